This design comes from an exercise in tuning for small area on the open sky130 flow, not from production work. RTL that was checked went through simulation tests only; none was proved equivalent to the original. The runs stand in the order in which they began. Some may have run side by side, so a run need not build on the results above it, and the first need not be the original design. Some runs may be left out. An edit can pass the tests and still lose a function that they never use. No functional check of the RTL was part of runs 2 to 4. No activity file was given, so power comes from the tool's default toggle rates.

`design/flow/run.sh`:
```
#!/bin/bash
# synth_recipe.tcl (not shown) runs the flow's synth.tcl, then flattens the netlist and writes it again
# the make line also repeats each setting of config.mk as NAME=value (left out here)
make -C /OpenROAD-flow-scripts/flow DESIGN_CONFIG=/design/flow/config.mk WORK_HOME=/design/flow/orfs CLKGATE_MAP_FILE= SYNTH_SCRIPT=/design/flow/synth_recipe.tcl finish
```
`design/flow/config.mk`:
```
export PLATFORM = sky130hd
export DESIGN_NAME = vgaGame
export DESIGN_NICKNAME = vgaGame
export VERILOG_FILES = /design/flow/design.v
export SDC_FILE = /design/flow/constraint.sdc
export NUM_CORES = 4
export LEC_CHECK = 0
export CAP_MARGIN = 20
export CORE_MARGIN = 2
export CORE_UTILIZATION = 40
export SLEW_MARGIN = 20
```
`design/flow/constraint.sdc`:
```
create_clock -name core_clock -period 10.0 [get_ports {CLK}]
set_input_delay 2.0000 -clock core_clock [delete_from_list [all_inputs] [get_ports {CLK}]]
set_output_delay 2.0000 -clock core_clock [all_outputs]
set_load 0.01 [all_outputs]
```
`design/flow/design.v`:
```
`timescale 1ns/1ps
package vgaGamePkg;
        localparam logic [7:0] KEY_RIGHT = 8'h23;
        localparam logic [7:0] KEY_LEFT  = 8'h1C;
        localparam logic [7:0] KEY_JUMP  = 8'h1D;
        localparam logic [7:0] KEY_FIRE  = 8'h29;
        localparam logic [10:0] EDGE_MIN   = 11'd10;
        localparam logic [10:0] EDGE_EAST  = 11'd630;
        localparam logic [10:0] EDGE_SOUTH = 11'd471;
        localparam logic [10:0] FLOOR_Y    = 11'd420;
        localparam logic [10:0] REST_Y     = 11'd419;
        localparam logic [10:0] START_X    = 11'd319;
        localparam logic [10:0] START_Y    = 11'd239;
        localparam logic [10:0] MUZZLE_DX  = 11'd22;
        localparam logic [10:0] MUZZLE_DY  = 11'd11;
        localparam logic [10:0] LASER_W    = 11'd7;
        localparam logic [10:0] LASER_H    = 11'd2;
        localparam int          NUM_LASERS = 3;
        localparam logic [11:0] COL_BG    = 12'hFFF;
        localparam logic [11:0] COL_LASER = 12'hF00;
        localparam int SPRITE_N = 20;
        function automatic logic [31:0] SPRITE(input int i);
                case (i)
                0:  SPRITE = {5'd0,  5'd10, 5'd0,  5'd2,  12'h000};
                1:  SPRITE = {5'd2,  5'd10, 5'd2,  5'd4,  12'hFA5};
                2:  SPRITE = {5'd0,  5'd2,  5'd2,  5'd5,  12'h000};
                3:  SPRITE = {5'd2,  5'd6,  5'd4,  5'd5,  12'hFA5};
                4:  SPRITE = {5'd6,  5'd7,  5'd4,  5'd5,  12'hFFF};
                5:  SPRITE = {5'd7,  5'd8,  5'd4,  5'd5,  12'h00F};
                6:  SPRITE = {5'd8,  5'd10, 5'd4,  5'd5,  12'hFA5};
                7:  SPRITE = {5'd0,  5'd10, 5'd5,  5'd8,  12'hFA5};
                8:  SPRITE = {5'd6,  5'd10, 5'd8,  5'd9,  12'h000};
                9:  SPRITE = {5'd0,  5'd10, 5'd8,  5'd10, 12'hFA5};
                10: SPRITE = {5'd3,  5'd7,  5'd10, 5'd12, 12'hFA5};
                11: SPRITE = {5'd1,  5'd10, 5'd12, 5'd14, 12'h00F};
                12: SPRITE = {5'd1,  5'd4,  5'd14, 5'd16, 12'h00F};
                13: SPRITE = {5'd1,  5'd10, 5'd16, 5'd23, 12'h00F};
                14: SPRITE = {5'd4,  5'd15, 5'd14, 5'd16, 12'hFA5};
                15: SPRITE = {5'd3,  5'd5,  5'd23, 5'd27, 12'h000};
                16: SPRITE = {5'd6,  5'd8,  5'd23, 5'd27, 12'h000};
                17: SPRITE = {5'd13, 5'd22, 5'd11, 5'd13, 12'h000};
                18: SPRITE = {5'd13, 5'd15, 5'd13, 5'd14, 12'h000};
                19: SPRITE = {5'd13, 5'd15, 5'd16, 5'd17, 12'h000};
                default: SPRITE = '0;
                endcase
        endfunction
endpackage
`timescale 1ns/1ps
module tickGen #(
        parameter int unsigned DIV = 250000
) (
        input  wire  CLK,
        input  wire  ARST_L,
        output logic tick_o
);
        localparam int CW = $clog2(DIV + 1);
        logic [CW-1:0] count;
        always_ff @(posedge CLK or negedge ARST_L)
        begin
                if (!ARST_L)
                begin
                        count  <= '0;
                        tick_o <= 1'b0;
                end
                else if (count == CW'(DIV))
                begin
                        count  <= '0;
                        tick_o <= 1'b1;
                end
                else
                begin
                        count  <= count + 1'b1;
                        tick_o <= 1'b0;
                end
        end
endmodule
`timescale 1ns/1ps
module gameControl
(
        input  wire         CLK,
        input  wire         ARST_L,
        input  wire   [7:0] kbCode_i,
        input  wire         kbStrobe_i,
        input  wire         landed_i,
        input  wire         atEdge_i,
        input  wire         slot0Exit_i,
        output logic [11:0] moveCmd_o,
        output logic  [1:0] fireSlot_o
);
        localparam logic signed [10:0] WALK = 11'sd3;
        logic signed [10:0] xSpeed;
        logic               jumpKick;
        logic               moveRight;
        logic               moveLeft;
        logic         [1:0] kickCount;
        logic         [1:0] laserCount;
        logic               keyRight;
        logic               keyLeft;
        logic               kickOk;
        logic               fireOk;
        assign keyRight = kbStrobe_i && (kbCode_i == vgaGamePkg::KEY_RIGHT);
        assign keyLeft  = kbStrobe_i && (kbCode_i == vgaGamePkg::KEY_LEFT);
        assign kickOk   = kbStrobe_i && (kbCode_i == vgaGamePkg::KEY_JUMP) && !atEdge_i
                          && (kickCount < 2'd3);
        assign fireOk   = kbStrobe_i && (kbCode_i == vgaGamePkg::KEY_FIRE)
                          && (laserCount < 2'd3);
        assign moveCmd_o = {xSpeed, jumpKick};
        always_ff @(posedge CLK or negedge ARST_L)
        begin
                if (!ARST_L)
                begin
                        xSpeed    <= '0;
                        moveRight <= 1'b0;
                        moveLeft  <= 1'b0;
                end
                else if (keyRight)
                begin
                        xSpeed    <= moveRight ? 11'sd0 : WALK;
                        moveRight <= !moveRight;
                        moveLeft  <= 1'b0;
                end
                else if (keyLeft)
                begin
                        xSpeed    <= moveLeft ? 11'sd0 : -WALK;
                        moveLeft  <= !moveLeft;
                        moveRight <= 1'b0;
                end
        end
        always_ff @(posedge CLK or negedge ARST_L)
        begin
                if (!ARST_L)
                begin
                        jumpKick  <= 1'b0;
                        kickCount <= '0;
                end
                else
                begin
                        jumpKick <= kickOk;
                        if (landed_i)
                                kickCount <= '0;
                        else if (kickOk)
                                kickCount <= kickCount + 2'd1;
                end
        end
        always_ff @(posedge CLK or negedge ARST_L)
        begin
                if (!ARST_L)
                begin
                        fireSlot_o <= 2'd0;
                        laserCount <= '0;
                end
                else
                begin
                        fireSlot_o <= fireOk ? laserCount + 2'd1 : 2'd0;
                        if (fireOk)
                                laserCount <= laserCount + 2'd1;
                        else if (slot0Exit_i)
                                laserCount <= '0;
                end
        end
endmodule
`timescale 1ns/1ps
module playerMotion
(
        input  wire         CLK,
        input  wire         ARST_L,
        input  wire         frameTick_i,
        input  wire         gravityTick_i,
        input  wire  [11:0] moveCmd_i,
        output logic [21:0] playerPos_o,
        output logic        landed_o,
        output logic        atEdge_o
);
        localparam logic signed [10:0] KICK = 11'sd10;
        logic        [10:0] posX;
        logic        [10:0] posY;
        logic signed [10:0] ySpeed;
        logic signed [10:0] xSpeed;
        logic               jumpKick;
        logic               colN;
        logic               colS;
        logic               colW;
        logic               colE;
        logic               onFloor;
        logic               clear;
        assign xSpeed   = moveCmd_i[11:1];
        assign jumpKick = moveCmd_i[0];
        assign colN    = posY <= vgaGamePkg::EDGE_MIN;
        assign colS    = posY >= vgaGamePkg::EDGE_SOUTH;
        assign colW    = posX <= vgaGamePkg::EDGE_MIN;
        assign colE    = posX >= vgaGamePkg::EDGE_EAST;
        assign onFloor = posY >= vgaGamePkg::FLOOR_Y;
        assign atEdge_o    = colN | colS | colW | colE;
        assign clear       = !(atEdge_o || onFloor);
        assign playerPos_o = {posX, posY};
        always_ff @(posedge CLK or negedge ARST_L)
        begin
                if (!ARST_L)
                begin
                        ySpeed   <= '0;
                        landed_o <= 1'b0;
                end
                else
                begin
                        landed_o <= gravityTick_i && (posY >= vgaGamePkg::REST_Y);
                        if (jumpKick)
                                ySpeed <= ySpeed - KICK;
                        else if (gravityTick_i)
                                ySpeed <= (posY < vgaGamePkg::REST_Y) ? ySpeed + 11'sd1 : 11'sd0;
                end
        end
        always_ff @(posedge CLK or negedge ARST_L)
        begin
                if (!ARST_L)
                begin
                        posX <= vgaGamePkg::START_X;
                        posY <= vgaGamePkg::START_Y;
                end
                else if (frameTick_i)
                begin
                        if (clear)
                        begin
                                posX <= posX + xSpeed;
                                posY <= posY + ySpeed;
                        end
                        else if (colN)
                                posY <= vgaGamePkg::EDGE_MIN + 11'd1;
                        else if (colS)
                                posY <= vgaGamePkg::FLOOR_Y;
                        else if (colW)
                                posX <= vgaGamePkg::EDGE_MIN + 11'd1;
                        else if (colE)
                                posX <= vgaGamePkg::EDGE_EAST - 11'd1;
                        else
                                posY <= vgaGamePkg::REST_Y;
                end
        end
endmodule
`timescale 1ns/1ps
module laserBank
(
        input  wire         CLK,
        input  wire         ARST_L,
        input  wire         frameTick_i,
        input  wire   [1:0] fireSlot_i,
        input  wire  [21:0] playerPos_i,
        output logic [65:0] laserPos_o,
        output logic        slot0Exit_o
);
        localparam int          NL   = vgaGamePkg::NUM_LASERS;
        localparam logic [10:0] STEP = 11'd5;
        logic [NL-1:0][10:0] lx;
        logic [NL-1:0][10:0] ly;
        logic [NL-1:0] atEast;
        logic [10:0]   muzzleX;
        logic [10:0]   muzzleY;
        assign muzzleX = playerPos_i[21:11] + vgaGamePkg::MUZZLE_DX;
        assign muzzleY = playerPos_i[10:0] + vgaGamePkg::MUZZLE_DY;
        always_comb
        begin
                for (int i = 0; i < NL; i++)
                begin
                        atEast[i]             = lx[i] >= vgaGamePkg::EDGE_EAST;
                        laserPos_o[22*i +: 22] = {lx[i], ly[i]};
                end
        end
        always_ff @(posedge CLK or negedge ARST_L)
        begin
                if (!ARST_L)
                begin
                        for (int i = 0; i < NL; i++)
                        begin
                                lx[i] <= '0;
                                ly[i] <= '0;
                        end
                        slot0Exit_o <= 1'b0;
                end
                else
                begin
                        slot0Exit_o <= 1'b0;
                        if (fireSlot_i != 2'd0)
                        begin
                                for (int i = 0; i < NL; i++)
                                        if (fireSlot_i == 2'(i + 1))
                                        begin
                                                lx[i] <= muzzleX;
                                                ly[i] <= muzzleY;
                                        end
                        end
                        else if (|atEast)
                        begin
                                for (int i = 0; i < NL; i++)
                                        if (atEast[i])
                                        begin
                                                lx[i] <= '0;
                                                ly[i] <= '0;
                                        end
                                slot0Exit_o <= atEast[0];
                        end
                        else if (frameTick_i)
                        begin
                                for (int i = 0; i < NL; i++)
                                        lx[i] <= lx[i] + STEP;
                        end
                end
        end
endmodule
`timescale 1ns/1ps
module pixelRenderer
(
        input  wire         CLK,
        input  wire         ARST_L,
        input  wire   [9:0] hCoord_i,
        input  wire   [9:0] vCoord_i,
        input  wire  [21:0] playerPos_i,
        input  wire  [65:0] laserPos_i,
        output logic [11:0] csel_o
);
        logic [10:0] hc;
        logic [10:0] vc;
        logic [10:0] px;
        logic [10:0] py;
        logic [10:0] lx;
        logic [10:0] ly;
        logic [11:0] pixColor;
        logic        hit;
        logic [31:0] box;
        assign hc = {1'b0, hCoord_i};
        assign vc = {1'b0, vCoord_i};
        assign px = playerPos_i[21:11];
        assign py = playerPos_i[10:0];
        function automatic logic inBox(input logic [10:0] h, input logic [10:0] v,
                                       input logic [10:0] x0, input logic [10:0] x1,
                                       input logic [10:0] y0, input logic [10:0] y1);
                inBox = (h >= x0) && (h < x1) && (v >= y0) && (v < y1);
        endfunction
        always_comb
        begin
                pixColor = vgaGamePkg::COL_BG;
                hit      = 1'b0;
                box      = '0;
                lx       = '0;
                ly       = '0;
                for (int i = 0; i < vgaGamePkg::SPRITE_N; i++)
                begin
                        box = vgaGamePkg::SPRITE(i);
                        if (!hit && inBox(hc, vc,
                                          px + {6'd0, box[31:27]},
                                          px + {6'd0, box[26:22]},
                                          py + {6'd0, box[21:17]},
                                          py + {6'd0, box[16:12]}))
                        begin
                                pixColor = box[11:0];
                                hit      = 1'b1;
                        end
                end
                for (int j = 0; j < vgaGamePkg::NUM_LASERS; j++)
                begin
                        lx = laserPos_i[22*j+11 +: 11];
                        ly = laserPos_i[22*j +: 11];
                        if (!hit && (ly != '0)
                            && inBox(hc, vc, lx, lx + vgaGamePkg::LASER_W,
                                     ly, ly + vgaGamePkg::LASER_H))
                        begin
                                pixColor = vgaGamePkg::COL_LASER;
                                hit      = 1'b1;
                        end
                end
        end
        always_ff @(posedge CLK or negedge ARST_L)
        begin
                if (!ARST_L)
                        csel_o <= vgaGamePkg::COL_BG;
                else
                        csel_o <= pixColor;
        end
endmodule
`timescale 1ns/1ps
module vgaGame
#(
        parameter int unsigned FRAME_DIV   = 1000,
        parameter int unsigned GRAVITY_DIV = 4000
) (
        input  wire         CLK,
        input  wire         ARST_L,
        input  wire   [7:0] KBCODE,
        input  wire         KBSTROBE,
        input  wire   [9:0] HCOORD,
        input  wire   [9:0] VCOORD,
        output logic [11:0] CSEL
);
        logic        frameTick;
        logic        gravityTick;
        logic [11:0] moveCmd;
        logic  [1:0] fireSlot;
        logic        landed;
        logic        atEdge;
        logic        slot0Exit;
        logic [21:0] playerPos;
        logic [65:0] laserPos;
        tickGen #(.DIV(FRAME_DIV)) frameTickGen (
                .CLK(CLK), .ARST_L(ARST_L), .tick_o(frameTick)
        );
        tickGen #(.DIV(GRAVITY_DIV)) gravityTickGen (
                .CLK(CLK), .ARST_L(ARST_L), .tick_o(gravityTick)
        );
        gameControl gameCtrl (
                .CLK(CLK), .ARST_L(ARST_L),
                .kbCode_i(KBCODE), .kbStrobe_i(KBSTROBE),
                .landed_i(landed), .atEdge_i(atEdge), .slot0Exit_i(slot0Exit),
                .moveCmd_o(moveCmd), .fireSlot_o(fireSlot)
        );
        playerMotion motion (
                .CLK(CLK), .ARST_L(ARST_L),
                .frameTick_i(frameTick), .gravityTick_i(gravityTick), .moveCmd_i(moveCmd),
                .playerPos_o(playerPos), .landed_o(landed), .atEdge_o(atEdge)
        );
        laserBank lasers (
                .CLK(CLK), .ARST_L(ARST_L),
                .frameTick_i(frameTick), .fireSlot_i(fireSlot), .playerPos_i(playerPos),
                .laserPos_o(laserPos), .slot0Exit_o(slot0Exit)
        );
        pixelRenderer renderer (
                .CLK(CLK), .ARST_L(ARST_L),
                .hCoord_i(HCOORD), .vCoord_i(VCOORD),
                .playerPos_i(playerPos), .laserPos_i(laserPos),
                .csel_o(CSEL)
        );
endmodule
```
==> flow_results.org, run 1 <==
** Clock network
- Clk Latency, worst-skew pair :: 490 ps
- H-tree Lvls :: 4
- Total clock buffers created by CTS :: 17
- The tree is rooted in a clkbuf_16.
- TritonCTS sink count :: 140
- The number of gates resized after CTS was 0.
- Post-CTS setup-driven buffer insertion count :: 0
- TritonCTS built the clock tree.
- CTS Buffer Depth :: 2
- Clock transition at the registers of the reported paths :: ~70 ps
- The number of hold buffers added after CTS was 0.

** Layout
- Compared with the post-synthesis result, the final layout area differs by 8.23%.
- Antenna cell count :: 0
- Nets :: 2950
- For this run, the share of the core covered by cells in the final layout is between 40% and 50%.
- Filler Cell Count :: 4949
- Leading cell types in the layout, fill and taps excluded :: ha_1 (425), xnor2_1 (245), nor2_1 (179)
- Non-Filler Instances :: 3177
- Commonest non-fill, non-tap cell in the layout :: ha_1
- Ratio of cells with drive above 1 in the final layout :: 5.59%

** Logic synthesis
- Post-synthesis async set-or-reset flop share :: 100%
- The mapped netlist covers 20500 um2.
- Counting flops with a built-in enable in the synthesized netlist gives 0.
- Count of state elements after synthesis :: 140
- A synthesized cell averages 8.23 um2.
- During synthesis, Yosys emitted a total of 6 warnings.
- Yosys cell types :: between 90 and 100
- Among all flip-flop cells after synthesis, the most frequent one is dfrtp_1.
- Sequential cells were found to cover 17.2% of the synthesized design area.
- When the netlist entered floorplanning its net count stood at approximately 3k.
- Mapped Cells :: around 2.5k

** STA
- Final worst hold slack :: 456 ps
- Crit path time final :: 5170 ps
- Final-report max-slew violation count :: 0
- The number of hold-slack violations in the final timing report was 0.
- Finish-stage setup viols :: 0
- Headroom to the max-slew limit came out at 25.0%.
- Unrepaired setup endpoints after global routing :: no
- Actual transition at the worst max-transition pin :: approximately 1100 ps
- Part of the cycle the worst path needs :: 51.7%
- Peak clock frequency supported by timing :: between 150 and 200 MHz
- Total Neg Setup Slack :: 0 ps
- For the final database, setup skew stands at 26.9 ps.

** Run status
- Result of the run :: no timing/DRC/antenna violations

** Global routing
- Largest net degree at the start of global routing :: 79
- Global-route congestion overflow total :: 0
- Global-route wire length before repair :: 110000 um
- Via count of the first global-routing pass :: about 19k
- Total track usage :: 26.5%
- Antenna violations before repair :: 1

** Placed design
- Placed cells :: ~3.1k
- At the end of routability-driven placement, the weighted congestion stood at 1.02.
- The count of buffers added on input and output ports is 42.
- Once detailed placement completed, the half-perimeter wirelength came to 52000 um.

** Power and ir drop
- Leakage :: 8.91 nW
- Total chip power :: 0.00165 W
- Dividing total power by cell area gives a power density of 74.5 nW/um2.
- Maximum vdd ir drop :: between 0.1 and 0.15 mV

** Detailed routing
- Routed wire per std cell :: 22.1 um
- Top routing layer in use :: met5
- Final WL :: 70200 um
- Total length of routed met2 wires :: 32000 um
- Total via count in the routed design :: 19.3k
- The pre-antenna-repair detailed-routing pass consisted of 5 iterations.
- Count of antenna-violating nets left after detailed routing :: 0
- Met3 wire length :: 4280 um
- In the final routing, the length of wire on met1 measures 31000 um.
- Starting DRT DRC Count :: ~1.5k
- Number of vias per cell after detailed routing :: 6.07
- Total DRC errors in the routed layout :: 0

** Floorplanning
- During I/O placement, the number of pins put on the boundary was 43.
- Rows :: 82
- For this configuration, the core starts out at a cell density of 40.6%.
- Total core area :: 50400 um2
- Die Span Y :: 230 um
- Horizontal die dimension :: 230 um
- Overall die area :: ~53000 um2

** Critical path
- Highest fanout seen on the critical path :: 15
- Critical path capture point type :: register
- STA puts the critical path data required time at 10370 ps.
- Crit Path Class :: reg2reg
- Startpoint type of the worst setup path :: register
- Critical path data arrival time :: 5540 ps

** Worst hold path
- The tightest min-delay check is of the reg2reg type.

** Run
- Max-cap violations in this run came to 0.
cell families (layout without fill, tap and decap cells):
group	after synthesis	after routing	synth area share, %
buffers and inverters	231	251	4.64
adders and majority gates	427	427	26.2
muxes	14	14	0.758
AOI/OAI and AO/OA	674	674	21.5
DFF	140	140	17.2
and+or+nand+nor	730	730	18.1
xor gates and xnor gates	269	269	11.5
power breakdown:
part	internal [W]	leakage (nW)	total, W	switching (W)
sequential	0.000581	1.84	0.000593	0.0000126
combinational	0.000167	6.79	0.000389	0.000222
clock	0.000370	0.285	0.000668	0.000298
total	0.00112	8.91	0.00165	0.000532
cells in the mapped netlist (21+ instances only):
library cell,instances,area share (%)
a21oi_1,161,3.9
o21ai_0,146,3.6
o211ai_1,32,1.2
a211oi_1,34,1.2
a21o_1,49,1.8
a31oi_1,38,1.2
nor2_1,179,3.3
nand3_1,81,2.0
dfrtp_1,121,15
nor2b_1,37,1.1
xnor2_1,245,10
buf_2,21,0.51
clkbuf_1,42,0.77
nand4_1,34,1.0
nor4_1,27,0.83
nand2_1,169,3.1
ha_1,425,26
inv_1,137,2.5
nand2b_1,28,0.86
xor2_1,24,1.0
o21a_1,38,1.4
and3_1,30,0.92
nor3_1,50,1.2
through the flow:
step | area (um2) | setup WS (ps)
finish | 22100 | 4830
global route | 22100 | 4560
CTS | 22100 | 4820
detailed placement | 21500 | 4340
global placement | 21500 | 4380
floorplan | 20500 | 5790
final timing paths:
path                                             from  cells after the start  slack [ps]                                 to
max                        motion.posX[3]$_DFFE_PN1P_                     10        4830         motion.posX[2]$_DFFE_PN1P_
min                         motion.landed_o$_DFF_PN0_                      1         460  gameCtrl.kickCount[1]$_DFFE_PN0P_
max reg2reg                motion.posX[3]$_DFFE_PN1P_                     10        4830         motion.posX[2]$_DFFE_PN1P_
min reg2reg                 motion.landed_o$_DFF_PN0_                      1         460  gameCtrl.kickCount[1]$_DFFE_PN0P_
max in group asynchronous                      ARST_L                      2        7300          lasers.lx[18]$_DFFE_PN0P_
min in group asynchronous                      ARST_L                      1        1530         motion.posX[7]$_DFFE_PN0P_
per-layer routing:
metal / vias up / GRT usage [%]
met1: 9321 / 34.8
met2: 686 / 43.3
li1: 9113 / -
met4: 2 / 11.8
met3: 165 / 3.60
met5: - / 0
state kept, by name, summed over array words and instances (netlist names), 2 cells and up:
name and cells:
frameTickGen.count 10, gameCtrl.kickCount 2, motion.posX 11, lasers.lx 33, motion.posY 11, gameCtrl.fireSlot_o 2, gameCtrl.xSpeed 3, gameCtrl.laserCount 2
gravityTickGen.count 12, motion.ySpeed 11, renderer.csel_o 5, lasers.ly 33
worst max-delay path: stages (launching register included):
cell and delay [ps]:
dfstp_2 770, clkinv_1 570, ha_1 490, a21oi_1 180
nor2_1 150, o41ai_1 420, nand3b_1 300, or3b_1 540
nor2b_1 630, nand2_1 580, o311ai_1 410
cell type report:
type | instances | area (um2) | area share [%]
multi-input cells | 2114 | 16000 | 72.2
inverters | 149 | 559 | 2.53
flip-flops and latches | 140 | 3530 | 15.9
clock inverters | 15 | 160 | 0.723
repair buffers | 70 | 639 | 2.89
well taps | 672 | 841 | 3.80
clock buffers | 17 | 425 | 1.92
==> run 2: changes to the inputs <==
==> design/flow/design.v (replaced) <==
`timescale 1ns/1ps
package vgaGamePkg;
        localparam logic [7:0] KEY_RIGHT = 8'h23;
        localparam logic [7:0] KEY_LEFT  = 8'h1C;
        localparam logic [7:0] KEY_JUMP  = 8'h1D;
        localparam logic [7:0] KEY_FIRE  = 8'h29;
        localparam logic [10:0] EDGE_MIN   = 11'd10;
        localparam logic [10:0] EDGE_EAST  = 11'd630;
        localparam logic [10:0] EDGE_SOUTH = 11'd471;
        localparam logic [10:0] FLOOR_Y    = 11'd420;
        localparam logic [10:0] REST_Y     = 11'd419;
        localparam logic [10:0] START_X    = 11'd319;
        localparam logic [10:0] START_Y    = 11'd239;
        localparam logic [10:0] MUZZLE_DX  = 11'd22;
        localparam logic [10:0] MUZZLE_DY  = 11'd11;
        localparam logic [10:0] LASER_W    = 11'd7;
        localparam logic [10:0] LASER_H    = 11'd2;
        localparam int          NUM_LASERS = 3;
        localparam logic [11:0] COL_BG    = 12'hFFF;
        localparam logic [11:0] COL_LASER = 12'hF00;
        localparam int SPRITE_N = 20;
        function automatic logic [31:0] SPRITE(input int i);
                case (i)
                0:  SPRITE = {5'd0,  5'd10, 5'd0,  5'd2,  12'h000};
                1:  SPRITE = {5'd2,  5'd10, 5'd2,  5'd4,  12'hFA5};
                2:  SPRITE = {5'd0,  5'd2,  5'd2,  5'd5,  12'h000};
                3:  SPRITE = {5'd2,  5'd6,  5'd4,  5'd5,  12'hFA5};
                4:  SPRITE = {5'd6,  5'd7,  5'd4,  5'd5,  12'hFFF};
                5:  SPRITE = {5'd7,  5'd8,  5'd4,  5'd5,  12'h00F};
                6:  SPRITE = {5'd8,  5'd10, 5'd4,  5'd5,  12'hFA5};
                7:  SPRITE = {5'd0,  5'd10, 5'd5,  5'd8,  12'hFA5};
                8:  SPRITE = {5'd6,  5'd10, 5'd8,  5'd9,  12'h000};
                9:  SPRITE = {5'd0,  5'd10, 5'd8,  5'd10, 12'hFA5};
                10: SPRITE = {5'd3,  5'd7,  5'd10, 5'd12, 12'hFA5};
                11: SPRITE = {5'd1,  5'd10, 5'd12, 5'd14, 12'h00F};
                12: SPRITE = {5'd1,  5'd4,  5'd14, 5'd16, 12'h00F};
                13: SPRITE = {5'd1,  5'd10, 5'd16, 5'd23, 12'h00F};
                14: SPRITE = {5'd4,  5'd15, 5'd14, 5'd16, 12'hFA5};
                15: SPRITE = {5'd3,  5'd5,  5'd23, 5'd27, 12'h000};
                16: SPRITE = {5'd6,  5'd8,  5'd23, 5'd27, 12'h000};
                17: SPRITE = {5'd13, 5'd22, 5'd11, 5'd13, 12'h000};
                18: SPRITE = {5'd13, 5'd15, 5'd13, 5'd14, 12'h000};
                19: SPRITE = {5'd13, 5'd15, 5'd16, 5'd17, 12'h000};
                default: SPRITE = '0;
                endcase
        endfunction
endpackage
`timescale 1ns/1ps
module tickGen #(
        parameter int          N          = 10,
        parameter logic [31:0] TAPS       = 32'h204,
        parameter logic [31:0] LAST_STATE = 32'd278,
        parameter logic [31:0] RST_STATE  = 32'd556
) (
        input  wire  CLK,
        input  wire  ARST_L,
        output logic tick_o
);
        logic [N-1:0] state;
        logic         last;
        assign last = state == LAST_STATE[N-1:0];
        always_ff @(posedge CLK or negedge ARST_L)
        begin
                if (!ARST_L)
                begin
                        state  <= RST_STATE[N-1:0];
                        tick_o <= 1'b0;
                end
                else
                begin
                        state  <= {state[N-2:0], (^(state & TAPS[N-1:0])) ^ last};
                        tick_o <= last;
                end
        end
endmodule
`timescale 1ns/1ps
module gameControl
(
        input  wire        CLK,
        input  wire        ARST_L,
        input  wire  [7:0] kbCode_i,
        input  wire        kbStrobe_i,
        input  wire        landed_i,
        input  wire        atEdge_i,
        input  wire        slot0Exit_i,
        output logic       moveRight_o,
        output logic       moveLeft_o,
        output logic       jumpKick_o,
        output logic       fired_o,
        output logic [1:0] laserCount_o
);
        logic [1:0] kickCount;
        logic       keyRight;
        logic       keyLeft;
        logic       kickOk;
        logic       fireOk;
        assign keyRight = kbStrobe_i && (kbCode_i == vgaGamePkg::KEY_RIGHT);
        assign keyLeft  = kbStrobe_i && (kbCode_i == vgaGamePkg::KEY_LEFT);
        assign kickOk   = kbStrobe_i && (kbCode_i == vgaGamePkg::KEY_JUMP) && !atEdge_i
                          && (kickCount != 2'd3);
        assign fireOk   = kbStrobe_i && (kbCode_i == vgaGamePkg::KEY_FIRE)
                          && (laserCount_o != 2'd3);
        always_ff @(posedge CLK or negedge ARST_L)
        begin
                if (!ARST_L)
                begin
                        moveRight_o <= 1'b0;
                        moveLeft_o  <= 1'b0;
                end
                else if (keyRight)
                begin
                        moveRight_o <= !moveRight_o;
                        moveLeft_o  <= 1'b0;
                end
                else if (keyLeft)
                begin
                        moveLeft_o  <= !moveLeft_o;
                        moveRight_o <= 1'b0;
                end
        end
        always_ff @(posedge CLK or negedge ARST_L)
        begin
                if (!ARST_L)
                begin
                        jumpKick_o <= 1'b0;
                        kickCount  <= '0;
                end
                else
                begin
                        jumpKick_o <= kickOk;
                        if (landed_i)
                                kickCount <= '0;
                        else if (kickOk)
                                kickCount <= kickCount + 2'd1;
                end
        end
        always_ff @(posedge CLK or negedge ARST_L)
        begin
                if (!ARST_L)
                begin
                        fired_o      <= 1'b0;
                        laserCount_o <= '0;
                end
                else
                begin
                        fired_o <= fireOk;
                        if (fireOk)
                                laserCount_o <= laserCount_o + 2'd1;
                        else if (slot0Exit_i)
                                laserCount_o <= '0;
                end
        end
endmodule
`timescale 1ns/1ps
module playerMotion
(
        input  wire         CLK,
        input  wire         ARST_L,
        input  wire         frameTick_i,
        input  wire         gravityTick_i,
        input  wire         moveRight_i,
        input  wire         moveLeft_i,
        input  wire         jumpKick_i,
        output logic  [9:0] posX_o,
        output logic [10:0] posY_o,
        output logic        landed_o,
        output logic        atEdge_o
);
        localparam logic signed [10:0] KICK = 11'sd10;
        logic signed [10:0] ySpeed;
        logic         [9:0] xStep;
        logic               colN;
        logic               colS;
        logic               colW;
        logic               colE;
        logic               onFloor;
        logic               clear;
        assign xStep = moveRight_i ? 10'd3 : moveLeft_i ? 10'h3FD : 10'd0;
        assign colN    = posY_o <= 11'd10;
        assign colS    = posY_o >= 11'd471;
        assign colW    = posX_o <= 10'd10;
        assign colE    = posX_o >= 10'd630;
        assign onFloor = posY_o >= 11'd420;
        assign atEdge_o = colN | colS | colW | colE;
        assign clear    = !(atEdge_o || onFloor);
        always_ff @(posedge CLK or negedge ARST_L)
        begin
                if (!ARST_L)
                begin
                        ySpeed   <= '0;
                        landed_o <= 1'b0;
                end
                else
                begin
                        landed_o <= gravityTick_i && (posY_o >= 11'd419);
                        if (jumpKick_i)
                                ySpeed <= ySpeed - KICK;
                        else if (gravityTick_i)
                                ySpeed <= (posY_o < 11'd419) ? ySpeed + 11'sd1 : 11'sd0;
                end
        end
        always_ff @(posedge CLK or negedge ARST_L)
        begin
                if (!ARST_L)
                begin
                        posX_o <= 10'd319;
                        posY_o <= 11'd239;
                end
                else if (frameTick_i)
                begin
                        if (clear)
                        begin
                                posX_o <= posX_o + xStep;
                                posY_o <= posY_o + ySpeed;
                        end
                        else if (colN)
                                posY_o <= 11'd11;
                        else if (colS)
                                posY_o <= 11'd420;
                        else if (colW)
                                posX_o <= 10'd11;
                        else if (colE)
                                posX_o <= 10'd629;
                        else
                                posY_o <= 11'd419;
                end
        end
endmodule
`timescale 1ns/1ps
module laserBank
(
        input  wire         CLK,
        input  wire         ARST_L,
        input  wire         frameTick_i,
        input  wire         fired_i,
        input  wire   [1:0] laserCount_i,
        input  wire   [9:0] posX_i,
        input  wire  [10:0] posY_i,
        output logic [29:0] lx_o,
        output logic [29:0] ly_o,
        output logic  [2:0] vis_o,
        output logic        slot0Exit_o
);
        localparam int NL = vgaGamePkg::NUM_LASERS;
        logic [NL-1:0] atEast;
        logic [NL-1:0] load;
        logic    [9:0] muzzleX;
        logic   [10:0] muzzleY;
        logic          muzzleVis;
        assign muzzleX   = posX_i + 10'd22;
        assign muzzleY   = posY_i + 11'd11;
        assign muzzleVis = !muzzleY[10] && (muzzleY[9:0] != 10'd0);
        always_comb
        begin
                for (int i = 0; i < NL; i++)
                begin
                        atEast[i] = lx_o[10*i +: 10] >= 10'd630;
                        load[i]   = fired_i && (laserCount_i == 2'(i + 1));
                end
        end
        always_ff @(posedge CLK or negedge ARST_L)
        begin
                if (!ARST_L)
                begin
                        lx_o        <= '0;
                        vis_o       <= '0;
                        slot0Exit_o <= 1'b0;
                end
                else
                begin
                        slot0Exit_o <= 1'b0;
                        if (fired_i)
                        begin
                                for (int i = 0; i < NL; i++)
                                        if (load[i])
                                        begin
                                                lx_o[10*i +: 10] <= muzzleX;
                                                vis_o[i]         <= muzzleVis;
                                        end
                        end
                        else if (|atEast)
                        begin
                                for (int i = 0; i < NL; i++)
                                        if (atEast[i])
                                        begin
                                                lx_o[10*i +: 10] <= '0;
                                                vis_o[i]         <= 1'b0;
                                        end
                                slot0Exit_o <= atEast[0];
                        end
                        else if (frameTick_i)
                        begin
                                for (int i = 0; i < NL; i++)
                                        lx_o[10*i +: 10] <= lx_o[10*i +: 10] + 10'd5;
                        end
                end
        end
        always_ff @(posedge CLK)
        begin
                for (int i = 0; i < NL; i++)
                        if (load[i])
                                ly_o[10*i +: 10] <= muzzleY[9:0];
        end
endmodule
`timescale 1ns/1ps
module pixelRenderer
(
        input  wire         CLK,
        input  wire         ARST_L,
        input  wire   [9:0] hCoord_i,
        input  wire   [9:0] vCoord_i,
        input  wire   [9:0] posX_i,
        input  wire  [10:0] posY_i,
        input  wire  [29:0] lx_i,
        input  wire  [29:0] ly_i,
        input  wire   [2:0] vis_i,
        output logic  [4:0] csel_o
);
        logic [10:0] dx;
        logic [11:0] dy;
        logic  [4:0] xr;
        logic  [4:0] yr;
        logic        xv;
        logic        yv;
        logic        yWrap;
        logic        hit;
        logic        laserHit;
        logic [11:0] color;
        logic [31:0] box;
        logic [10:0] lxd;
        logic [10:0] lyd;
        logic  [4:0] pixColor;
        assign dx = {1'b0, hCoord_i} - {1'b0, posX_i};
        assign xr = dx[4:0];
        assign xv = dx[10:5] == 6'd0;
        assign dy    = {2'b0, vCoord_i} - {1'b0, posY_i};
        assign yr    = dy[4:0];
        assign yv    = dy[10:5] == 6'd0;
        assign yWrap = dy[11];
        always_comb
        begin
                color = vgaGamePkg::COL_BG;
                hit   = 1'b0;
                box   = '0;
                for (int i = 0; i < vgaGamePkg::SPRITE_N; i++)
                begin
                        box = vgaGamePkg::SPRITE(i);
                        if (!hit && xv && yv
                            && (xr >= box[31:27]) && (xr < box[26:22])
                            && (yr >= box[21:17]) && (yr < box[16:12])
                            && (!yWrap || ({1'b0, posY_i[4:0]} + {1'b0, box[21:17]} >= 6'd32)))
                        begin
                                color = box[11:0];
                                hit   = 1'b1;
                        end
                end
                laserHit = 1'b0;
                lxd      = '0;
                lyd      = '0;
                for (int j = 0; j < vgaGamePkg::NUM_LASERS; j++)
                begin
                        lxd = {1'b0, hCoord_i} - {1'b0, lx_i[10*j +: 10]};
                        lyd = {1'b0, vCoord_i} - {1'b0, ly_i[10*j +: 10]};
                        if (vis_i[j] && (lxd[10:3] == 8'd0) && (lxd[2:0] != 3'd7)
                            && (lyd[10:1] == 10'd0))
                                laserHit = 1'b1;
                end
                if (!hit && laserHit)
                        color = vgaGamePkg::COL_LASER;
                pixColor = {color[11], color[7], color[6], color[3], color[2]};
        end
        always_ff @(posedge CLK or negedge ARST_L)
        begin
                if (!ARST_L)
                        csel_o <= 5'h1F;
                else
                        csel_o <= pixColor;
        end
endmodule
`timescale 1ns/1ps
module vgaGame
(
        input  wire         CLK,
        input  wire         ARST_L,
        input  wire   [7:0] KBCODE,
        input  wire         KBSTROBE,
        input  wire   [9:0] HCOORD,
        input  wire   [9:0] VCOORD,
        output logic [11:0] CSEL
);
        logic        frameTick;
        logic        gravityTick;
        logic        moveRight;
        logic        moveLeft;
        logic        jumpKick;
        logic        fired;
        logic  [1:0] laserCount;
        logic        landed;
        logic        atEdge;
        logic        slot0Exit;
        logic  [9:0] posX;
        logic [10:0] posY;
        logic [29:0] lx;
        logic [29:0] ly;
        logic  [2:0] vis;
        logic  [4:0] csel;
        tickGen #(.N(10), .TAPS(32'h204), .LAST_STATE(32'd278), .RST_STATE(32'd556)) frameTickGen (
                .CLK(CLK), .ARST_L(ARST_L), .tick_o(frameTick)
        );
        tickGen #(.N(12), .TAPS(32'h883), .LAST_STATE(32'd3352), .RST_STATE(32'd2608)) gravityTickGen (
                .CLK(CLK), .ARST_L(ARST_L), .tick_o(gravityTick)
        );
        gameControl gameCtrl (
                .CLK(CLK), .ARST_L(ARST_L),
                .kbCode_i(KBCODE), .kbStrobe_i(KBSTROBE),
                .landed_i(landed), .atEdge_i(atEdge), .slot0Exit_i(slot0Exit),
                .moveRight_o(moveRight), .moveLeft_o(moveLeft), .jumpKick_o(jumpKick),
                .fired_o(fired), .laserCount_o(laserCount)
        );
        playerMotion motion (
                .CLK(CLK), .ARST_L(ARST_L),
                .frameTick_i(frameTick), .gravityTick_i(gravityTick),
                .moveRight_i(moveRight), .moveLeft_i(moveLeft), .jumpKick_i(jumpKick),
                .posX_o(posX), .posY_o(posY), .landed_o(landed), .atEdge_o(atEdge)
        );
        laserBank lasers (
                .CLK(CLK), .ARST_L(ARST_L),
                .frameTick_i(frameTick), .fired_i(fired), .laserCount_i(laserCount),
                .posX_i(posX), .posY_i(posY),
                .lx_o(lx), .ly_o(ly), .vis_o(vis), .slot0Exit_o(slot0Exit)
        );
        pixelRenderer renderer (
                .CLK(CLK), .ARST_L(ARST_L),
                .hCoord_i(HCOORD), .vCoord_i(VCOORD),
                .posX_i(posX), .posY_i(posY),
                .lx_i(lx), .ly_i(ly), .vis_i(vis),
                .csel_o(csel)
        );
        assign CSEL = {{4{csel[4]}}, csel[3], csel[2], csel[3], csel[2], csel[1], csel[0], csel[1], csel[0]};
endmodule
==> flow_results.org, run 2 <==
** Layout
- Nets :: 1532
- In the final layout, the share of cells above drive strength 1 is 6.70%.
- Leading cell types in the layout, fill and taps excluded :: inv_1 (127), a21oi_1 (121), ha_1 (115)
- The largest registers in the layout are lasers.lx_o x30, lasers.ly_o x30, gravityTickGen.state x12.
- At the end of the flow the core is filled with cells to 45.2%.
- The repair_antennas step left the layout with diodes totalling 0.
- Filler Cell Count :: roughly 2.8k
- The area growth from synthesis to layout is 12.1%.
- The library cell used most frequently in the layout, excluding fill and tap cells, is inv_1.

** Clock network
- Counting every sink on the clock net gives 134.
- TritonCTS built the clock tree.
- The H-tree was split into 4 levels.
- CTS Buffer Depth :: 2
- The number of setup buffers added after CTS is 0.
- The later pin in the worst-skew pair is clocked with a latency of between 400 and 500 ps.
- Cells resized by post-CTS repair :: 0
- Total clock buffers created by CTS :: 17
- In this run, post-CTS hold repair placed 0 buffers.
- Buffer cell driving the clock tree root :: clkbuf_16
- After clock tree synthesis, the clock-pin slew on the worst setup and hold paths is around 70 ps.

** STA
- At the pin with the least slew margin, the transition time is 931 ps.
- The number of hold-slack violations in the final timing report was 0.
- Crit path time final :: around 5400 ps
- Finish-stage setup viols :: 0
- For this run, the top clock speed supported by timing is 187 MHz.
- Across the routed clock network, the largest skew measured is 14.9 ps.
- Total Neg Setup Slack :: 0 ps
- Unrepaired setup endpoints after global routing :: no
- The final-report max-slew violation count is 0.
- Part of the cycle the worst path needs :: between 50% and 60%
- Headroom to the max-slew limit came out at 37.5%.

** Floorplanning
- For this configuration, the core starts out at a cell density of 40.3%.
- 43 I/O pins were placed.
- The core region is 28500 um2.
- Measured along the y axis, the die boundary spans 173 um.
- Overall die area :: approximately 30000 um2
- Rows :: between 60 and 70
- Horizontal die dimension :: 173 um

** Run status
- Result of the run :: no timing/DRC/antenna violations

** Logic synthesis
- Counting flops with a built-in enable in the synthesized netlist gives 30.
- Yosys cell types :: 85
- Top cells by area in the synthesized netlist :: dfrtp_1 (17%), ha_1 (13%), edfxtp_1 (7.9%), dfstp_2 (6.2%), a21oi_1 (5.3%)
- Post-synthesis async set-or-reset flop share :: 77.6%
- By instance count, the leading cell after synthesis is inv_1.
- The number of nets handed over by synthesis was roughly 1.5k.
- Counting every instance in the synthesized netlist gives 1353.
- Count of state elements after synthesis :: around 130
- After synthesis, the largest area contributor takes up between 10% and 20% of total cell area.
- The most used flip-flop cell after synthesis is dfrtp_1.
- The mapped netlist covers 11500 um2.
- In this run the mean area of a mapped cell was 8.48 um2.
- Post-synth top cells :: inv_1 (127), a21oi_1 (121), ha_1 (115)
- The share of the Yosys chip area taken by registers is 30.8%.
- Yosys top cell by area :: dfrtp_1
- Yosys printed 6 warnings.

** Global routing
- Global routing used 21.1% of the available tracks across all layers.
- The initial antenna violation count was 0.
- Largest net degree at the start of global routing :: around 70
- The first global-routing pass estimated 50900 um of wire.
- The via count of the first global-routing pass was 9633.
- For this run the aggregate overflow at the end of global routing stands at 0.

** Critical path
- Critical path capture point type :: register
- Cell with the most instances on the worst path :: a21oi_1
- Highest fanout seen on the critical path :: 8
- STA classifies the critical path startpoint as a primary input.
- Top Family by Delay on Critical Path :: simple AND/OR/NAND/NOR gates
- The worst setup path is of the in2reg kind.
- Peak per-stage delay on the critical path :: 710 ps
- The slowest stage of the critical path belongs to the cell clkdlybuf4s50_1.
- For the worst setup path, the data arrival time is 5720 ps.
- Walking the worst path, the cells encountered are clkdlybuf4s50_1 -> fa_1 -> a211oi_2 -> o21bai_1 -> a21oi_1 -> xor2_1 -> o211ai_1 -> or4_1 -> or4_4 -> a41o_1 -> a21oi_1.
- Number of buffer and inverter instances along the worst setup path :: 1
- Critical path required time :: 10370 ps

** Detailed routing
- First-pass detailed-route iteration total :: 6
- The routed design uses 1450 um of met3 wire.
- Wire segments on met2 add up to 15000 um in the final route.
- The first routing iteration left approximately 710 violations.
- In this run the top signal layer used is met4.
- After detailed routing, the total wire length is roughly 31000 um.
- M1 wire length :: around 14000 um
- Once detail routing completed, the nets flagged for antenna violations numbered 0.
- Number of vias per cell after detailed routing :: around 5.7
- Total DRC errors in the routed layout :: 0
- Dividing the detail-routed wire length by the instance count gives 17.7 um.
- Total via count in the routed design :: 10.1k

** Placed design
- Port Buffer Count :: 42
- RD Place Congestion :: ~0.95
- Detailed placement ended at an HPWL of between 20000 and 25000 um.

** Run
- Max capacitance violation total :: 0

** Power and ir drop
- For this design the ratio of total power to cell area is 113 nW/um2.
- Leakage :: about 5.2 nW
- Maximum vdd ir drop :: 0.104 mV

** Worst hold path
- Hold WC Path Type :: reg2reg
## run 2: power breakdown
part           internal (W)  switching [W]
logic             0.0000782       0.000117
clock network      0.000401       0.000302
registers          0.000558    0.000000865
## run 2: layout make-up
cell class	instances	area (um2)	share of cell area, %
flip-flops and latches	134	3540	27.5
repair buffers	45	440	3.42
inverters	128	480	3.73
clock buffers	18	450	3.50
well taps	384	480	3.73
clock inverters	14	198	1.54
multi-input cells	1050	7280	56.6
## run 2: routing by layer
layer | vias to the layer above | global-route usage (%)
li1 | 4969 | -
met1 | 4835 | 28.7
met2 | 229 | 35.1
met3 | 37 | 3.38
met4 | 0 | 5.65
met5 | - | 0
## run 2: cell families (layout without fill, tap and decap cells)
group / count (synthesis) / count (layout) / synth area share [%]
AO/OA/AOI/OAI: 421 / 421 / 23.2
XOR/XNOR: 84 / 84 / 6.41
adder cells (fa/ha/maj): 125 / 125 / 14.3
buffers and inverters: 169 / 205 / 5.79
flip-flops: 134 / 134 / 30.8
multiplexers: 18 / 18 / 1.62
AND/OR/NAND/NOR: 402 / 402 / 17.8
## run 2: through the flow
stage                     hold WS, ps  total power [W]  area, um2  std cells  setup slack (ps)
after floorplan                   345         0.000699      11500       1353              5050
after global placement            351         0.000761      12200       1741              4250
after detailed placement          353         0.000762      12200       1741              4190
after CTS                         369          0.00147      12900       1773              4660
after global routing              377          0.00151      12900       1773              4450
final                             368          0.00146      12900       1773              4640
## run 2: worst paths after layout
| kind | slack, ps | end | start | cells past startpoint |
|---|---|---|---|---|
| max | 4640 | renderer.csel_o[1]$_DFF_PN1_ | HCOORD[1] | 11 |
| min in group asynchronous | 1550 | motion.posY_o[4]$_DFFE_PN0P_ | ARST_L | 1 |
| min reg2reg | 370 | gravityTickGen.state[5]$_DFF_PN1_ | gravityTickGen.state[4]$_DFF_PN1_ | 0 |
| min | 370 | gravityTickGen.state[5]$_DFF_PN1_ | gravityTickGen.state[4]$_DFF_PN1_ | 0 |
| max in group asynchronous | 7190 | lasers.vis_o[2]$_DFFE_PN0P_ | ARST_L | 2 |
| max reg2reg | 6170 | renderer.csel_o[1]$_DFF_PN1_ | motion.posY_o[3]$_DFFE_PN1P_ | 10 |
==> run 3: changes to the inputs <==
--- a/design/flow/design.v
+++ b/design/flow/design.v
@@ -46,2 +46,21 @@
         endfunction
+        function automatic logic [10:0] add11(input logic [10:0] a, input logic [10:0] b,
+                                              input logic cin);
+                logic c;
+                logic [10:0] s;
+                c = cin;
+                for (int i = 0; i < 11; i++)
+                begin
+                        s[i] = a[i] ^ b[i] ^ c;
+                        c    = (a[i] & b[i]) | (c & (a[i] ^ b[i]));
+                end
+                add11 = s;
+        endfunction
+        function automatic logic ge11(input logic [10:0] x, input logic [10:0] c);
+                logic r;
+                r = 1'b1;
+                for (int i = 0; i < 11; i++)
+                        r = c[i] ? (x[i] & r) : (x[i] | r);
+                ge11 = r;
+        endfunction
 endpackage
@@ -168,3 +187,2 @@
 );
-        localparam logic signed [10:0] KICK = 11'sd10;
         logic signed [10:0] ySpeed;
@@ -177,8 +195,18 @@
         logic               clear;
+        logic        [10:0] yKick;
+        logic        [10:0] ySum;
+        logic        [10:0] xSum;
+        logic        [10:0] posYSum;
+        logic               belowRest;
         assign xStep = moveRight_i ? 10'd3 : moveLeft_i ? 10'h3FD : 10'd0;
-        assign colN    = posY_o <= 11'd10;
-        assign colS    = posY_o >= 11'd471;
-        assign colW    = posX_o <= 10'd10;
-        assign colE    = posX_o >= 10'd630;
-        assign onFloor = posY_o >= 11'd420;
+        assign colN      = !vgaGamePkg::ge11(posY_o, 11'd11);
+        assign colS      = vgaGamePkg::ge11(posY_o, 11'd471);
+        assign colW      = !vgaGamePkg::ge11({1'b0, posX_o}, 11'd11);
+        assign colE      = vgaGamePkg::ge11({1'b0, posX_o}, 11'd630);
+        assign onFloor   = vgaGamePkg::ge11(posY_o, 11'd420);
+        assign belowRest = !vgaGamePkg::ge11(posY_o, 11'd419);
+        assign yKick   = jumpKick_i ? 11'h7F6 : 11'h001;
+        assign ySum    = vgaGamePkg::add11(ySpeed, yKick, 1'b0);
+        assign xSum    = vgaGamePkg::add11({1'b0, posX_o}, {xStep[9], xStep}, 1'b0);
+        assign posYSum = vgaGamePkg::add11(posY_o, ySpeed, 1'b0);
         assign atEdge_o = colN | colS | colW | colE;
@@ -194,7 +222,7 @@
                 begin
-                        landed_o <= gravityTick_i && (posY_o >= 11'd419);
-                        if (jumpKick_i)
-                                ySpeed <= ySpeed - KICK;
+                        landed_o <= gravityTick_i && !belowRest;
+                        if (jumpKick_i || (gravityTick_i && belowRest))
+                                ySpeed <= ySum;
                         else if (gravityTick_i)
-                                ySpeed <= (posY_o < 11'd419) ? ySpeed + 11'sd1 : 11'sd0;
+                                ySpeed <= 11'sd0;
                 end
@@ -212,4 +240,4 @@
                         begin
-                                posX_o <= posX_o + xStep;
-                                posY_o <= posY_o + ySpeed;
+                                posX_o <= xSum[9:0];
+                                posY_o <= posYSum;
                         end
@@ -246,2 +274,3 @@
         logic [NL-1:0] load;
+        logic   [10:0] step [NL];
         logic    [9:0] muzzleX;
@@ -249,5 +278,7 @@
         logic          muzzleVis;
-        assign muzzleX   = posX_i + 10'd22;
-        assign muzzleY   = posY_i + 11'd11;
-        assign muzzleVis = !muzzleY[10] && (muzzleY[9:0] != 10'd0);
+        logic [10:0] muzzleXw;
+        assign muzzleXw  = vgaGamePkg::add11({1'b0, posX_i}, 11'd22, 1'b0);
+        assign muzzleX   = muzzleXw[9:0];
+        assign muzzleY   = vgaGamePkg::add11(posY_i, 11'd11, 1'b0);
+        assign muzzleVis = !vgaGamePkg::ge11(posY_i, 11'd1013) || vgaGamePkg::ge11(posY_i, 11'd2038);
         always_comb
@@ -256,3 +287,4 @@
                 begin
-                        atEast[i] = lx_o[10*i +: 10] >= 10'd630;
+                        atEast[i] = vgaGamePkg::ge11({1'b0, lx_o[10*i +: 10]}, 11'd630);
+                        step[i]   = vgaGamePkg::add11({1'b0, lx_o[10*i +: 10]}, 11'd5, 1'b0);
                         load[i]   = fired_i && (laserCount_i == 2'(i + 1));
@@ -293,3 +325,3 @@
                                 for (int i = 0; i < NL; i++)
-                                        lx_o[10*i +: 10] <= lx_o[10*i +: 10] + 10'd5;
+                                        lx_o[10*i +: 10] <= step[i][9:0];
                         end
@@ -318,4 +350,43 @@
 );
-        logic [10:0] dx;
-        logic [11:0] dy;
+        function automatic logic highZero(input logic [10:0] a, input logic [10:0] b,
+                                          input logic ck, input int k);
+                logic ok;
+                ok = ck == (a[k] ^ !b[k]);
+                for (int i = k; i < 10; i++)
+                        ok = ok && ((a[i+1] ^ !b[i+1]) == (a[i] | !b[i]));
+                highZero = ok;
+        endfunction
+        function automatic logic [5:0] subLow5(input logic [4:0] a, input logic [4:0] b);
+                logic c;
+                logic [4:0] s;
+                c = 1'b1;
+                for (int i = 0; i < 5; i++)
+                begin
+                        s[i] = a[i] ^ !b[i] ^ c;
+                        c    = (a[i] & !b[i]) | (c & (a[i] ^ !b[i]));
+                end
+                subLow5 = {c, s};
+        endfunction
+        function automatic logic [3:0] subLow3(input logic [2:0] a, input logic [2:0] b);
+                logic c;
+                logic [2:0] s;
+                c = 1'b1;
+                for (int i = 0; i < 3; i++)
+                begin
+                        s[i] = a[i] ^ !b[i] ^ c;
+                        c    = (a[i] & !b[i]) | (c & (a[i] ^ !b[i]));
+                end
+                subLow3 = {c, s};
+        endfunction
+        function automatic logic ge5(input logic [4:0] x, input logic [4:0] c);
+                logic r;
+                r = 1'b1;
+                for (int i = 0; i < 5; i++)
+                        r = c[i] ? (x[i] & r) : (x[i] | r);
+                ge5 = r;
+        endfunction
+        logic [10:0] hc;
+        logic [10:0] vc;
+        logic [5:0]  dxl;
+        logic [5:0]  dyl;
         logic  [4:0] xr;
@@ -329,12 +400,15 @@
         logic [31:0] box;
-        logic [10:0] lxd;
-        logic [10:0] lyd;
+        logic [3:0]  lxl;
+        logic [10:0] lxw;
+        logic [10:0] lyw;
         logic  [4:0] pixColor;
-        assign dx = {1'b0, hCoord_i} - {1'b0, posX_i};
-        assign xr = dx[4:0];
-        assign xv = dx[10:5] == 6'd0;
-        assign dy    = {2'b0, vCoord_i} - {1'b0, posY_i};
-        assign yr    = dy[4:0];
-        assign yv    = dy[10:5] == 6'd0;
-        assign yWrap = dy[11];
+        assign hc = {1'b0, hCoord_i};
+        assign vc = {1'b0, vCoord_i};
+        assign dxl = subLow5(hCoord_i[4:0], posX_i[4:0]);
+        assign xr  = dxl[4:0];
+        assign xv  = highZero(hc, {1'b0, posX_i}, dxl[5], 5);
+        assign dyl   = subLow5(vCoord_i[4:0], posY_i[4:0]);
+        assign yr    = dyl[4:0];
+        assign yv    = highZero(vc, posY_i, dyl[5], 5);
+        assign yWrap = posY_i[10];
         always_comb
@@ -348,5 +422,6 @@
                         if (!hit && xv && yv
-                            && (xr >= box[31:27]) && (xr < box[26:22])
-                            && (yr >= box[21:17]) && (yr < box[16:12])
-                            && (!yWrap || ({1'b0, posY_i[4:0]} + {1'b0, box[21:17]} >= 6'd32)))
+                            && ge5(xr, box[31:27]) && !ge5(xr, box[26:22])
+                            && ge5(yr, box[21:17]) && !ge5(yr, box[16:12])
+                            && (!yWrap || ((box[21:17] != 5'd0)
+                                           && ge5(posY_i[4:0], 5'(6'd32 - {1'b0, box[21:17]})))))
                         begin
@@ -357,10 +432,12 @@
                 laserHit = 1'b0;
-                lxd      = '0;
-                lyd      = '0;
+                lxl      = '0;
+                lxw      = '0;
+                lyw      = '0;
                 for (int j = 0; j < vgaGamePkg::NUM_LASERS; j++)
                 begin
-                        lxd = {1'b0, hCoord_i} - {1'b0, lx_i[10*j +: 10]};
-                        lyd = {1'b0, vCoord_i} - {1'b0, ly_i[10*j +: 10]};
-                        if (vis_i[j] && (lxd[10:3] == 8'd0) && (lxd[2:0] != 3'd7)
-                            && (lyd[10:1] == 10'd0))
+                        lxw = {1'b0, lx_i[10*j +: 10]};
+                        lyw = {1'b0, ly_i[10*j +: 10]};
+                        lxl = subLow3(hCoord_i[2:0], lxw[2:0]);
+                        if (vis_i[j] && (lxl[2:0] != 3'd7) && highZero(hc, lxw, lxl[3], 3)
+                            && highZero(vc, lyw, vCoord_i[0] | !lyw[0], 1))
                                 laserHit = 1'b1;
--- a/design/flow/config.mk
+++ b/design/flow/config.mk
@@ -9,3 +9,6 @@
 export CORE_MARGIN = 2
-export CORE_UTILIZATION = 40
+export CORE_UTILIZATION = 60
+export CTS_BUF_LIST = sky130_fd_sc_hd__clkbuf_4 sky130_fd_sc_hd__clkbuf_8
+export CTS_CLUSTER_DIAMETER = 60
+export CTS_CLUSTER_SIZE = 30
 export SLEW_MARGIN = 20
==> flow_results.org, run 3 <==
** Power and ir drop
- Proportion of power drawn by flip-flops and latches :: between 50% and 60%
- The design draws 0.00108 W.
- The internal power of the cells totals around 0.00079 W.
- For this design the static power due to leakage is approximately 4.8 nW.
- In this run, the combinational gates consume 7.5% of the power.
- For this design the total switching power over the nets is 0.000290 W.
- Sw Share :: 26.7%
- Maximum vdd ir drop :: between 0.1 and 0.15 mV
- In this run the power density over the cells is 106 nW/um2.
- Relative contribution of the clock network to total power :: between 40% and 50%

** Critical path
- The worst register-to-register path has a depth of 17.
- Among the stages of the critical path, the cell type that occurs most often is fa_1.
- Highest fanout seen on the critical path :: 14
- The worst setup path is of the in2reg kind.
- FF-to-FF setup slack :: 5430 ps
- Critical path data arrival time :: 6180 ps
- STA classifies the critical path startpoint as a primary input.
- At the worst endpoint, the required time is 10380 ps.
- Number of logic stages on the critical path including buffering :: 16
- The signal on the critical path passes through clkdlybuf4s50_1 -> inv_1 -> ha_1 -> inv_1 -> fa_1 -> fa_1 -> fa_1 -> inv_1 -> fa_1 -> and4bb_2 -> a41oi_1 -> a21oi_1 -> or2_2 -> o31ai_1 -> a2bb2oi_1 -> nor2b_1.
- Number of buffer and inverter instances along the worst setup path :: 4
- Among cell families on the critical path, the largest total delay comes from adder cells.
- STA classifies the critical path endpoint as a register.
- Peak per-stage delay on the critical path :: 600 ps
- Among all stages on the critical path, the largest delay is contributed by fa_1.

** Clock network
- The clock passes through at most 2 buffers.
- TritonCTS built the clock tree.
- Total clock buffers created by CTS :: 17
- Post-CTS setup-driven buffer insertion count :: 0
- TritonCTS sink count :: between 100 and 150
- Clock transition at the registers of the reported paths :: approximately 90 ps
- Cells resized by post-CTS repair :: 0
- Hold Buf Count CTS :: 0
- CTS placed an instance of clkbuf_8 at the clock tree root.
- Clk Latency, worst-skew pair :: 450 ps
- H-tree Lvls :: 4

** Layout
- Commonest non-fill, non-tap cell in the layout :: ha_1
- In the layout the commonest cells are ha_1 (115), inv_1 (101), dfrtp_1 (77).
- The largest registers in the layout are lasers.lx_o x30, lasers.ly_o x30, gravityTickGen.state x12.
- Compared with the post-synthesis result, the final layout area differs by 9.67%.
- Antenna cell count :: 0
- Nets :: between 1k and 1.5k
- The post-route netlist has 9.30% of its cells at a drive strength greater than 1.
- The finished cells cover 10200 um2.
- After filler insertion, the fill cell instance count of the layout stands at between 1k and 1.5k.

** Placed design
- RD Place Congestion :: about 0.93
- Summing all placed instances gives a cell area of 9830 um2.
- After legalization and detailed placement, the total HPWL measured 17300 um.
- Placement Setup Slack :: about 3800 ps
- Input and output buffers added on the ports amount to 42.

** STA
- Part of the cycle the worst path needs :: between 50 and 60%
- Total Neg Setup Slack :: 0 ps
- At the pin with the least slew margin, the transition time is 978 ps.
- Final number of hold-violating endpoints :: 0
- Crit path time final :: around 5800 ps
- The final-report max-slew violation count came to 0.
- Setup repair after global routing left no endpoint under its margin.
- The clock arrives with 13.4 ps of skew.
- Setup slack closes at 4210 ps.
- Final worst hold slack :: approximately 370 ps
- Finish-stage setup viols :: 0
- Static timing analysis puts the maximum clock frequency at 173 MHz.
- Worst rel slew slack :: 34.8%

** Floorplanning
- The die is between 100 and 150 um tall.
- Once the floorplan was initialized, standard cells occupied approximately 61% of the core.
- Number of top-level design ports :: 43
- Row generation in the floorplan step produced between 40 and 50 rows.
- The core region is approximately 15000 um2.
- The die is 129 um wide.
- The die covers about 17000 um2.

** Detailed routing
- Total DRC errors in the routed layout :: 0
- Starting DRT DRC Count :: 569
- Number of vias per cell after detailed routing :: 6.02
- Before antenna repair, the detailed router went through 5 iterations.
- Wires add up to around 22000 um.
- Detailed routing inserted a total of 6764 vias.
- Count of antenna-violating nets left after detailed routing :: 0
- Routed wire per std cell :: 19.8 um

** Logic synthesis
- Sequential cell area fraction in the yosys report :: 38.0%
- After synthesis, the mean cell area works out to 10.5 um2.
- Post-synth top cells :: ha_1 (115), inv_1 (101), dfrtp_1 (77)
- Synthesis produced a netlist with a net count of 1072.
- Post-synthesis async set-or-reset flop share :: 77.6%
- Post-Syn Area :: approximately 9300 um2
- The synthesized design contains ~130 register bits.
- Yosys top cell by area :: dfrtp_1
- Area share of the leading cell type in the synthesized netlist :: 20.7%
- Among all flip-flop cells after synthesis, the most frequent one is dfrtp_1.
- Mapped Cells :: 887
- Number of synthesized flops with an enable pin :: 30
- Sorting the synthesized cells by area gives the leading types as dfrtp_1 (21%), ha_1 (15%), edfxtp_1 (9.7%), fa_1 (8.4%), dfstp_2 (7.6%).
- Most common cell in the netlist :: ha_1
- Yosys cell types :: 73
- Yosys Warn Count :: 7

** Global routing
- The initial antenna violation count came to 0.
- The via count of the first global-routing pass is about 7k.
- Total track usage :: 28.8%
- The first global-routing pass estimated between 30000 and 40000 um of wire.
- Global-route congestion overflow total :: 0
- Largest net degree at the start of global routing :: 72

** Run status
- The run finished with no timing, DRC or antenna violations.

** Worst hold path
- The worst hold path belongs to the class reg2reg.
- Counting instances, the worst hold path has a depth of 0.

** Run
- Max-cap violations in this run came to 0.
-- run 3: cell types whose count changed after synthesis, sizes merged, moves of 27 or more --
cell	delta
fa	+29
a21oi	-82
inv	-27
nand2	-27
nor2	-67
nor3	-28
o21ai	-55
-- run 3: kinds of logic (layout without fill, tap and decap cells) --
| family | after synthesis | count (layout) | share of synthesized area, % |
|---|---|---|---|
| buf+inv | 132 | 180 | 5.90 |
| mux | 10 | 10 | 1.16 |
| fa+ha+maj | 154 | 154 | 23.8 |
| xor+xnor | 70 | 70 | 6.58 |
| compound gates | 170 | 170 | 12.0 |
| flops | 134 | 134 | 38.0 |
| simple gates | 217 | 217 | 12.5 |
-- run 3: layer usage --
metal  part of all wire (%)  vias up  global-route usage, %
li1                       -     3174                      -
met1                     43     3329                   38.2
met2                     49      219                   47.9
met3                    5.8       42                   5.49
met4                    2.3        0                   9.65
met5                      0        -                      0
-- run 3: worst register-to-register path: stages, from the launching register on --
cell and delay (ps):
dfrtp_1 410, or2_2 310, ha_1 190, inv_1 70
fa_1 160, inv_1 50, fa_1 380, fa_1 400
fa_1 400, fa_1 380, inv_1 80, fa_1 160
inv_1 50, fa_1 370, fa_1 380, xor2_1 190
o311a_1 310, o22a_1 180
-- run 3: layout make-up --
cell class                 instances  area, um2  share of cell area (%)
clock buffer                      17        234                    2.29
tap                              188        235                    2.30
clock inverter                    15        143                    1.40
multi-input combinational        621       5230                    51.2
sequential                       134       3540                    34.6
timing repair buffer              46        448                    4.39
inverter                         102        383                    3.75
-- run 3: final timing paths --
check                                                 from                              end
min in group asynchronous                           ARST_L       lasers.lx_o[3]$_DFFE_PN0P_
max in group asynchronous                           ARST_L      lasers.vis_o[1]$_DFFE_PN0P_
min                        frameTickGen.state[7]$_DFF_PN0_  frameTickGen.state[8]$_DFF_PN0_
min reg2reg                frameTickGen.state[7]$_DFF_PN0_  frameTickGen.state[8]$_DFF_PN0_
max reg2reg                gameCtrl.moveLeft_o$_DFFE_PN0P_     motion.posX_o[9]$_DFFE_PN0P_
max                                              VCOORD[0]     renderer.csel_o[2]$_DFF_PN1_
-- run 3: metrics by stage --
stage / util [%] / instances
2_1_floorplan: - / 887
3_3_place_gp: 64.7 / 1091
3_5_place_dp: 64.7 / 1091
4_1_cts: 67.1 / 1123
5_1_grt: 67.2 / 1123
6_report: 67.2 / 1123
-- run 3: power by group through the flow --
stage / sequential (W) / combinational [W] / clock, W
2_1_floorplan: 0.000569 / 0.0000443 / 0
3_3_place_gp: 0.000569 / 0.0000793 / 0
3_5_place_dp: 0.000569 / 0.0000818 / 0
4_1_cts: 0.000558 / 0.0000824 / 0.000454
5_1_grt: 0.000558 / 0.0000907 / 0.000477
6_report: 0.000558 / 0.0000818 / 0.000444
==> run 4: changes to the inputs <==
--- a/design/flow/config.mk
+++ b/design/flow/config.mk
@@ -10,5 +10,5 @@
 export CORE_UTILIZATION = 60
-export CTS_BUF_LIST = sky130_fd_sc_hd__clkbuf_4 sky130_fd_sc_hd__clkbuf_8
-export CTS_CLUSTER_DIAMETER = 60
-export CTS_CLUSTER_SIZE = 30
+export CTS_BUF_LIST = sky130_fd_sc_hd__clkbuf_8
+export CTS_CLUSTER_DIAMETER = 100
+export CTS_CLUSTER_SIZE = 40
 export SLEW_MARGIN = 20
==> flow_results.org, run 4 <==
** Run status
- Result of the run :: no timing/DRC/antenna violations

** Logic synthesis
- Counting flops with an async set or reset pin after synthesis yields a share of 77.6%.
- The number of nets in the synthesized netlist is 1072.
- Post-synth top cells :: ha_1 (115), inv_1 (101), dfrtp_1 (77)
- By instance count, the leading cell after synthesis is ha_1.
- Prevailing post-synth register cell :: dfrtp_1
- Synthesis produced a netlist whose cell count is about 900.
- The synthesized design devotes to its leading area cell type 20.7% of total area.
- Yosys mapped a number of flops with a built-in enable equal to 30.
- Yosys top cell by area :: dfrtp_1
- Yosys mapped the design onto 73 distinct sky130hd cell types.
- After synthesis the cells add up to 9310 um2.
- In this run, synthesis produced a sequential element count of 134.
- The Yosys step of the flow raised 7 warnings.
- Sequential cell area fraction in the yosys report :: 38.0%
- Top cells by area in the synthesized netlist :: dfrtp_1 (21%), ha_1 (15%), edfxtp_1 (9.7%), fa_1 (8.4%), dfstp_2 (7.6%)
- Mean instance size in the synthesized netlist :: 10.5 um2

** Clock network
- TritonCTS built the clock tree.
- At the later pin of the worst-skew pair, clock insertion delay measures 450 ps.
- CTS Buffer Depth :: 2
- The tree built by TritonCTS fans out to 134 sinks.
- Post-CTS setup-driven buffer insertion count :: 0
- Cells resized by post-CTS repair :: 0
- Hold Buf Count CTS :: 0
- H-tree Lvls :: 4
- The tree is rooted in a clkbuf_8.
- Total clock buffers created by CTS :: 17
- Clock transition at the registers of the reported paths :: 90 ps

** Critical path
- Startpoint type of the worst setup path :: primary input
- The setup path with the least slack is of type in2reg.
- Critical path capture point type :: register
- Critical path required time :: between 10000 and 15000 ps
- Critical path data arrival time :: 6180 ps
- Along the worst path, the maximum fanout reaches 14.

** Run
- The tool flagged a number of max-cap violations equal to 0.

** Detailed routing
- Using the TritonRoute via totals, the vias-per-cell ratio works out to 6.02.
- Once detail routing completed, the nets flagged for antenna violations numbered 0.
- The detailed router placed 6764 vias in this run.
- For this run, design rule violations remaining after detail routing come to 0.
- Final WL :: 22200 um
- First-pass detailed-route iteration total :: 5
- Routed wire per std cell :: 19.8 um
- Starting DRT DRC Count :: 569

** Floorplanning
- Rows :: between 40 and 50
- Horizontal die dimension :: 129 um
- Die Span Y :: 129 um
- Number of top-level design ports :: 43
- Total core area :: 15200 um2
- For this configuration, the core starts out at a cell density of 61.3%.
- Overall die area :: ~17000 um2

** Layout
- Filler Cell Count :: 1188
- Non-Filler Instances :: 1123
- Area taken by multi-input logic gates :: 5230 um2
- For this run, the post-layout net count is 1107.
- Layout Utilization :: between 60% and 70%
- Leaving out fill and tap cells, the most frequent cells in the layout are ha_1 (115), inv_1 (101), dfrtp_1 (77).
- Commonest non-fill, non-tap cell in the layout :: ha_1
- The number of antenna diodes in the final layout is 0.
- Area added between synthesis and finish :: 9.67%
- Ratio of cells with drive above 1 in the final layout :: 9.30%
- Summing all non-filler instances in the final layout gives an area of between 10000 and 15000 um2.
- Largest regs :: lasers.lx_o x30, lasers.ly_o x30, gravityTickGen.state x12
- Sequential cell area in the final layout :: roughly 3500 um2

** Placed design
- Including well taps, the total number of placed cells is 1091.
- Port Buffer Count :: 42
- The congestion estimate from routability-driven global placement came to just over 0.9.
- Detailed placement ended at an HPWL of 17300 um.
- Total placed instance area :: roughly 9800 um2

** STA
- Part of the cycle the worst path needs :: 57.9%
- Total Neg Setup Slack :: 0 ps
- Setup repair after global routing left no endpoint under its margin.
- Setup skew after layout :: between 10 and 15 ps
- Final number of hold-violating endpoints :: 0
- Crit path time final :: 5790 ps
- For the pin with the worst max-slew slack, the measured transition is 978 ps.
- Static timing analysis puts the maximum clock frequency at 173 MHz.
- Setup violations remaining at the end of the flow were counted as 0.
- The final-report max-slew violation count came to 0.
- Worst rel slew slack :: 34.8%

** Global routing
- For this run the aggregate overflow at the end of global routing stands at 0.
- Total track usage :: roughly 29%
- The first global-routing pass estimated 36200 um of wire.
- Via count of the first global-routing pass :: slightly below 7k
- Antenna violations before repair :: 0
- Entering global routing, the biggest net connects 72 pins.

** Power and ir drop
- For this design the static power due to leakage is 4.77 nW.
- Total chip power :: around 0.0011 W
- The worst-case IR drop observed on VDD is about 0.13 mV.
- Pwr dens :: 106 nW/um2

** Worst hold path
- Hold WC Path Type :: reg2reg
-- run 4: per-stage QoR --
stage / setup slack [ps] / hold WS, ps
2_1_floorplan: 4690 / 345
3_3_place_gp: 3950 / 351
3_5_place_dp: 3830 / 356
4_1_cts: 4290 / 373
5_1_grt: 4030 / 380
6_report: 4210 / 372
-- run 4: worst max-delay path: stages --
cell             delay, ps
clkdlybuf4s50_1        430
inv_1                   90
ha_1                   140
inv_1                   50
fa_1                   370
fa_1                   390
fa_1                   380
inv_1                   80
fa_1                   600
and4bb_2               350
a41oi_1                170
a21oi_1                120
or2_2                  310
o31ai_1                350
a2bb2oi_1              160
nor2b_1                170
-- run 4: cell families after synthesis --
group	share of synthesized area [%]
AND/OR/NAND/NOR	12.5
XOR/XNOR	6.58
flip-flops	38.0
adder cells (fa/ha/maj)	23.8
multiplexers	1.16
AO/OA/AOI/OAI	12.0
buffers and inverters	5.90
-- run 4: worst paths after layout --
check | startpoint | to | slack (ps) | cells past startpoint
worst max-delay path | VCOORD[0] | renderer.csel_o[2]$_DFF_PN1_ | 4210 | 16
worst min-delay path | frameTickGen.state[7]$_DFF_PN0_ | frameTickGen.state[8]$_DFF_PN0_ | 370 | 0
worst max register to register | gameCtrl.moveLeft_o$_DFFE_PN0P_ | motion.posX_o[9]$_DFFE_PN0P_ | 5430 | 17
worst min register to register | frameTickGen.state[7]$_DFF_PN0_ | frameTickGen.state[8]$_DFF_PN0_ | 370 | 0
max in group asynchronous | ARST_L | lasers.vis_o[1]$_DFFE_PN0P_ | 7210 | 2
min in group asynchronous | ARST_L | lasers.lx_o[3]$_DFFE_PN0P_ | 1510 | 1
-- run 4: area by class of cell --
class                   instances  share of cell area, %
inverters                     102                   3.75
repair buffers                 46                   4.39
flip-flops and latches        134                   34.6
clock inverters                15                   1.40
clock buffers                  17                   2.29
multi-input cells             621                   51.2
well taps                     188                   2.30
-- run 4: power by group --
| part | switching (W) | total (W) | internal [W] | leakage [nW] |
|---|---|---|---|---|
| sequential | 0.000000697 | 0.000558 | 0.000557 | 1.70 |
| combinational | 0.0000474 | 0.0000818 | 0.0000344 | 2.89 |
| clock | 0.000241 | 0.000444 | 0.000202 | 0.187 |
-- run 4: layer usage --
layer,vias up,routed length [um],track usage [%]
li1,3174,-,-
met5,-,0,0
met3,42,1300,5.49
met4,0,503,9.65
met2,219,10800,47.9
met1,3329,9640,38.2
==> run 5: changes to the inputs <==
--- a/design/flow/design.v
+++ b/design/flow/design.v
@@ -68,6 +68,6 @@
 module tickGen #(
-        parameter int          N          = 10,
-        parameter logic [31:0] TAPS       = 32'h204,
-        parameter logic [31:0] LAST_STATE = 32'd278,
-        parameter logic [31:0] RST_STATE  = 32'd556
+        parameter int          N    = 10,
+        parameter logic [31:0] TAPS = 32'h204,
+        parameter logic [31:0] LAST = 32'd278,
+        parameter logic [31:0] RST  = 32'd790
 ) (
@@ -78,4 +78,3 @@
         logic [N-1:0] state;
-        logic         last;
-        assign last = state == LAST_STATE[N-1:0];
+        assign tick_o = state == LAST[N-1:0];
         always_ff @(posedge CLK or negedge ARST_L)
@@ -83,11 +82,5 @@
                 if (!ARST_L)
-                begin
-                        state  <= RST_STATE[N-1:0];
-                        tick_o <= 1'b0;
-                end
+                        state <= RST[N-1:0];
                 else
-                begin
-                        state  <= {state[N-2:0], (^(state & TAPS[N-1:0])) ^ last};
-                        tick_o <= last;
-                end
+                        state <= {state[N-2:0], (^(state & TAPS[N-1:0])) ^ tick_o};
         end
@@ -348,3 +341,3 @@
         input  wire   [2:0] vis_i,
-        output logic  [4:0] csel_o
+        output logic  [2:0] csel_o
 );
@@ -403,3 +396,3 @@
         logic [10:0] lyw;
-        logic  [4:0] pixColor;
+        logic  [2:0] pixColor;
         assign hc = {1'b0, hCoord_i};
@@ -446,3 +439,3 @@
                         color = vgaGamePkg::COL_LASER;
-                pixColor = {color[11], color[7], color[6], color[3], color[2]};
+                pixColor = {color[11], color[6], color[2]};
         end
@@ -451,3 +444,3 @@
                 if (!ARST_L)
-                        csel_o <= 5'h1F;
+                        csel_o <= 3'h7;
                 else
@@ -482,7 +475,9 @@
         logic  [2:0] vis;
-        logic  [4:0] csel;
-        tickGen #(.N(10), .TAPS(32'h204), .LAST_STATE(32'd278), .RST_STATE(32'd556)) frameTickGen (
+        logic  [2:0] csel;
+        logic        g75;
+        logic        b31;
+        tickGen #(.N(10), .TAPS(32'h204), .LAST(32'd278), .RST(32'd790)) frameTickGen (
                 .CLK(CLK), .ARST_L(ARST_L), .tick_o(frameTick)
         );
-        tickGen #(.N(12), .TAPS(32'h883), .LAST_STATE(32'd3352), .RST_STATE(32'd2608)) gravityTickGen (
+        tickGen #(.N(12), .TAPS(32'h883), .LAST(32'd3352), .RST(32'd1304)) gravityTickGen (
                 .CLK(CLK), .ARST_L(ARST_L), .tick_o(gravityTick)
@@ -515,3 +510,5 @@
         );
-        assign CSEL = {{4{csel[4]}}, csel[3], csel[2], csel[3], csel[2], csel[1], csel[0], csel[1], csel[0]};
+        assign g75  = csel[2] && csel[0];
+        assign b31  = csel[0] && (csel[1] || !csel[2]);
+        assign CSEL = {{4{csel[2]}}, g75, csel[1], g75, csel[1], b31, csel[0], b31, csel[0]};
 endmodule
--- a/design/flow/config.mk
+++ b/design/flow/config.mk
@@ -9,6 +9,4 @@
 export CORE_MARGIN = 2
-export CORE_UTILIZATION = 60
+export CORE_UTILIZATION = 40
 export CTS_BUF_LIST = sky130_fd_sc_hd__clkbuf_8
-export CTS_CLUSTER_DIAMETER = 100
-export CTS_CLUSTER_SIZE = 40
 export SLEW_MARGIN = 20
==> flow_results.org, run 5 <==
** Critical path
- The critical path is of the in2reg type.
- STA puts the critical path data required time at just over 10000 ps.
- In this run the worst path has a maximum fanout of 7.
- STA classifies the critical path startpoint as a primary input.
- Data arrives at the worst endpoint at between 6000 and 7000 ps.
- Critical path capture point type :: register
- Cells on worst reg2reg path :: 16
- The endpoint identified for the worst register-to-register timing path is motion.ySpeed[9]$_DFFE_PN0P_.
- FF-to-FF setup slack :: 5590 ps
- Reg-to-reg startpoint :: gameCtrl.jumpKick_o$_DFF_PN0_

** Layout
- After the last flow step, the layout net total stands at 1085.
- Leaving out fill and tap cells, the most frequent cell in the layout is ha_1.
- Area added between synthesis and finish :: 11.9%
- Leaving out fill and tap cells, the most frequent cells in the layout are ha_1 (115), inv_1 (106), dfrtp_1 (74).
- After the flow finishes, the layout carries non-filler instances totaling 1198.
- The post-route netlist has 10.4% of its cells at a drive strength greater than 1.
- The repair_antennas step left the layout with diodes totalling 0.
- The largest registers in the layout are lasers.lx_o x30, lasers.ly_o x30, gravityTickGen.state x12.

** STA
- Actual transition at the worst max-transition pin :: roughly 1100 ps
- Final-report max-slew violation count :: 0
- Of the available clock period, the critical path in the final layout requires slightly below 60%.
- Setup violations remaining at the end of the flow were counted as 0.
- The number of hold-slack violations in the final timing report is 0.
- Peak clock frequency supported by timing :: 171 MHz
- The worst path in the final design needs a cycle of 5850 ps, including I/O delays and setup.
- Total Neg Setup Slack :: 0 ps
- Setup repair after global routing left no endpoint under its margin.
- In this run the tightest slew margin relative to its limit is 25.7%.
- Setup skew after layout :: 20.4 ps

** Global routing
- Global-route congestion overflow total :: 0
- Antenna violations before repair :: 0
- The first global-routing pass estimated roughly 37000 um of wire.
- Entering global routing, the biggest net connects 68 pins.
- The via count of the first global-routing pass came to ~6.6k.
- Total track usage :: 19.6%

** Logic synthesis
- Top cells by area in the synthesized netlist :: dfrtp_1 (20%), ha_1 (16%), edfxtp_1 (9.7%), fa_1 (8.4%), dfstp_2 (7.4%)
- Number of synthesized flops with an enable pin :: 30
- The most common cell in the synthesized netlist is ha_1.
- Yosys printed 7 warnings.
- Yosys cell types :: slightly below 70
- Post-synth top cells :: ha_1 (115), inv_1 (104), dfrtp_1 (74)
- Post-Syn Nets :: about 1.0k
- Area share of the leading cell type in the synthesized netlist :: approximately 20%
- A synthesized cell averages 10.7 um2.
- Prevailing post-synth register cell :: dfrtp_1
- In the synthesized netlist the async set-or-reset flop fraction comes to 76.9%.
- Yosys top cell by area :: dfrtp_1
- Post-Syn Area :: 9260 um2
- After synthesis, flip-flops and latches occupy 37.1% of the total area.
- Synthesis handed over a netlist of approximately 860 instances.
- Counting flops and latches in the post-synthesis netlist gives 130.

** Detailed routing
- The count of nets left with antenna violations once routing finished came out at 0.
- After detailed routing, the average wire length per cell comes to roughly 18 um.
- Final WL :: 22100 um
- Total DRC errors in the routed layout :: 0
- In the routed layout, each cell is associated on average with a via count of roughly 5.3.
- Total via count in the routed design :: 6396
- The pre-antenna-repair detailed-routing pass consisted of 5 iterations.
- In this run, the number of DRC markers left after iteration 0 of detailed routing was between 300 and 400.

** Floorplanning
- Pin placement for this block handled 43 I/O pins.
- Once the floorplan was initialized, standard cells occupied about two fifths of the core.
- Rows :: 55
- The die is about 160 um tall.
- After floorplanning, the core was sized to cover between 20000 and 25000 um2.
- Horizontal die dimension :: 156 um
- The floorplan step defined a die boundary enclosing 24400 um2.

** Power and ir drop
- Pwr dens :: 108 nW/um2
- Combinational power share :: 7.1%
- In this run, flip-flops and latches consume between 40% and 50% of the power.
- The analysis attributes to net switching a power of 0.000266 W.
- Sw Share :: 23.8%
- Leakage :: 4.83 nW
- Relative contribution of the clock network to total power :: 44.5%
- The internal power of the cells totals 0.000852 W.
- The worst-case IR drop observed on VDD is 0.0868 mV.

** Clock network
- Hold Buf Count CTS :: 0
- After clock tree synthesis, the clock-pin slew on the worst setup and hold paths is around 80 ps.
- Counting the buffers created by CTS gives 17.
- Clock tree from TritonCTS :: done
- CTS placed an instance of clkbuf_8 at the clock tree root.
- CTS Buffer Depth :: 2
- Post-CTS setup-driven buffer insertion count :: 0
- TritonCTS sink count :: 130
- The clock reaches the later pin of the worst-skew pair after 450 ps.
- After clock tree synthesis, the repair step resized 0 gates.
- H-tree Lvls :: 4

** Placed design
- During placement, the flow inserted port buffers numbering 42.
- The congestion estimate from routability-driven global placement came to 0.856.
- Placed cells :: 1166
- Detailed Place HPWL :: 17300 um

** Worst hold path
- Endpoint of the worst hold-timing path :: frameTickGen.state[2]$_DFF_PN1_
- Origin of the worst min-delay path :: frameTickGen.state[1]$_DFF_PN1_
- Hold WC Path Type :: reg2reg
- Along the worst hold path, the cell count comes to 0.

** Run status
- Result of the run :: no timing/DRC/antenna violations

** Run
- Max capacitance violation total :: 0
-- run 5: changes by cell type after synthesis, moves of 10 or more --
cell | previous run | this run
a21oi_1 | 38 | 24
nand2_1 | 57 | 43
o21ai_0 | 53 | 40
mux2_2 | 6 | 17
xnor2_1 | 44 | 33
a22o_1 | 10 | 20
xor2_1 | 26 | 36
-- run 5: worst max path at each step --
stage	start	end	cells after the start
floorplan	VCOORD[0]	renderer.csel_o[1]$_DFF_PN1_	14
global placement	VCOORD[0]	renderer.csel_o[1]$_DFF_PN1_	15
detailed placement	VCOORD[0]	renderer.csel_o[1]$_DFF_PN1_	15
CTS	VCOORD[0]	renderer.csel_o[1]$_DFF_PN1_	15
global route	VCOORD[0]	renderer.csel_o[1]$_DFF_PN1_	15
finish	VCOORD[0]	renderer.csel_o[1]$_DFF_PN1_	15
-- run 5: cell families after synthesis --
kind of cell | share of synthesized area [%]
simple gates | 11.1
compound gates | 12.6
fa+ha+maj | 24.0
buf+inv | 5.88
flops | 37.1
xor+xnor | 6.53
mux | 2.82
-- run 5: area by class of cell --
type	instances	area (um2)
Tap cell	285	357
Multi-Input combinational cell	600	5290
Clock buffer	18	248
Clock inverter	14	188
Fill cell	2152	12300
Timing Repair Buffer	46	448
Inverter	105	394
Sequential cell	130	3440
-- run 5: routing by layer --
metal	wire, um	vias to the layer above	global-route usage [%]
met3	715	16	3.17
met2	10400	111	31.9
met5	0	-	0
met4	231	0	4.24
li1	-	3125	-
met1	10800	3144	27.5
-- run 5: stage by stage --
stage          setup WS (ps)  total power, W  instance area, um2  hold WS [ps]  utilization [%]
2_1_floorplan           4750        0.000595                9260           345                -
3_3_place_gp            3850        0.000632                9930           352             43.7
3_5_place_dp            3770        0.000633                9930           355             43.7
4_1_cts                 4260         0.00113               10400           369             45.6
5_1_grt                 4020         0.00116               10400           376             45.6
6_report                4150         0.00112               10400           369             45.6
-- run 5: power groups by stage --
stage / sequential (W) / combinational, W / clock [W]
global placement: 0.000552 / 0.0000800 / 0
CTS: 0.000542 / 0.0000808 / 0.000508
detailed placement: 0.000552 / 0.0000802 / 0
global route: 0.000542 / 0.0000887 / 0.000534
floorplan: 0.000552 / 0.0000429 / 0
finish: 0.000542 / 0.0000789 / 0.000497
-- run 5: critical path, cell delays in order --
cell and delay, ps:
clkdlybuf4s50_1 430, inv_1 90, ha_1 150, inv_1 50, fa_1 380, fa_1 400
fa_1 370, inv_1 70, fa_1 290, nand3b_1 130, a2111oi_0 790, and2_1 250
or3b_2 440, a41o_1 240, and2_1 150

[re-timing with driven ports]
The results above use ideal ports. As a check the final layouts listed here were re-extracted and re-timed, cells and wires unchanged. Step 1 (the two cells are an assumption about what drives the block):
set clk [get_ports {CLK}]
set_driving_cell -lib_cell sky130_fd_sc_hd__clkbuf_16 $clk
set_driving_cell -lib_cell sky130_fd_sc_hd__buf_2 [delete_from_list [all_inputs] $clk]
Step 2 adds t to the input delays and takes it off the output delays; t is the mean of the earliest and latest rising clock arrival at the registers after step 1. Input paths then give back, and output paths get back, about the clock's delay inside the block. Three values: ideal ports, drivers, drivers and shift; two values: the first two.
| run | t (ns) | slack for setup (ns) | clock arrival spread, ns |
|---|---|---|---|
| run 1 | 0.530 | 4.831 / 4.831 / 4.354 | 0.027 / 0.026 |
| run 2 | 0.484 | 4.643 / 4.663 / 4.180 | 0.017 / 0.016 |
| run 3 | 0.481 | 4.205 / 4.221 / 3.740 | 0.014 / 0.014 |
| run 4 | 0.481 | 4.205 / 4.221 / 3.740 | 0.014 / 0.014 |
| run 5 | 0.486 | 4.148 / 4.168 / 3.681 | 0.021 / 0.021 |
After both steps setup and hold are still met in every run listed. The setup slack of run 1, which loses most, moves by 0.000 ns with the drivers and by -0.477 ns with both steps.
